Source: an optimization exercise on an open RTL-to-GDS flow (aim: small area, a short achievable clock period and few clock cycles). Production flows keep margins and buffers that such runs may drop. Only simulation tests tie the RTL to the original design; equivalence was not proved. The runs stand in the order in which they began. Some may have run side by side, so a run need not build on the results above it, and the first need not be the original design. The series may have gaps, and a smaller design here may also do less where the tests do not look.

===== design/flow/design.v =====
`default_nettype none
package sha1_pkg;
    localparam int DIGEST_WORDS = 5;
    localparam int ROUNDS       = 80;
    localparam int ROUND_BITS   = 7;
    localparam int BLOCK_BITS   = 512;
    localparam logic [159:0] H_INIT = {
        32'hC3D2E1F0, 32'h10325476, 32'h98BADCFE, 32'hEFCDAB89, 32'h67452301
    };
    localparam logic [127:0] K_ROUND = {
        32'hCA62C1D6, 32'h8F1BBCDC, 32'h6ED9EBA1, 32'h5A827999
    };
    localparam logic [7:0] PAD_BYTE    = 8'h80;
    localparam logic [5:0] FILL_LAST   = 6'd63;
    localparam logic [5:0] FILL_PRELEN = 6'd55;
    localparam logic [6:0] ROUND_LAST  = 7'd79;
    localparam logic [2:0] WIDX_LAST   = 3'd4;
    localparam logic [1:0] SEL_DATA = 2'd0;
    localparam logic [1:0] SEL_PAD  = 2'd1;
    localparam logic [1:0] SEL_ZERO = 2'd2;
    localparam logic [1:0] SEL_LEN  = 2'd3;
endpackage
`default_nettype wire
`default_nettype none
module sha1_ctrl (
    input  wire logic       i_clk,
    input  wire logic       i_rst_n,
    input  wire logic       i_start,
    input  wire logic       i_byte_present,
    input  wire logic       i_finish,
    input  wire logic [5:0] i_fill,
    input  wire logic       i_round_last,
    input  wire logic       i_emit_last,
    output logic            o_push,
    output logic            o_count_len,
    output logic [1:0]      o_sel,
    output logic            o_round_init,
    output logic            o_round_step,
    output logic            o_add_chain,
    output logic            o_emit_step,
    output logic            o_busy,
    output logic            o_valid
);
    localparam logic [2:0] S_IDLE   = 3'd0;
    localparam logic [2:0] S_PAD80  = 3'd1;
    localparam logic [2:0] S_PADZ   = 3'd2;
    localparam logic [2:0] S_PADLEN = 3'd3;
    localparam logic [2:0] S_ROUND  = 3'd4;
    localparam logic [2:0] S_ADD    = 3'd5;
    localparam logic [2:0] S_EMIT   = 3'd6;
    logic [2:0] r_state;
    logic [2:0] r_ret;
    logic       accept;
    logic       full;
    assign accept = i_start && (r_state == S_IDLE);
    assign full   = (i_fill == sha1_pkg::FILL_LAST);
    always_comb begin
        o_push       = 1'b0;
        o_count_len  = 1'b0;
        o_sel        = sha1_pkg::SEL_DATA;
        o_round_init = 1'b0;
        o_round_step = 1'b0;
        o_add_chain  = 1'b0;
        o_emit_step  = 1'b0;
        case (r_state)
            S_IDLE: begin
                o_push       = accept && i_byte_present;
                o_count_len  = accept && i_byte_present;
                o_round_init = accept && i_byte_present && full;
            end
            S_PAD80: begin
                o_push       = 1'b1;
                o_sel        = sha1_pkg::SEL_PAD;
                o_round_init = full;
            end
            S_PADZ: begin
                o_push       = 1'b1;
                o_sel        = sha1_pkg::SEL_ZERO;
                o_round_init = full;
            end
            S_PADLEN: begin
                o_push       = 1'b1;
                o_sel        = sha1_pkg::SEL_LEN;
                o_round_init = full;
            end
            S_ROUND: o_round_step = 1'b1;
            S_ADD:   o_add_chain  = 1'b1;
            S_EMIT:  o_emit_step  = 1'b1;
            default: ;
        endcase
    end
    assign o_busy  = (r_state != S_IDLE);
    assign o_valid = (r_state == S_EMIT);
    always_ff @(posedge i_clk) begin
        if (!i_rst_n) begin
            r_state <= S_IDLE;
            r_ret   <= S_IDLE;
        end else begin
            case (r_state)
                S_IDLE: begin
                    if (accept) begin
                        if (i_byte_present && full) begin
                            r_state <= S_ROUND;
                            r_ret   <= i_finish ? S_PAD80 : S_IDLE;
                        end else if (i_finish) begin
                            r_state <= S_PAD80;
                        end
                    end
                end
                S_PAD80, S_PADZ: begin
                    if (full) begin
                        r_state <= S_ROUND;
                        r_ret   <= S_PADZ;
                    end else if (i_fill == sha1_pkg::FILL_PRELEN) begin
                        r_state <= S_PADLEN;
                    end else begin
                        r_state <= S_PADZ;
                    end
                end
                S_PADLEN: begin
                    if (full) begin
                        r_state <= S_ROUND;
                        r_ret   <= S_EMIT;
                    end
                end
                S_ROUND: begin
                    if (i_round_last) begin
                        r_state <= S_ADD;
                    end
                end
                S_ADD:  r_state <= r_ret;
                S_EMIT: begin
                    if (i_emit_last) begin
                        r_state <= S_IDLE;
                    end
                end
                default: r_state <= S_IDLE;
            endcase
        end
    end
endmodule
`default_nettype wire
`default_nettype none
module sha1_dp #(
    parameter int LEN_BITS = 16
) (
    input  wire logic       i_clk,
    input  wire logic       i_rst_n,
    input  wire logic       i_push,
    input  wire logic       i_count_len,
    input  wire logic [1:0] i_sel,
    input  wire logic       i_round_init,
    input  wire logic       i_round_step,
    input  wire logic       i_add_chain,
    input  wire logic       i_emit_step,
    input  wire logic [7:0] i_data_byte,
    output logic [5:0]      o_fill,
    output logic            o_round_last,
    output logic            o_emit_last,
    output logic [31:0]     o_digest_word,
    output logic [2:0]      o_word_index,
    output logic            o_last_word
);
    localparam int BB = sha1_pkg::BLOCK_BITS;
    logic [BB-1:0]         r_win;
    logic [31:0]           r_a, r_b, r_c, r_d, r_e;
    logic [31:0]           r_h0, r_h1, r_h2, r_h3, r_h4;
    logic [5:0]            r_fill;
    logic [LEN_BITS-1:0]   r_len;
    logic [6:0]            r_round;
    logic [2:0]            r_widx;
    logic [63:0] len_bits;
    logic [2:0]  len_pos;
    logic [7:0]  push_byte;
    logic [31:0] w0, w2, w8, w13, w_mix, w_new;
    logic [31:0] f_val, k_val;
    logic [31:0] n_a;
    logic [1:0]  stage;
    assign len_bits = {{(64-LEN_BITS){1'b0}}, r_len} << 3;
    assign len_pos  = 3'd7 - r_fill[2:0];
    always_comb begin
        case (i_sel)
            sha1_pkg::SEL_DATA: push_byte = i_data_byte;
            sha1_pkg::SEL_PAD:  push_byte = sha1_pkg::PAD_BYTE;
            sha1_pkg::SEL_ZERO: push_byte = 8'h00;
            default:            push_byte = len_bits[{len_pos, 3'b000} +: 8];
        endcase
    end
    assign w0    = r_win[BB-1 -: 32];
    assign w2    = r_win[BB-1-32*2 -: 32];
    assign w8    = r_win[BB-1-32*8 -: 32];
    assign w13   = r_win[BB-1-32*13 -: 32];
    assign w_mix = w13 ^ w8 ^ w2 ^ w0;
    assign w_new = {w_mix[30:0], w_mix[31]};
    always_comb begin
        if (r_round < 7'd20) begin
            stage = 2'd0;
        end else if (r_round < 7'd40) begin
            stage = 2'd1;
        end else if (r_round < 7'd60) begin
            stage = 2'd2;
        end else begin
            stage = 2'd3;
        end
    end
    always_comb begin
        case (stage)
            2'd0:    f_val = (r_b & r_c) | (~r_b & r_d);
            2'd2:    f_val = (r_b & r_c) | (r_b & r_d) | (r_c & r_d);
            default: f_val = r_b ^ r_c ^ r_d;
        endcase
        k_val = sha1_pkg::K_ROUND[{stage, 5'b00000} +: 32];
    end
    assign n_a = {r_a[26:0], r_a[31:27]} + f_val + r_e + k_val + w0;
    always_ff @(posedge i_clk) begin
        if (i_push) begin
            r_win <= {r_win[BB-9:0], push_byte};
        end else if (i_round_step) begin
            r_win <= {r_win[BB-33:0], w_new};
        end
        if (i_round_init) begin
            r_a <= r_h0;
            r_b <= r_h1;
            r_c <= r_h2;
            r_d <= r_h3;
            r_e <= r_h4;
        end else if (i_round_step) begin
            r_a <= n_a;
            r_b <= r_a;
            r_c <= {r_b[1:0], r_b[31:2]};
            r_d <= r_c;
            r_e <= r_d;
        end
    end
    always_ff @(posedge i_clk) begin
        if (!i_rst_n) begin
            r_h0    <= sha1_pkg::H_INIT[31:0];
            r_h1    <= sha1_pkg::H_INIT[63:32];
            r_h2    <= sha1_pkg::H_INIT[95:64];
            r_h3    <= sha1_pkg::H_INIT[127:96];
            r_h4    <= sha1_pkg::H_INIT[159:128];
            r_fill  <= '0;
            r_len   <= '0;
            r_round <= '0;
            r_widx  <= '0;
        end else begin
            if (i_push) begin
                r_fill <= r_fill + 6'd1;
            end
            if (i_count_len) begin
                r_len <= r_len + 1'b1;
            end
            if (i_round_init) begin
                r_round <= '0;
            end else if (i_round_step) begin
                r_round <= r_round + 7'd1;
            end
            if (i_add_chain) begin
                r_h0 <= r_h0 + r_a;
                r_h1 <= r_h1 + r_b;
                r_h2 <= r_h2 + r_c;
                r_h3 <= r_h3 + r_d;
                r_h4 <= r_h4 + r_e;
            end
            if (i_emit_step) begin
                if (r_widx == sha1_pkg::WIDX_LAST) begin
                    r_widx <= '0;
                    r_h0   <= sha1_pkg::H_INIT[31:0];
                    r_h1   <= sha1_pkg::H_INIT[63:32];
                    r_h2   <= sha1_pkg::H_INIT[95:64];
                    r_h3   <= sha1_pkg::H_INIT[127:96];
                    r_h4   <= sha1_pkg::H_INIT[159:128];
                    r_len  <= '0;
                end else begin
                    r_widx <= r_widx + 3'd1;
                end
            end
        end
    end
    always_comb begin
        case (r_widx)
            3'd0:    o_digest_word = r_h0;
            3'd1:    o_digest_word = r_h1;
            3'd2:    o_digest_word = r_h2;
            3'd3:    o_digest_word = r_h3;
            default: o_digest_word = r_h4;
        endcase
    end
    assign o_fill       = r_fill;
    assign o_round_last = (r_round == sha1_pkg::ROUND_LAST);
    assign o_emit_last  = (r_widx == sha1_pkg::WIDX_LAST);
    assign o_word_index = r_widx;
    assign o_last_word  = (r_widx == sha1_pkg::WIDX_LAST);
endmodule
`default_nettype wire
`default_nettype none
module sha1_hash_engine #(
    parameter int LENGTH_COUNT_BITS = 16
) (
    input  wire logic        i_clk,
    input  wire logic        i_rst_n,
    input  wire logic        start,
    output logic             busy,
    input  wire logic [7:0]  i_data_byte,
    input  wire logic        i_byte_present,
    input  wire logic        i_finish,
    output logic             o_valid,
    output logic [31:0]      o_digest_word,
    output logic [2:0]       o_word_index,
    output logic             o_last_word
);
    logic       push, count_len, round_init, round_step, add_chain, emit_step;
    logic [1:0] sel;
    logic [5:0] fill;
    logic       round_last, emit_last;
    sha1_ctrl u_ctrl (
        .i_clk          (i_clk),
        .i_rst_n        (i_rst_n),
        .i_start        (start),
        .i_byte_present (i_byte_present),
        .i_finish       (i_finish),
        .i_fill         (fill),
        .i_round_last   (round_last),
        .i_emit_last    (emit_last),
        .o_push         (push),
        .o_count_len    (count_len),
        .o_sel          (sel),
        .o_round_init   (round_init),
        .o_round_step   (round_step),
        .o_add_chain    (add_chain),
        .o_emit_step    (emit_step),
        .o_busy         (busy),
        .o_valid        (o_valid)
    );
    sha1_dp #(
        .LEN_BITS (LENGTH_COUNT_BITS)
    ) u_dp (
        .i_clk         (i_clk),
        .i_rst_n       (i_rst_n),
        .i_push        (push),
        .i_count_len   (count_len),
        .i_sel         (sel),
        .i_round_init  (round_init),
        .i_round_step  (round_step),
        .i_add_chain   (add_chain),
        .i_emit_step   (emit_step),
        .i_data_byte   (i_data_byte),
        .o_fill        (fill),
        .o_round_last  (round_last),
        .o_emit_last   (emit_last),
        .o_digest_word (o_digest_word),
        .o_word_index  (o_word_index),
        .o_last_word   (o_last_word)
    );
endmodule
`default_nettype wire

===== design/flow/run.sh =====
#!/bin/bash
# synth_recipe.tcl (not shown) runs the flow's synth.tcl, then flattens the netlist and writes it again
# the make line also repeats each setting of config.mk as NAME=value (left out here)
make -C /OpenROAD-flow-scripts/flow DESIGN_CONFIG=/design/flow/config.mk WORK_HOME=/design/flow/orfs CLKGATE_MAP_FILE= SYNTH_SCRIPT=/design/flow/synth_recipe.tcl finish

===== design/flow/config.mk =====
export PLATFORM = sky130hd
export DESIGN_NAME = sha1_hash_engine
export DESIGN_NICKNAME = sha1_hash_engine
export VERILOG_FILES = /design/flow/design.v
export SDC_FILE = /design/flow/constraint.sdc
export NUM_CORES = 4
export LEC_CHECK = 0
export CAP_MARGIN = 20
export CORE_MARGIN = 2
export CORE_UTILIZATION = 40
export SLEW_MARGIN = 20

===== design/flow/constraint.sdc =====
create_clock -name core_clock -period 7.5 [get_ports {i_clk}]
set_input_delay 1.5000 -clock core_clock [delete_from_list [all_inputs] [get_ports {i_clk}]]
set_output_delay 1.5000 -clock core_clock [all_outputs]
set_load 0.01 [all_outputs]

==> out/results.ini, run 1 <==
[synthesis]
syn_area_per_cell_um2 = 9.15
synth_area_um2 = 50000
ys_top_cells_by_count = nand2_1 (2085), edfxtp_1 (672), inv_1 (254)
ys_ff_latch = 870
synthMuxAreaShare_pct = 0.871
synthSimpleGateAreaFrac_pct = 20.4
synth.top_cell.area_share_pct = 40.4
synth-compound-area-share_pct = 12.0
yosysMostFrequentCell = nand2_1
syn_nets = 5801
yosys.area.top_type = edfxtp_1
yosys_warnings = 2
synthAdderAreaFrac_pct = 9.99
synth_ff_type = edfxtp_1
synth_edf_count = 672
synthTopCellsByArea = edfxtp_1 (40%), nand2_1 (16%), dfxtp_1 (7.9%)
async_flop_share_pct = 0
synth.distinct_cells = 81
seq_area_frac_synth_pct = 48.3
synthCells = 5464
synth_comb_area_leader = simple AND/OR/NAND/NOR gates
synth_xor_area_share_pct = 4.70

[timing]
setup_viol = 0
tns_ns = 0
skew_ns = 0.0534
rsz0062_at_grt = false
period_needed_ns = 6.73
fmax_mhz = 149
worst_slew_pin_slew_ns = 1.10
slew_headroom_pct = 26.0
fin_crit_sh_pct = 89.7
hold_viol = 0
drv_slew = 0

[worst_setup_path]
critical_path_buf_inv_count = 5
cpMostUsedCell = fa_1
critPathLaunchType = register
end_kind = register
required_ns = 7.92
cp_slowest_stage_delay_ns = 0.55
path_max_fanout = 26
cp_slowest_cell = fa_1
arrival_ns = 7.14
worstSetupPathType = reg -> reg
crit_cells = 25
worst_path_dominant_cell_family = compound AO/OA/AOI/OAI gates
worst_r2r_path_depth = 25

[run_status]
status = finished clean

[min_path]
hold_path_class = reg -> reg
hold_path_depth = 2

[clock_network]
htreeDepth = 3
clk_latency_ns = 0.71
path_clk_slew_ns = 0.06
clock-root-buffer = clkbuf_16
cts_tree = built
clockBufferDepth = 3
cts_sinks = 870
cts_resized = 0
holdBufCountCts = 0
cts_made_buffers = 97
cts_setup_buffers = 0

[global_routing]
grt_max_degree = 239
grt_pass1_vias = 36200
grt_pass1_wl_mm = 214
grt-ovfl-total = 0
track_usage_pct = 21.4
antenna_found_initial = 4

[cells_and_area]
num_antenna_cells = 0
largest_reg_flops = 512
regMostFlops = u_dp.r_win
area_growth_pct = 10.7
multi_input_area_um2 = 24000
layout-drive-gt1-share_pct = 4.09
ff_latch_area_um2 = 24100
nFillCells = 11800
layout.cells.non_filler = 7120
layout.nets = 5738

[detailed_routing]
drc = 0
wire_per_inst_um = 19.3
drt_pass1_iterations = 5
finalWirelength_mm = 137
drt_iter0_drc = 3888
ant_nets = 0
num_vias = 38200
via_per_inst = 5.36

[die]
core_area_um2 = 124000
dieWidth_um = 357
dieArea_um2 = 128000
num_io_pins = 51
rows = 129
start_util_pct = 40.4
die_h_um = 357

[place]
port_buffers = 50
place.gp.congestion = 0.922
hpwl_mm = 95.3
dp.cells = 6939

[job]
cap_violations = 0

==> final timing paths <==
path                                              startpoint                            to  slack (ns)
worst max-delay path            u_dp.r_round[3]$_SDFFE_PP0P_        u_dp.r_a[31]$_DFFE_PP_        0.77
worst min-delay path            u_ctrl.r_ret[2]$_SDFFE_PN0P_  u_ctrl.r_ret[2]$_SDFFE_PN0P_        0.45
worst max register to register  u_dp.r_round[3]$_SDFFE_PP0P_        u_dp.r_a[31]$_DFFE_PP_        0.77
worst min register to register  u_ctrl.r_ret[2]$_SDFFE_PN0P_  u_ctrl.r_ret[2]$_SDFFE_PN0P_        0.45
==> cell usage in the layout (no fill, tap or decap), types with 10 or more instances in the layout <==
cell type           n
o21ai_1            45
nor3_1             33
o21bai_1           18
xor2_1             70
clkdlybuf4s50_1    50
and2_1             15
nand3_1            96
a31oi_1            28
dfxtp_1           198
nor2b_1            20
ha_1              198
clkbuf_16          97
or3_1              22
o31ai_1            17
and3_1             35
a21oi_1           237
nand4_1            25
nand2_1          2082
buf_4              26
xnor2_1           198
mux2_2             12
a211oi_1           26
a22oi_1            70
a21o_1            100
clkbuf_1           21
o21ai_0           141
inv_1             253
buf_12             10
clkinv_2           17
o21a_1             57
a22o_1             13
fa_1              125
clkinv_1           19
nand2b_1           28
mux2i_1            30
o211ai_1           61
a221oi_1           18
nor2_1            149
edfxtp_1          672
==> cells by family (layout without fill, tap and decap cells) <==
kind of cell               Yosys count  after routing
DFF                                870            870
AOI/OAI and AO/OA                  913            913
buffers and inverters              505            524
adders and majority gates          324            324
muxes                               42             42
and+or+nand+nor                   2542           2542
xor gates and xnor gates           268            268
==> routing by layer <==
layer  vias to the layer above  share of wire [%]  global-route usage [%]
met1                     18600                 47                    31.6
met5                         -                  0                       0
li1                      18500                  -                       -
met3                       154                6.0                    2.77
met4                         0                2.4                    6.00
met2                      1040                 44                    32.7
==> stage by stage <==
step | util (%) | setup slack, ns | instance area [um2] | hold WS [ns]
floorplan | - | 1.01 | 50000 | 0.427
finish | 44.7 | 0.773 | 55300 | 0.448
global placement | 42.1 | 1.01 | 52100 | 0.438
CTS | 44.7 | 0.826 | 55300 | 0.452
detailed placement | 42.1 | 0.904 | 52100 | 0.443
global route | 44.7 | 0.316 | 55300 | 0.477
==> cell type report <==
class | count | share of cell area (%)
clock buffer | 127 | 4.76
inverter | 257 | 1.74
timing repair buffer | 86 | 1.62
sequential | 870 | 43.7
clock inverter | 54 | 1.05
tap | 1637 | 3.70
multi-input combinational | 4089 | 43.5
==> worst min-delay path: stages (launching register included) <==
cell and delay, ns:
dfxtp_1 0.30, nand2_1 0.05, a21boi_1 0.05
Testbench counts, summed over its fixed seeds: cycles 101,952.
Power of run 1 is not shown: the default activity estimate is doubtful for this run.
==> run 2, diff against run 1 <==
==> design/flow/design.v (replaced) <==
`default_nettype none
package sha1_pkg;
    localparam logic [31:0] H0_INIT = 32'h67452301;
    localparam logic [31:0] H1_INIT = 32'hEFCDAB89;
    localparam logic [31:0] H2_INIT = 32'h98BADCFE;
    localparam logic [31:0] H3_INIT = 32'h10325476;
    localparam logic [31:0] H4_INIT = 32'hC3D2E1F0;
    localparam logic [31:0] K0 = 32'h5A827999;
    localparam logic [31:0] K1 = 32'h6ED9EBA1;
    localparam logic [31:0] K2 = 32'h8F1BBCDC;
    localparam logic [31:0] K3 = 32'hCA62C1D6;
    localparam logic [1:0] SRC_SCHED = 2'd0;   
    localparam logic [1:0] SRC_STG   = 2'd1;   
    localparam logic [1:0] SRC_ZERO  = 2'd2;   
    localparam logic [1:0] SRC_LEN   = 2'd3;   
    localparam logic [1:0] PAD_NONE = 2'd0;    
    localparam logic [1:0] PAD_80   = 2'd1;    
    localparam logic [1:0] PAD_ZB   = 2'd2;    
    localparam logic [1:0] PAD_ZW   = 2'd3;    
endpackage
`default_nettype wire
`default_nettype none
module sha1_ctrl (
    input  wire logic       i_clk,
    input  wire logic       i_rst_n,
    input  wire logic       i_start,
    input  wire logic       i_byte_present,
    input  wire logic       i_finish,
    output logic            o_busy,
    output logic            o_stg_shift,    
    output logic            o_stg_data,     
    output logic            o_pad80,        
    output logic            o_push,         
    output logic [1:0]      o_push_src,
    output logic            o_init,         
    output logic            o_round,        
    output logic [1:0]      o_kst,          
    output logic [1:0]      o_fst,          
    output logic            o_add,          
    output logic            o_first,        
    output logic            o_len_inc,
    output logic            o_len_clr,
    output logic            o_valid,
    output logic [2:0]      o_widx
);
    logic [2:0] r_bcnt;      
    logic [1:0] r_pad;
    logic       r_lenok;     
    logic [6:0] r_wcnt;      
    logic       r_fresh;     
    logic       r_r79;       
    logic       r_addp;      
    logic [1:0] r_fst;
    logic       r_first;     
    logic       r_last;      
    logic       r_valid;
    logic [2:0] r_widx;
    logic busy, acc, acc_b, acc_f;
    logic wlo, w80, use_init, use_rnd, dpa, sched_push, stg_push, zw_push, push, room;
    logic stg_shift, len_push;
    assign wlo = (r_wcnt[6:4] == 3'd0);
    assign w80 = (r_wcnt == 7'd80);
    assign use_init = r_fresh && (r_wcnt == 7'd1) && !r_r79 && !r_addp;
    assign use_rnd  = r_fresh && (r_wcnt[6:1] != 6'd0);
    assign dpa = (wlo || w80) && (!r_fresh || use_init || use_rnd);
    assign sched_push = !wlo && (r_wcnt <= 7'd79);
    assign stg_push   = dpa && r_bcnt[2];
    assign zw_push    = dpa && (r_pad == sha1_pkg::PAD_ZW);
    assign push       = sched_push || stg_push || zw_push;
    assign len_push   = zw_push && r_lenok && (r_wcnt == 7'd15);
    assign busy  = (r_pad != sha1_pkg::PAD_NONE) || (r_bcnt[2] && !dpa);
    assign acc   = i_start && !busy;
    assign acc_b = acc && i_byte_present;
    assign acc_f = acc && i_finish;
    assign room = !r_bcnt[2] || stg_push;
    assign stg_shift = acc_b || (acc_f && !i_byte_present) ||
                       (r_pad == sha1_pkg::PAD_80 && room) ||
                       (r_pad == sha1_pkg::PAD_ZB && !r_bcnt[2]);
    always_comb begin
        if (sched_push)                         o_push_src = sha1_pkg::SRC_SCHED;
        else if (stg_push)                      o_push_src = sha1_pkg::SRC_STG;
        else if (r_lenok && r_wcnt == 7'd15)    o_push_src = sha1_pkg::SRC_LEN;
        else                                    o_push_src = sha1_pkg::SRC_ZERO;
    end
    always_comb begin
        if (r_wcnt <= 7'd20)      o_kst = 2'd0;
        else if (r_wcnt <= 7'd40) o_kst = 2'd1;
        else if (r_wcnt <= 7'd60) o_kst = 2'd2;
        else                      o_kst = 2'd3;
    end
    assign o_busy      = busy;
    assign o_stg_shift = stg_shift;
    assign o_stg_data  = acc_b;
    assign o_pad80     = !acc_b && (acc_f || r_pad == sha1_pkg::PAD_80);
    assign o_push      = push;
    assign o_init      = use_init;
    assign o_round     = use_rnd || r_r79;
    assign o_fst       = r_fst;
    assign o_add       = r_addp;
    assign o_first     = r_first;
    assign o_len_inc   = acc_b;
    assign o_len_clr   = len_push;
    assign o_valid     = r_valid;
    assign o_widx      = r_widx;
    always_ff @(posedge i_clk) begin
        if (!i_rst_n) begin
            r_bcnt  <= '0;
            r_pad   <= sha1_pkg::PAD_NONE;
            r_lenok <= 1'b0;
            r_wcnt  <= '0;
            r_fresh <= 1'b0;
            r_r79   <= 1'b0;
            r_addp  <= 1'b0;
            r_fst   <= '0;
            r_first <= 1'b1;
            r_last  <= 1'b0;
            r_valid <= 1'b0;
            r_widx  <= '0;
        end else begin
            r_bcnt <= r_bcnt - (stg_push ? 3'd4 : 3'd0) + (stg_shift ? 3'd1 : 3'd0);
            case (r_pad)
                sha1_pkg::PAD_NONE: begin
                    if (acc_f) r_pad <= i_byte_present ? sha1_pkg::PAD_80 : sha1_pkg::PAD_ZB;
                end
                sha1_pkg::PAD_80: begin
                    if (room) r_pad <= sha1_pkg::PAD_ZB;
                end
                sha1_pkg::PAD_ZB: begin
                    if (stg_push) begin
                        r_pad   <= sha1_pkg::PAD_ZW;
                        r_lenok <= (r_wcnt != 7'd14);   
                    end
                end
                default: begin
                    if (zw_push && r_wcnt == 7'd15) begin
                        r_lenok <= 1'b1;
                        if (r_lenok) r_pad <= sha1_pkg::PAD_NONE;
                    end
                end
            endcase
            if (use_rnd && w80)  r_wcnt <= (stg_push || zw_push) ? 7'd1 : 7'd0;
            else if (push)       r_wcnt <= r_wcnt + 7'd1;
            if (push)                       r_fresh <= 1'b1;
            else if (use_init || use_rnd)   r_fresh <= 1'b0;
            if (use_init || use_rnd) r_fst <= o_kst;
            r_r79  <= use_rnd && w80;
            r_addp <= r_r79;
            if (len_push) r_last <= 1'b1;
            if (r_addp) begin
                r_first <= r_last;
                r_last  <= 1'b0;
            end
            if (r_addp && r_last) begin
                r_valid <= 1'b1;
                r_widx  <= '0;
            end else if (r_valid) begin
                r_widx <= r_widx + 3'd1;
                if (r_widx == 3'd4) r_valid <= 1'b0;
            end
        end
    end
endmodule
`default_nettype wire
`default_nettype none
module sha1_dp #(
    parameter int LEN_BITS = 16
) (
    input  wire logic       i_clk,
    input  wire logic       i_rst_n,
    input  wire logic [7:0] i_data_byte,
    input  wire logic       i_stg_shift,
    input  wire logic       i_stg_data,
    input  wire logic       i_pad80,
    input  wire logic       i_push,
    input  wire logic [1:0] i_push_src,
    input  wire logic       i_init,
    input  wire logic       i_round,
    input  wire logic [1:0] i_kst,
    input  wire logic [1:0] i_fst,
    input  wire logic       i_add,
    input  wire logic       i_first,
    input  wire logic       i_len_inc,
    input  wire logic       i_len_clr,
    input  wire logic [2:0] i_widx,
    output logic [31:0]     o_digest_word
);
    logic [31:0]         r_stg;
    logic [31:0]         r_win [16];    
    logic [31:0]         r_a, r_b, r_c, r_d, r_e, r_p;
    logic [31:0]         r_h0, r_h1, r_h2, r_h3, r_h4;
    logic [LEN_BITS-1:0] r_len;
    logic [7:0]  stg_byte;
    logic [31:0] w_mix, w_sched, w_in;
    logic [31:0] s0, s1, s2, s3, s4;       
    logic [31:0] f_val, k_val, p_base, n_a, n_p;
    assign stg_byte = i_stg_data ? i_data_byte : (i_pad80 ? 8'h80 : 8'h00);
    assign w_mix   = r_win[2] ^ r_win[7] ^ r_win[13] ^ r_win[15];
    assign w_sched = {w_mix[30:0], w_mix[31]};
    always_comb begin
        case (i_push_src)
            sha1_pkg::SRC_SCHED: w_in = w_sched;
            sha1_pkg::SRC_STG:   w_in = r_stg;
            sha1_pkg::SRC_LEN:   w_in = {{(29-LEN_BITS){1'b0}}, r_len, 3'b000};
            default:             w_in = 32'd0;
        endcase
    end
    assign s0 = i_first ? sha1_pkg::H0_INIT : r_h0;
    assign s1 = i_first ? sha1_pkg::H1_INIT : r_h1;
    assign s2 = i_first ? sha1_pkg::H2_INIT : r_h2;
    assign s3 = i_first ? sha1_pkg::H3_INIT : r_h3;
    assign s4 = i_first ? sha1_pkg::H4_INIT : r_h4;
    always_comb begin
        case (i_fst)
            2'd0:    f_val = (r_b & r_c) | (~r_b & r_d);
            2'd2:    f_val = (r_b & r_c) | (r_b & r_d) | (r_c & r_d);
            default: f_val = r_b ^ r_c ^ r_d;
        endcase
        case (i_kst)
            2'd0:    k_val = sha1_pkg::K0;
            2'd1:    k_val = sha1_pkg::K1;
            2'd2:    k_val = sha1_pkg::K2;
            default: k_val = sha1_pkg::K3;
        endcase
    end
    assign p_base = i_init ? s4 : r_d;
    assign n_p    = p_base + k_val + r_win[0];
    assign n_a    = {r_a[26:0], r_a[31:27]} + f_val + r_p;
    always_ff @(posedge i_clk) begin
        if (i_stg_shift) begin
            r_stg <= {r_stg[23:0], stg_byte};
        end
        if (i_push) begin
            r_win[0] <= w_in;
            for (int i = 1; i < 16; i++) r_win[i] <= r_win[i-1];
        end
        if (i_init) begin
            r_a <= s0;
            r_b <= s1;
            r_c <= s2;
            r_d <= s3;
            r_e <= s4;
        end else if (i_round) begin
            r_a <= n_a;
            r_b <= r_a;
            r_c <= {r_b[1:0], r_b[31:2]};
            r_d <= r_c;
            r_e <= r_d;
        end
        if (i_init || i_round) begin
            r_p <= n_p;
        end
        if (i_add) begin
            r_h0 <= s0 + r_a;
            r_h1 <= s1 + r_b;
            r_h2 <= s2 + r_c;
            r_h3 <= s3 + r_d;
            r_h4 <= s4 + r_e;
        end
    end
    always_ff @(posedge i_clk) begin
        if (!i_rst_n || i_len_clr) begin
            r_len <= '0;
        end else if (i_len_inc) begin
            r_len <= r_len + 1'b1;
        end
    end
    always_comb begin
        case (i_widx)
            3'd0:    o_digest_word = r_h0;
            3'd1:    o_digest_word = r_h1;
            3'd2:    o_digest_word = r_h2;
            3'd3:    o_digest_word = r_h3;
            default: o_digest_word = r_h4;
        endcase
    end
endmodule
`default_nettype wire
`default_nettype none
module sha1_hash_engine #(
    parameter int LENGTH_COUNT_BITS = 16
) (
    input  wire logic        i_clk,
    input  wire logic        i_rst_n,
    input  wire logic        start,
    output logic             busy,
    input  wire logic [7:0]  i_data_byte,
    input  wire logic        i_byte_present,
    input  wire logic        i_finish,
    output logic             o_valid,
    output logic [31:0]      o_digest_word,
    output logic [2:0]       o_word_index,
    output logic             o_last_word
);
    logic       stg_shift, stg_data, pad80, push, init, round, add, first, len_inc, len_clr;
    logic [1:0] push_src, kst, fst;
    logic [2:0] widx;
    sha1_ctrl u_ctrl (
        .i_clk          (i_clk),
        .i_rst_n        (i_rst_n),
        .i_start        (start),
        .i_byte_present (i_byte_present),
        .i_finish       (i_finish),
        .o_busy         (busy),
        .o_stg_shift    (stg_shift),
        .o_stg_data     (stg_data),
        .o_pad80        (pad80),
        .o_push         (push),
        .o_push_src     (push_src),
        .o_init         (init),
        .o_round        (round),
        .o_kst          (kst),
        .o_fst          (fst),
        .o_add          (add),
        .o_first        (first),
        .o_len_inc      (len_inc),
        .o_len_clr      (len_clr),
        .o_valid        (o_valid),
        .o_widx         (widx)
    );
    sha1_dp #(
        .LEN_BITS (LENGTH_COUNT_BITS)
    ) u_dp (
        .i_clk         (i_clk),
        .i_rst_n       (i_rst_n),
        .i_data_byte   (i_data_byte),
        .i_stg_shift   (stg_shift),
        .i_stg_data    (stg_data),
        .i_pad80       (pad80),
        .i_push        (push),
        .i_push_src    (push_src),
        .i_init        (init),
        .i_round       (round),
        .i_kst         (kst),
        .i_fst         (fst),
        .i_add         (add),
        .i_first       (first),
        .i_len_inc     (len_inc),
        .i_len_clr     (len_clr),
        .i_widx        (widx),
        .o_digest_word (o_digest_word)
    );
    assign o_word_index = widx;
    assign o_last_word  = (widx == 3'd4);
endmodule
`default_nettype wire
==> out/results.ini, run 2 <==
[detailed_routing]
finalWirelength_mm = 114
wire_per_inst_um = 20.5
via_per_inst = 5.29
drc = 0
drt_iter0_drc = 2388
ant_nets = 0
drt_pass1_iterations = 6
num_vias = 29300

[global_routing]
grt_pass1_vias = 28600
track_usage_pct = 18.6
grt_pass1_wl_mm = 174
grt-ovfl-total = 0
antenna_found_initial = 2
grt_max_degree = 191

[clock_network]
cts_made_buffers = 98
cts_resized = 0
cts_sinks = 936
path_clk_slew_ns = 0.06
clockBufferDepth = 3
clk_latency_ns = 0.70
clock-root-buffer = clkbuf_16
holdBufCountCts = 0
cts_tree = built
htreeDepth = 3
cts_setup_buffers = 0

[die]
dieArea_um2 = 122000
core_area_um2 = 118000
rows = 126
dieWidth_um = 350
die_h_um = 350
start_util_pct = 40.4
num_io_pins = 51

[worst_setup_path]
critPathLaunchType = register
cp_slowest_cell = a2111oi_2
r2r_slack_ns = 1.28
arrival_ns = 6.67
critical_path.cell_chain = or3_1, a21oi_1, o21ai_1, inv_1, nor2_1, o21ai_0, inv_1, ha_1, fa_1, ha_1, and3_1, nand3_1, a2111oi_2, o21ai_0, o21ai_0, nand3_1, o211a_1, o21bai_1, a21oi_1, xnor2_1
worstSetupPathType = reg -> reg
cpMostUsedCell = o21ai_0
path_max_fanout = 10
required_ns = 7.95
cp_slowest_stage_delay_ns = 0.52
end_kind = register

[synthesis]
synthAdderAreaFrac_pct = 10.4
ys_ff_latch = 936
synth_comb_area_leader = compound AO/OA/AOI/OAI gates
synthMuxAreaShare_pct = 3.09
async_flop_share_pct = 0
syn_nets = 4136
synth_ff_type = edfxtp_1
yosysMostFrequentCell = edfxtp_1
yosys_warnings = 3
synth_xor_area_share_pct = 5.69
synth.distinct_cells = 76
synth_area_um2 = 47800
syn_area_per_cell_um2 = 12.6
seq_area_frac_synth_pct = 57.9
synthTopCellsByArea = edfxtp_1 (56%), ha_1 (6.5%), fa_1 (3.9%)
synthCells = 3783
yosys.area.top_type = edfxtp_1
ys_top_cells_by_count = edfxtp_1 (896), inv_1 (295), a21oi_1 (266)
synth_edf_count = 896
synth-compound-area-share_pct = 11.4
synth.top_cell.area_share_pct = 56.2
synthSimpleGateAreaFrac_pct = 8.37

[cells_and_area]
area_growth_pct = 11.8
layout-drive-gt1-share_pct = 9.42
largest_reg_flops = 512
fin_area_um2 = 53500
layout_commonest_cell = edfxtp_1
num_antenna_cells = 0
regMostFlops = u_dp.r_win
layout_common_cells = edfxtp_1 (896), inv_1 (295), a21oi_1 (265)
layout.nets = 4205

[timing]
fmax_mhz = 161
skew_ns = 0.0394
hold_viol = 0
tns_ns = 0
slew_headroom_pct = 29.8
worst_slew_pin_slew_ns = 1.05
setup_viol = 0
rsz0062_at_grt = false
drv_slew = 0
period_needed_ns = 6.22
fin_crit_sh_pct = 83.0

[place]
hpwl_mm = 80.2
post_dp_cell_area_um2 = 50300
port_buffers = 50
place.gp.congestion = 0.871

[run_status]
status = finished clean

[job]
cap_violations = 0

[min_path]
hold_path_class = reg -> reg

==> run 2: changes by cell type in the layout (fill, tap and decap cells not counted), sizes merged, moves of 37 or more <==
cell    change
nand3      -38
nor2b      +76
xor2       +37
inv        +38
edfxtp    +224
dfxtp     -158
ha         +48
nand2    -1922
or2        +74
o21ai      -60
mux2       +81
o211ai     -47
nor2      +108
==> run 2: path summary, 6_finish.rpt <==
kind / startpoint / to / depth (start not counted)
setup / recovery: u_ctrl.r_wcnt[1]$_SDFFE_PN0P_ / u_dp.r_p[30]$_DFFE_PP_ / 20
hold / removal: u_dp.r_win[5][25]$_DFFE_PP_ / u_dp.r_win[6][25]$_DFFE_PP_ / 0
setup reg to reg: u_ctrl.r_wcnt[1]$_SDFFE_PN0P_ / u_dp.r_p[30]$_DFFE_PP_ / 20
hold reg to reg: u_dp.r_win[5][25]$_DFFE_PP_ / u_dp.r_win[6][25]$_DFFE_PP_ / 0
==> run 2: kinds of logic (layout without fill, tap and decap cells) <==
family / after synthesis / count (layout)
flip-flops: 936 / 936
AO/OA/AOI/OAI: 838 / 838
adder cells (fa/ha/maj): 340 / 340
XOR/XNOR: 311 / 311
multiplexers: 136 / 136
buffers and inverters: 403 / 558
AND/OR/NAND/NOR: 819 / 819
==> run 2: metrics by stage <==
stage               hold WS, ns  util [%]  worst slack, ns  cells
floorplan                 0.400         -            0.377   3783
global placement          0.400      42.5             1.67   5352
detailed placement        0.405      42.5             1.45   5352
CTS                       0.406      45.2             1.39   5538
global route              0.407      45.2            0.818   5538
finish                    0.400      45.2             1.28   5538
==> run 2: routing by layer <==
metal | wire length [um] | vias to the layer above | GRT usage [%]
li1 | - | 13900 | -
met1 | 53300 | 14500 | 26.5
met2 | 52400 | 638 | 29.4
met3 | 4840 | 152 | 2.12
met4 | 3290 | 0 | 6.12
met5 | 0 | - | 0
==> run 2: cell type report <==
type / instances / area, um2
inverters: 295 / 1110
clock buffers: 116 / 2560
clock inverters: 70 / 637
well taps: 1600 / 2000
flip-flops and latches: 936 / 27700
fillers: 10700 / 64900
multi-input cells: 2444 / 18700
repair buffers: 77 / 778
==> run 2: critical path: cells and delay by family, from the launching register on <==
kind                     cells  cell delay (ns)
AND/OR/NAND/NOR              5             1.06
AO/OA/AOI/OAI                9             2.70
flip-flops                   1             0.40
buffers and inverters        2             0.53
XOR/XNOR                     1             0.12
adder cells (fa/ha/maj)      3             1.13
Testbench counts for the RTL of run 2, summed over its fixed seeds: cycles 77,349.
Power of run 2 is not shown: the default activity estimate is doubtful for this run.
==> run 3, diff against run 2 <==
==> design/flow/design.v (replaced) <==
`default_nettype none
package sha1_pkg;
    localparam logic [31:0] H0_INIT = 32'h67452301;
    localparam logic [31:0] H1_INIT = 32'hEFCDAB89;
    localparam logic [31:0] H2_INIT = 32'h98BADCFE;
    localparam logic [31:0] H3_INIT = 32'h10325476;
    localparam logic [31:0] H4_INIT = 32'hC3D2E1F0;
    localparam logic [31:0] K0 = 32'h5A827999;
    localparam logic [31:0] K1 = 32'h6ED9EBA1;
    localparam logic [31:0] K2 = 32'h8F1BBCDC;
    localparam logic [31:0] K3 = 32'hCA62C1D6;
    localparam logic [1:0] SRC_SCHED = 2'd0;   
    localparam logic [1:0] SRC_STG   = 2'd1;   
    localparam logic [1:0] SRC_ZERO  = 2'd2;   
    localparam logic [1:0] SRC_LEN   = 2'd3;   
    localparam logic [1:0] PAD_NONE = 2'd0;    
    localparam logic [1:0] PAD_80   = 2'd1;    
    localparam logic [1:0] PAD_ZB   = 2'd2;    
    localparam logic [1:0] PAD_ZW   = 2'd3;    
endpackage
`default_nettype wire
`default_nettype none
module sha1_ctrl (
    input  wire logic       i_clk,
    input  wire logic       i_rst_n,
    input  wire logic       i_start,
    input  wire logic       i_byte_present,
    input  wire logic       i_finish,
    output logic            o_busy,
    output logic            o_stg_shift,    
    output logic            o_stg_data,     
    output logic            o_pad80,        
    output logic            o_push,         
    output logic [1:0]      o_push_src,
    output logic            o_pre,          
    output logic            o_pre_first,    
    output logic            o_init,         
    output logic            o_step,         
    output logic [1:0]      o_kst,          
    output logic [4:0]      o_cadd,         
    output logic            o_first,        
    output logic            o_len_inc,
    output logic            o_len_clr,
    output logic            o_valid,
    output logic [2:0]      o_widx,
    output logic [4:0]      o_wsel          
);
    logic [2:0] r_bcnt;      
    logic [1:0] r_pad;
    logic       r_lenok;     
    logic [6:0] r_wcnt;      
    logic       r_wlo, r_w80, r_w1, r_ge2, r_sch, r_w14, r_w15, r_w78;   
    logic       r_fresh;     
    logic [1:0] r_kst;       
    logic [3:0] r_ca;        
    logic       r_pre;       
    logic       r_act;       
    logic       r_first;     
    logic       r_last;      
    logic       r_valid;
    logic [2:0] r_widx;
    logic [4:0] r_wsel;
    logic busy, acc, acc_b, acc_f;
    logic use_init, use_rnd, ca0, dpa, sched_push, stg_push, zw_push, push, room;
    logic stg_shift, len_push, pre;
    logic [1:0] n_kst;
    logic [6:0] n_wcnt;
    assign use_init = r_fresh && r_w1 && r_pre;
    assign use_rnd  = r_fresh && r_ge2;
    assign ca0      = use_rnd && r_w78;
    assign pre      = r_ca[3] || (!r_pre && !r_act);
    assign dpa = (r_wlo || r_w80) && (!r_fresh || use_init || use_rnd);
    assign sched_push = r_sch;
    assign stg_push   = dpa && r_bcnt[2];
    assign zw_push    = dpa && (r_pad == sha1_pkg::PAD_ZW);
    assign push       = sched_push || stg_push || zw_push;
    assign len_push   = zw_push && r_lenok && r_w15;
    assign busy  = (r_pad != sha1_pkg::PAD_NONE) || (r_bcnt[2] && !dpa);
    assign acc   = i_start && !busy;
    assign acc_b = acc && i_byte_present;
    assign acc_f = acc && i_finish;
    assign room = !r_bcnt[2] || stg_push;
    assign stg_shift = acc_b || (acc_f && !i_byte_present) ||
                       (r_pad == sha1_pkg::PAD_80 && room) ||
                       (r_pad == sha1_pkg::PAD_ZB && !r_bcnt[2]);
    always_comb begin
        if (sched_push)              o_push_src = sha1_pkg::SRC_SCHED;
        else if (stg_push)           o_push_src = sha1_pkg::SRC_STG;
        else if (r_lenok && r_w15)   o_push_src = sha1_pkg::SRC_LEN;
        else                         o_push_src = sha1_pkg::SRC_ZERO;
    end
    always_comb begin
        if (r_w80 || r_wcnt < 7'd20) n_kst = 2'd0;
        else if (r_wcnt < 7'd40)     n_kst = 2'd1;
        else if (r_wcnt < 7'd60)     n_kst = 2'd2;
        else                         n_kst = 2'd3;
    end
    always_comb begin
        n_wcnt = r_wcnt;
        if (use_rnd && r_w80)  n_wcnt = (stg_push || zw_push) ? 7'd1 : 7'd0;
        else if (push)         n_wcnt = r_wcnt + 7'd1;
    end
    assign o_busy      = busy;
    assign o_stg_shift = stg_shift;
    assign o_stg_data  = acc_b;
    assign o_pad80     = !acc_b && (acc_f || r_pad == sha1_pkg::PAD_80);
    assign o_push      = push;
    assign o_pre       = pre;
    assign o_pre_first = r_ca[3] ? r_last : r_first;
    assign o_init      = use_init;
    assign o_step      = use_init || use_rnd || r_ca[2];
    assign o_kst       = r_kst;
    assign o_cadd      = {r_ca[3], r_ca[2], r_ca[1], r_ca[0], ca0};
    assign o_first     = r_first;
    assign o_len_inc   = acc_b;
    assign o_len_clr   = len_push;
    assign o_valid     = r_valid;
    assign o_widx      = r_widx;
    assign o_wsel      = r_wsel;
    always_ff @(posedge i_clk) begin
        if (!i_rst_n) begin
            r_bcnt  <= '0;
            r_pad   <= sha1_pkg::PAD_NONE;
            r_lenok <= 1'b0;
            r_wcnt  <= '0;
            r_wlo   <= 1'b1;
            r_w80   <= 1'b0;
            r_w1    <= 1'b0;
            r_ge2   <= 1'b0;
            r_sch   <= 1'b0;
            r_w14   <= 1'b0;
            r_w15   <= 1'b0;
            r_w78   <= 1'b0;
            r_fresh <= 1'b0;
            r_kst   <= '0;
            r_ca    <= '0;
            r_pre   <= 1'b0;
            r_act   <= 1'b0;
            r_first <= 1'b1;
            r_last  <= 1'b0;
            r_valid <= 1'b0;
            r_widx  <= '0;
            r_wsel  <= '0;
        end else begin
            r_bcnt <= r_bcnt - (stg_push ? 3'd4 : 3'd0) + (stg_shift ? 3'd1 : 3'd0);
            case (r_pad)
                sha1_pkg::PAD_NONE: begin
                    if (acc_f) r_pad <= i_byte_present ? sha1_pkg::PAD_80 : sha1_pkg::PAD_ZB;
                end
                sha1_pkg::PAD_80: begin
                    if (room) r_pad <= sha1_pkg::PAD_ZB;
                end
                sha1_pkg::PAD_ZB: begin
                    if (stg_push) begin
                        r_pad   <= sha1_pkg::PAD_ZW;
                        r_lenok <= !r_w14;
                    end
                end
                default: begin
                    if (zw_push && r_w15) begin
                        r_lenok <= 1'b1;
                        if (r_lenok) r_pad <= sha1_pkg::PAD_NONE;
                    end
                end
            endcase
            r_wcnt <= n_wcnt;
            r_wlo  <= (n_wcnt < 7'd16);
            r_w80  <= (n_wcnt == 7'd80);
            r_w1   <= (n_wcnt == 7'd1);
            r_ge2  <= (n_wcnt >= 7'd2);
            r_sch  <= (n_wcnt >= 7'd16) && (n_wcnt <= 7'd79);
            r_w14  <= (n_wcnt == 7'd14);
            r_w15  <= (n_wcnt == 7'd15);
            r_w78  <= (n_wcnt == 7'd78);
            if (push)                       r_fresh <= 1'b1;
            else if (use_init || use_rnd)   r_fresh <= 1'b0;
            if (push) r_kst <= n_kst;
            r_ca <= {r_ca[2:0], ca0};
            if (pre)           r_pre <= 1'b1;
            else if (use_init) r_pre <= 1'b0;
            if (use_init)      r_act <= 1'b1;
            else if (r_ca[3])  r_act <= 1'b0;
            if (len_push) r_last <= 1'b1;
            if (r_ca[3]) begin
                r_first <= r_last;
                r_last  <= 1'b0;
            end
            if (r_ca[3] && r_last) begin
                r_valid <= 1'b1;
                r_widx  <= '0;
                r_wsel  <= 5'b00001;
            end else if (r_valid) begin
                r_widx <= r_widx + 3'd1;
                r_wsel <= {r_wsel[3:0], 1'b0};
                if (r_wsel[4]) r_valid <= 1'b0;
            end
        end
    end
endmodule
`default_nettype wire
`default_nettype none
module sha1_dp #(
    parameter int LEN_BITS = 16
) (
    input  wire logic       i_clk,
    input  wire logic       i_rst_n,
    input  wire logic [7:0] i_data_byte,
    input  wire logic       i_stg_shift,
    input  wire logic       i_stg_data,
    input  wire logic       i_pad80,
    input  wire logic       i_push,
    input  wire logic [1:0] i_push_src,
    input  wire logic       i_pre,
    input  wire logic       i_pre_first,
    input  wire logic       i_init,
    input  wire logic       i_step,
    input  wire logic [1:0] i_kst,
    input  wire logic [4:0] i_cadd,
    input  wire logic       i_first,
    input  wire logic       i_len_inc,
    input  wire logic       i_len_clr,
    input  wire logic [4:0] i_wsel,
    output logic [31:0]     o_digest_word
);
    logic [31:0]         r_stg;
    logic [31:0]         r_win [16];    
    logic [31:0]         r_a, r_b, r_c, r_d;
    logic [31:0]         r_qs, r_qc;    
    logic [31:0]         r_h [5];       
    logic [LEN_BITS-1:0] r_len;
    logic [7:0]  stg_byte;
    logic [31:0] w_mix, w_sched, w_in, w0;
    logic [31:0] p1, p2, p3, p4, p0;   
    logic [31:0] fb, fc, f_val, k_val, x1s, x1c, x2s, x2c;
    logic [31:0] ra, ys, yc, n_a;
    logic [31:0] ch_h, ch_x, ch_sum;
    assign stg_byte = i_stg_data ? i_data_byte : (i_pad80 ? 8'h80 : 8'h00);
    assign w0      = r_win[0];
    assign w_mix   = r_win[2] ^ r_win[7] ^ r_win[13] ^ r_win[15];
    assign w_sched = {w_mix[30:0], w_mix[31]};
    always_comb begin
        case (i_push_src)
            sha1_pkg::SRC_SCHED: w_in = w_sched;
            sha1_pkg::SRC_STG:   w_in = r_stg;
            sha1_pkg::SRC_LEN:   w_in = {{(29-LEN_BITS){1'b0}}, r_len, 3'b000};
            default:             w_in = 32'd0;
        endcase
    end
    assign p0 = i_first     ? sha1_pkg::H0_INIT : r_h[4];
    assign p1 = i_pre_first ? sha1_pkg::H1_INIT : r_h[4];
    assign p2 = i_pre_first ? sha1_pkg::H2_INIT : r_h[3];
    assign p3 = i_pre_first ? sha1_pkg::H3_INIT : r_h[2];
    assign p4 = i_pre_first ? sha1_pkg::H4_INIT : r_h[1];
    assign fb = {r_b[1:0], r_b[31:2]};
    always_comb begin
        case (i_kst)
            2'd0:    f_val = (r_a & fb) | (~r_a & r_c);
            2'd2:    f_val = (r_a & fb) | (r_a & r_c) | (fb & r_c);
            default: f_val = r_a ^ fb ^ r_c;
        endcase
        case (i_kst)
            2'd0:    k_val = sha1_pkg::K0;
            2'd1:    k_val = sha1_pkg::K1;
            2'd2:    k_val = sha1_pkg::K2;
            default: k_val = sha1_pkg::K3;
        endcase
    end
    assign x1s = f_val ^ r_d ^ w0;
    assign x1c = {(f_val[30:0] & r_d[30:0]) | (f_val[30:0] & w0[30:0]) | (r_d[30:0] & w0[30:0]), 1'b0};
    assign x2s = x1s ^ x1c ^ k_val;
    assign x2c = {(x1s[30:0] & x1c[30:0]) | (x1s[30:0] & k_val[30:0]) | (x1c[30:0] & k_val[30:0]), 1'b0};
    assign ra  = {r_a[26:0], r_a[31:27]};
    assign ys  = ra ^ r_qs ^ r_qc;
    assign yc  = {(ra[30:0] & r_qs[30:0]) | (ra[30:0] & r_qc[30:0]) | (r_qs[30:0] & r_qc[30:0]), 1'b0};
    assign n_a = ys + yc;
    always_ff @(posedge i_clk) begin
        if (i_pre) begin
            r_a <= p1;
            r_b <= {p2[29:0], p2[31:30]};
            r_c <= p3;
            r_d <= p4;
        end else if (i_step) begin
            r_a <= i_init ? p0 : n_a;
            r_b <= r_a;
            r_c <= fb;
            r_d <= r_c;
            r_qs <= x2s;
            r_qc <= x2c;
        end
    end
    always_comb begin
        ch_h = r_h[0];
        if (i_first) begin
            case (1'b1)
                i_cadd[0]: ch_h = sha1_pkg::H4_INIT;
                i_cadd[1]: ch_h = sha1_pkg::H3_INIT;
                i_cadd[2]: ch_h = sha1_pkg::H2_INIT;
                i_cadd[3]: ch_h = sha1_pkg::H1_INIT;
                default:   ch_h = sha1_pkg::H0_INIT;
            endcase
        end
    end
    assign ch_x   = (i_cadd[0] || i_cadd[1] || i_cadd[2]) ? {r_a[1:0], r_a[31:2]} : r_a;
    assign ch_sum = ch_h + ch_x;
    always_ff @(posedge i_clk) begin
        if (i_cadd != 5'd0) begin
            r_h[0] <= r_h[1];
            r_h[1] <= r_h[2];
            r_h[2] <= r_h[3];
            r_h[3] <= r_h[4];
            r_h[4] <= ch_sum;
        end
    end
    always_ff @(posedge i_clk) begin
        if (i_stg_shift) begin
            r_stg <= {r_stg[23:0], stg_byte};
        end
        if (i_push) begin
            r_win[0] <= w_in;
            for (int i = 1; i < 16; i++) r_win[i] <= r_win[i-1];
        end
    end
    always_ff @(posedge i_clk) begin
        if (!i_rst_n || i_len_clr) begin
            r_len <= '0;
        end else if (i_len_inc) begin
            r_len <= r_len + 1'b1;
        end
    end
    assign o_digest_word = ({32{i_wsel[0]}} & r_h[4]) | ({32{i_wsel[1]}} & r_h[3]) |
                           ({32{i_wsel[2]}} & r_h[2]) | ({32{i_wsel[3]}} & r_h[1]) |
                           ({32{i_wsel[4]}} & r_h[0]);
endmodule
`default_nettype wire
`default_nettype none
module sha1_hash_engine #(
    parameter int LENGTH_COUNT_BITS = 16
) (
    input  wire logic        i_clk,
    input  wire logic        i_rst_n,
    input  wire logic        start,
    output logic             busy,
    input  wire logic [7:0]  i_data_byte,
    input  wire logic        i_byte_present,
    input  wire logic        i_finish,
    output logic             o_valid,
    output logic [31:0]      o_digest_word,
    output logic [2:0]       o_word_index,
    output logic             o_last_word
);
    logic       stg_shift, stg_data, pad80, push, pre, pre_first, init, step, first;
    logic       len_inc, len_clr;
    logic [1:0] push_src, kst;
    logic [4:0] cadd;
    logic [2:0] widx;
    logic [4:0] wsel;
    sha1_ctrl u_ctrl (
        .i_clk          (i_clk),
        .i_rst_n        (i_rst_n),
        .i_start        (start),
        .i_byte_present (i_byte_present),
        .i_finish       (i_finish),
        .o_busy         (busy),
        .o_stg_shift    (stg_shift),
        .o_stg_data     (stg_data),
        .o_pad80        (pad80),
        .o_push         (push),
        .o_push_src     (push_src),
        .o_pre          (pre),
        .o_pre_first    (pre_first),
        .o_init         (init),
        .o_step         (step),
        .o_kst          (kst),
        .o_cadd         (cadd),
        .o_first        (first),
        .o_len_inc      (len_inc),
        .o_len_clr      (len_clr),
        .o_valid        (o_valid),
        .o_widx         (widx),
        .o_wsel         (wsel)
    );
    sha1_dp #(
        .LEN_BITS (LENGTH_COUNT_BITS)
    ) u_dp (
        .i_clk         (i_clk),
        .i_rst_n       (i_rst_n),
        .i_data_byte   (i_data_byte),
        .i_stg_shift   (stg_shift),
        .i_stg_data    (stg_data),
        .i_pad80       (pad80),
        .i_push        (push),
        .i_push_src    (push_src),
        .i_pre         (pre),
        .i_pre_first   (pre_first),
        .i_init        (init),
        .i_step        (step),
        .i_kst         (kst),
        .i_cadd        (cadd),
        .i_first       (first),
        .i_len_inc     (len_inc),
        .i_len_clr     (len_clr),
        .i_wsel        (wsel),
        .o_digest_word (o_digest_word)
    );
    assign o_word_index = widx;
    assign o_last_word  = wsel[4];
endmodule
`default_nettype wire
--- a/design/flow/config.mk
+++ b/design/flow/config.mk
@@ -8,4 +8,5 @@
 export CAP_MARGIN = 20
 export CORE_MARGIN = 2
 export CORE_UTILIZATION = 40
+export SETUP_SLACK_MARGIN = 4
 export SLEW_MARGIN = 20
==> out/results.ini, run 3 <==
[run_status]
status = finished clean

[die]
start_util_pct = 40.3
rows = 116
die_h_um = 322
dieWidth_um = 322
dieArea_um2 = 103000
core_area_um2 = 100000
num_io_pins = 51

[clock_network]
clock-root-buffer = clkbuf_16
clk_latency_ns = 0.66
htreeDepth = 3
cts_made_buffers = 97
cts_tree = built
clockBufferDepth = 3
holdBufCountCts = 0
cts_sinks = 952
path_clk_slew_ns = 0.06

[detailed_routing]
drt_pass1_iterations = 5
finalWirelength_mm = 96.0
num_vias = 22300
drt_iter0_drc = 2574
met2_length_mm = 43.2
ant_nets = 0
drc = 0
met3WireLength_mm = 6.33
wire_per_inst_um = 23.6
via_per_inst = 5.49
wl_met1_mm = 42.5
maxUsedRoutingLayer = met4

[global_routing]
grt_max_degree = 207
grt_pass1_wl_mm = 141
grt-ovfl-total = 0
track_usage_pct = 18.1
antenna_found_initial = 1
grt_pass1_vias = 22100

[place]
hpwl_mm = 60.2
port_buffers = 50
place.gp.congestion = 0.873

[worst_setup_path]
cp_slowest_cell = fa_2
cpMostUsedCell = o31ai_2
required_ns = 7.90
worstSetupPathType = reg -> reg
cp_slowest_stage_delay_ns = 0.39
critical_path.cell_chain = and3_4, nor3_4, buf_4, clkbuf_16, mux2_4, ha_4, fa_2, nand3_4, a2111oi_4, o31ai_2, nand2b_2, a41oi_4, o31ai_2, a21oi_2, o21ai_2, xor2_1
critPathLaunchType = register
end_kind = register
path_max_fanout = 8
arrival_ns = 3.96

[cells_and_area]
num_antenna_cells = 0
layout-drive-gt1-share_pct = 15.0
multi_input_area_um2 = 11900
regMostFlops = u_dp.r_win
largestRegisters = u_dp.r_win x512, u_dp.r_h x160
area_growth_pct = 16.9
largest_reg_flops = 512
nFillCells = 8415
layout.nets = 2906
ff_latch_area_um2 = 28000
layout_common_cells = edfxtp_1 (895), inv_1 (149), nand2_1 (123)
layout_commonest_cell = edfxtp_1

[timing]
drv_slew = 0
tns_ns = 0
hold_viol = 0
fmax_mhz = 281
slew_headroom_pct = 31.6
worst_slew_pin_slew_ns = 1.02
setup_viol = 0
fin_crit_sh_pct = 47.5
rsz0062_at_grt = true
period_needed_ns = 3.56
skew_ns = 0.0353

[synthesis]
synthCells = 2540
seq_area_frac_synth_pct = 69.5
synth_edf_count = 895
ys_top_cells_by_count = edfxtp_1 (895), inv_1 (149), nand2_1 (129)
syn_area_per_cell_um2 = 15.9
synth_ff_type = edfxtp_1
yosys_warnings = 4
synth.distinct_cells = 74
synth_area_um2 = 40300
synth.top_cell.area_share_pct = 66.7
yosysMostFrequentCell = edfxtp_1
yosys.area.top_type = edfxtp_1
async_flop_share_pct = 0
ys_ff_latch = 952
synthTopCellsByArea = edfxtp_1 (67%), fa_1 (6.0%), dfxtp_1 (2.8%)
syn_nets = 2754

[min_path]
hold_path_class = reg -> reg

[job]
cap_violations = 0

run 3: cell types whose count changed after synthesis, moves of 45 or more:
cell and change:
a21o_1 -80, nor2b_1 -86, inv_1 -146, ha_1 -167
nor2_1 -154, o22a_1 +48, mux2_2 -63, a22o_1 +49
o21ai_0 -45, a21oi_1 -182, or2_2 -80, xnor2_1 -92
run 3: layout make-up:
class,instances,share of cell area (%)
sequential,952,59.5
multi-input combinational,1346,25.3
clock buffer,106,5.31
tap,1298,3.44
timing repair buffer,143,3.15
clock inverter,72,2.00
inverter,151,1.27
timing repair inverter,1,0.0345
run 3: critical path, delay by kind of cell (launching register included):
family,cells,cell delay [ns]
adder cells (fa/ha/maj),2,0.57
AND/OR/NAND/NOR,4,0.58
XOR/XNOR,1,0.15
flip-flops,1,0.36
AO/OA/AOI/OAI,6,0.99
buffers and inverters,2,0.33
multiplexers,1,0.31
run 3: path summary, 6_finish.rpt:
check                                                  from                          end  slack [ns]  cells after the start
worst max-delay path                u_ctrl.r_ge2$_SDFF_PN0_    u_dp.r_h[4][30]$_DFFE_PP_        3.94                     16
worst min-delay path            u_dp.r_win[1][26]$_DFFE_PN_  u_dp.r_win[2][26]$_DFFE_PN_        0.40                      0
worst max register to register      u_ctrl.r_ge2$_SDFF_PN0_    u_dp.r_h[4][30]$_DFFE_PP_        3.94                     16
worst min register to register  u_dp.r_win[1][26]$_DFFE_PN_  u_dp.r_win[2][26]$_DFFE_PN_        0.40                      0
run 3: repair_timing:
item	in CTS	in global routing
setup buffers	45	20
setup endpoints to repair	223	230
resized for setup	145	84
pin swaps	45	61
gates cloned	3	6
endpoints found under the hold margin	0	0
run 3: through the flow:
stage	util (%)	std cells	setup WS [ns]	cell area (um2)	hold slack [ns]
floorplan	-	2540	3.74	40500	0.400
global placement	42.5	3817	3.46	42500	0.400
detailed placement	42.5	3817	3.34	42500	0.405
CTS	46.5	4043	3.64	46500	0.400
global route	47.1	4069	3.79	47100	0.420
finish	47.1	4069	3.94	47100	0.401
run 3: kinds of logic (layout without fill, tap and decap cells):
| group | after synthesis | after routing | share of synthesized area (%) |
|---|---|---|---|
| AOI/OAI and AO/OA | 524 | 524 | 9.67 |
| xor gates and xnor gates | 183 | 183 | 3.97 |
| adders and majority gates | 202 | 202 | 8.51 |
| buffers and inverters | 243 | 473 | 2.27 |
| DFF | 952 | 952 | 69.5 |
| muxes | 72 | 72 | 1.88 |
| and+or+nand+nor | 364 | 365 | 4.21 |
run 3: routing by layer:
layer	vias to the layer above	global-route usage (%)
met2	849	27.3
met1	11400	26.6
met4	0	6.37
met5	-	0
met3	173	2.68
li1	9907	-
Testbench counts for the RTL of run 3, summed over its fixed seeds: cycles 77,349.
Power of run 3 is not shown: the default activity estimate is doubtful for this run.
==> run 4, diff against run 3 <==
--- a/design/flow/config.mk
+++ b/design/flow/config.mk
@@ -7,6 +7,6 @@
 export LEC_CHECK = 0
 export CAP_MARGIN = 20
 export CORE_MARGIN = 2
-export CORE_UTILIZATION = 40
-export SETUP_SLACK_MARGIN = 4
+export CORE_UTILIZATION = 60
+export SETUP_SLACK_MARGIN = 5
 export SLEW_MARGIN = 20
==> out/results.ini, run 4 <==
[worst_setup_path]
required_ns = 7.92
worstSetupPathType = reg -> reg
path_max_fanout = 6
worst_r2r_path_depth = 16
end_kind = register
critPathLaunchType = register
r2r_slack_ns = 3.89
arrival_ns = 4.03

[job]
cap_violations = 0

[detailed_routing]
wire_per_inst_um = 27.2
drc = 0
drt_iter0_drc = 2793
drt_pass1_iterations = 8
ant_nets = 0
finalWirelength_mm = 104
via_per_inst = 6.20
num_vias = 23600

[synthesis]
syn_nets = 2754
synth.top_cell.area_share_pct = 66.7
async_flop_share_pct = 0
ys_top_cells_by_count = edfxtp_1 (895), inv_1 (149), nand2_1 (129)
synth_area_um2 = 40300
yosys.area.top_type = edfxtp_1
synthTopCellsByArea = edfxtp_1 (67%), fa_1 (6.0%), dfxtp_1 (2.8%)
yosys_warnings = 4
synth_edf_count = 895
synthCells = 2540
seq_area_frac_synth_pct = 69.5
synth_ff_type = edfxtp_1
syn_area_per_cell_um2 = 15.9
ys_ff_latch = 952
synth.distinct_cells = 74
yosysMostFrequentCell = edfxtp_1

[die]
core_area_um2 = 66800
die_h_um = 263
rows = 95
dieArea_um2 = 69300
start_util_pct = 60.4
dieWidth_um = 263
num_io_pins = 51

[timing]
tns_ns = 0
skew_ns = 0.0294
drv_slew = 0
period_needed_ns = 3.61
worst_slew_pin_slew_ns = 0.819
setup_viol = 0
rsz0062_at_grt = true
fin_crit_sh_pct = 48.2
fmax_mhz = 277
hold_viol = 0
slew_headroom_pct = 45.4

[cells_and_area]
multi_input_area_um2 = 13200
regMostFlops = u_dp.r_win
layout.nets = 3071
ff_latch_area_um2 = 28100
final_util_pct = 74.0
layout-drive-gt1-share_pct = 25.9
largest_reg_flops = 512
fin_area_um2 = 49500
largestRegisters = u_dp.r_win x512, u_dp.r_h x160
layout_commonest_cell = edfxtp_1
area_growth_pct = 22.7
layout.cells.non_filler = 3814
layout_common_cells = edfxtp_1 (895), buf_4 (136), inv_1 (135)
nFillCells = 4121

[clock_network]
cts_tree = built
path_clk_slew_ns = 0.06
clock-root-buffer = clkbuf_16
htreeDepth = 3
clockBufferDepth = 3
clk_latency_ns = 0.68
cts_made_buffers = 98
cts_sinks = 952

[global_routing]
grt_max_degree = 101
track_usage_pct = 29.5
antenna_found_initial = 0
grt_pass1_wl_mm = 151
grt-ovfl-total = 0
grt_pass1_vias = 23500

[min_path]
hold_path_depth = 0
hold_path_class = reg -> reg

[place]
dp.cells = 3391
port_buffers = 50
place.gp.congestion = 0.898
hpwl_mm = 58.3
post_dp_cell_area_um2 = 41900

[run_status]
status = finished clean

run 4: cell types whose count changed in the layout (fill, tap and decap cells not counted), sizes merged, moves of 3 or more:
cell,delta
clkbuf,+11
clkdlybuf4s50,-8
buf,+170
clkinv,+11
bufinv,-11
clkinvlp,-5
inv,-3
bufbuf,+3
run 4: critical path, stage by stage (launching register included):
cell and delay [ns]:
dfxtp_4 0.34, and3_4 0.21, nor3_4 0.24, buf_6 0.14, buf_12 0.12, mux2_2 0.38, ha_4 0.24, a211oi_4 0.27
o21ai_2 0.14, a2111oi_4 0.31, buf_4 0.20, o21ai_4 0.08, a31oi_4 0.19, o21bai_1 0.10, a21oi_2 0.16, o21ai_1 0.10
xor2_1 0.14
run 4: path summary, 6_finish.rpt:
| path | startpoint | endpoint |
|---|---|---|
| hold reg to reg | u_dp.r_win[6][10]$_DFFE_PN_ | u_dp.r_win[7][10]$_DFFE_PN_ |
| setup reg to reg | u_ctrl.r_ge2$_SDFF_PN0_ | u_dp.r_h[4][29]$_DFFE_PP_ |
| setup / recovery | u_ctrl.r_ge2$_SDFF_PN0_ | u_dp.r_h[4][29]$_DFFE_PP_ |
| hold / removal | u_dp.r_win[6][10]$_DFFE_PN_ | u_dp.r_win[7][10]$_DFFE_PN_ |
run 4: logic make-up (layout without fill, tap and decap cells):
group                      count (synthesis)  count (layout)  share of synthesized area, %
DFF                                      952             952                          69.5
AOI/OAI and AO/OA                        524             524                          9.67
and+or+nand+nor                          364             369                          4.21
buffers and inverters                    243             638                          2.27
adders and majority gates                202             202                          8.51
xor gates and xnor gates                 183             183                          3.97
muxes                                     72              72                          1.88
other                                      0               1                             0
run 4: per-stage QoR:
step | hold slack [ns] | worst slack [ns]
final | 0.405 | 3.89
after global routing | 0.402 | 3.74
after CTS | 0.395 | 4.00
after detailed placement | 0.405 | 3.17
after global placement | 0.400 | 3.24
after floorplan | 0.400 | 3.74
run 4: layout make-up:
| class | count | share of cell area (%) |
|---|---|---|
| well taps | 873 | 2.21 |
| inverters | 151 | 1.23 |
| repair buffers | 302 | 6.53 |
| clock buffers | 120 | 5.19 |
| diodes | 1 | 0.00506 |
| repair inverters | 2 | 0.0658 |
| multi-input cells | 1350 | 26.7 |
| flip-flops and latches | 952 | 56.7 |
| clock inverters | 63 | 1.29 |
run 4: what timing repair did:
action / CTS / global route
pin swaps: 213 / 108
setup buffers: 167 / 50
cloned: 17 / 5
resized for setup: 524 / 138
endpoints found under the setup margin: 1046 / 428
hold buffers: 0 / 0
run 4: routing by layer:
metal | global-route usage (%) | share of wire (%)
met4 | 14.1 | 5.2
met2 | 45.1 | 46
met3 | 4.21 | 7.9
met1 | 42.4 | 41
met5 | 0 | 0
Power of run 4 is not shown: the default activity estimate is doubtful for this run.
==> run 5, diff against run 4 <==
--- a/design/flow/design.v
+++ b/design/flow/design.v
@@ -37,13 +37,18 @@
     output logic            o_init,         
     output logic            o_step,         
     output logic [1:0]      o_kst,          
+    output logic            o_fch,          
+    output logic            o_fmj,          
     output logic [4:0]      o_cadd,         
+    output logic            o_rol,          
+    output logic            o_ren,          
     output logic            o_first,        
     output logic            o_len_inc,
     output logic            o_len_clr,
+    output logic [4:0]      o_wsel,         
     output logic            o_valid,
     output logic [2:0]      o_widx,
-    output logic [4:0]      o_wsel          
+    output logic            o_last
 );
     logic [2:0] r_bcnt;      
     logic [1:0] r_pad;
@@ -57,26 +62,32 @@
     logic       r_act;       
     logic       r_first;     
     logic       r_last;      
+    logic [4:0] r_wsel;
     logic       r_valid;
     logic [2:0] r_widx;
-    logic [4:0] r_wsel;
-    logic busy, acc, acc_b, acc_f;
+    logic       r_lastw;
+    logic       r_busy;
+    logic       r_init, r_rnd, r_step, r_push, r_prev, r_rol, r_ren;
+    logic       r_fch, r_fmj;    
+    logic acc, acc_b, acc_f;
     logic use_init, use_rnd, ca0, dpa, sched_push, stg_push, zw_push, push, room;
     logic stg_shift, len_push, pre;
-    logic [1:0] n_kst;
+    logic [1:0] n_kst, n_pad;
     logic [6:0] n_wcnt;
-    assign use_init = r_fresh && r_w1 && r_pre;
-    assign use_rnd  = r_fresh && r_ge2;
-    assign ca0      = use_rnd && r_w78;
-    assign pre      = r_ca[3] || (!r_pre && !r_act);
+    logic [2:0] n_bcnt;
+    logic       n_lenok, n_fresh, n_pre, n_wlo, n_w80, n_w1, n_ge2, n_busy;
+    logic       n_sch, n_w78, n_act, n_dpa, n_init, n_rnd;
+    assign use_init = r_init;
+    assign use_rnd  = r_rnd;
+    assign ca0      = r_w78;
+    assign pre      = r_prev;
     assign dpa = (r_wlo || r_w80) && (!r_fresh || use_init || use_rnd);
     assign sched_push = r_sch;
     assign stg_push   = dpa && r_bcnt[2];
     assign zw_push    = dpa && (r_pad == sha1_pkg::PAD_ZW);
-    assign push       = sched_push || stg_push || zw_push;
+    assign push       = r_push;
     assign len_push   = zw_push && r_lenok && r_w15;
-    assign busy  = (r_pad != sha1_pkg::PAD_NONE) || (r_bcnt[2] && !dpa);
-    assign acc   = i_start && !busy;
+    assign acc   = i_start && !r_busy;
     assign acc_b = acc && i_byte_present;
     assign acc_f = acc && i_finish;
     assign room = !r_bcnt[2] || stg_push;
@@ -99,8 +110,50 @@
         n_wcnt = r_wcnt;
         if (use_rnd && r_w80)  n_wcnt = (stg_push || zw_push) ? 7'd1 : 7'd0;
         else if (push)         n_wcnt = r_wcnt + 7'd1;
+        n_wlo = (n_wcnt < 7'd16);
+        n_w80 = (n_wcnt == 7'd80);
+        n_w1  = (n_wcnt == 7'd1);
+        n_ge2 = (n_wcnt >= 7'd2);
+        n_bcnt = r_bcnt - (stg_push ? 3'd4 : 3'd0) + (stg_shift ? 3'd1 : 3'd0);
+        n_pad   = r_pad;
+        n_lenok = r_lenok;
+        case (r_pad)
+            sha1_pkg::PAD_NONE: begin
+                if (acc_f) n_pad = i_byte_present ? sha1_pkg::PAD_80 : sha1_pkg::PAD_ZB;
+            end
+            sha1_pkg::PAD_80: begin
+                if (room) n_pad = sha1_pkg::PAD_ZB;
+            end
+            sha1_pkg::PAD_ZB: begin
+                if (stg_push) begin
+                    n_pad   = sha1_pkg::PAD_ZW;
+                    n_lenok = !r_w14;
+                end
+            end
+            default: begin
+                if (zw_push && r_w15) begin
+                    n_lenok = 1'b1;
+                    if (r_lenok) n_pad = sha1_pkg::PAD_NONE;
+                end
+            end
+        endcase
+        if (push)                       n_fresh = 1'b1;
+        else if (use_init || use_rnd)   n_fresh = 1'b0;
+        else                            n_fresh = r_fresh;
+        if (pre)           n_pre = 1'b1;
+        else if (use_init) n_pre = 1'b0;
+        else               n_pre = r_pre;
+        if (use_init)      n_act = 1'b1;
+        else if (r_ca[3])  n_act = 1'b0;
+        else               n_act = r_act;
+        n_sch  = (n_wcnt >= 7'd16) && (n_wcnt <= 7'd79);
+        n_w78  = (n_wcnt == 7'd78);
+        n_init = n_fresh && n_w1 && n_pre;
+        n_rnd  = n_fresh && n_ge2;
+        n_dpa  = (n_wlo || n_w80) && (!n_fresh || n_init || n_rnd);
+        n_busy = (n_pad != sha1_pkg::PAD_NONE) || (n_bcnt[2] && !n_dpa);
     end
-    assign o_busy      = busy;
+    assign o_busy      = r_busy;
     assign o_stg_shift = stg_shift;
     assign o_stg_data  = acc_b;
     assign o_pad80     = !acc_b && (acc_f || r_pad == sha1_pkg::PAD_80);
@@ -108,15 +161,20 @@
     assign o_pre       = pre;
     assign o_pre_first = r_ca[3] ? r_last : r_first;
     assign o_init      = use_init;
-    assign o_step      = use_init || use_rnd || r_ca[2];
+    assign o_step      = r_step;
     assign o_kst       = r_kst;
+    assign o_fch       = r_fch;
+    assign o_fmj       = r_fmj;
     assign o_cadd      = {r_ca[3], r_ca[2], r_ca[1], r_ca[0], ca0};
+    assign o_rol       = r_rol;
+    assign o_ren       = r_ren;
     assign o_first     = r_first;
     assign o_len_inc   = acc_b;
     assign o_len_clr   = len_push;
+    assign o_wsel      = r_wsel;
     assign o_valid     = r_valid;
     assign o_widx      = r_widx;
-    assign o_wsel      = r_wsel;
+    assign o_last      = r_lastw;
     always_ff @(posedge i_clk) begin
         if (!i_rst_n) begin
             r_bcnt  <= '0;
@@ -138,62 +196,59 @@
             r_act   <= 1'b0;
             r_first <= 1'b1;
             r_last  <= 1'b0;
+            r_wsel  <= '0;
             r_valid <= 1'b0;
             r_widx  <= '0;
-            r_wsel  <= '0;
+            r_lastw <= 1'b0;
+            r_busy  <= 1'b0;
+            r_init  <= 1'b0;
+            r_rnd   <= 1'b0;
+            r_step  <= 1'b0;
+            r_push  <= 1'b0;
+            r_prev  <= 1'b1;
+            r_rol   <= 1'b0;
+            r_ren   <= 1'b0;
+            r_fch   <= 1'b1;
+            r_fmj   <= 1'b0;
         end else begin
-            r_bcnt <= r_bcnt - (stg_push ? 3'd4 : 3'd0) + (stg_shift ? 3'd1 : 3'd0);
-            case (r_pad)
-                sha1_pkg::PAD_NONE: begin
-                    if (acc_f) r_pad <= i_byte_present ? sha1_pkg::PAD_80 : sha1_pkg::PAD_ZB;
-                end
-                sha1_pkg::PAD_80: begin
-                    if (room) r_pad <= sha1_pkg::PAD_ZB;
-                end
-                sha1_pkg::PAD_ZB: begin
-                    if (stg_push) begin
-                        r_pad   <= sha1_pkg::PAD_ZW;
-                        r_lenok <= !r_w14;
-                    end
-                end
-                default: begin
-                    if (zw_push && r_w15) begin
-                        r_lenok <= 1'b1;
-                        if (r_lenok) r_pad <= sha1_pkg::PAD_NONE;
-                    end
-                end
-            endcase
-            r_wcnt <= n_wcnt;
-            r_wlo  <= (n_wcnt < 7'd16);
-            r_w80  <= (n_wcnt == 7'd80);
-            r_w1   <= (n_wcnt == 7'd1);
-            r_ge2  <= (n_wcnt >= 7'd2);
-            r_sch  <= (n_wcnt >= 7'd16) && (n_wcnt <= 7'd79);
-            r_w14  <= (n_wcnt == 7'd14);
-            r_w15  <= (n_wcnt == 7'd15);
-            r_w78  <= (n_wcnt == 7'd78);
-            if (push)                       r_fresh <= 1'b1;
-            else if (use_init || use_rnd)   r_fresh <= 1'b0;
-            if (push) r_kst <= n_kst;
+            r_bcnt  <= n_bcnt;
+            r_pad   <= n_pad;
+            r_lenok <= n_lenok;
+            r_wcnt  <= n_wcnt;
+            r_wlo   <= n_wlo;
+            r_w80   <= n_w80;
+            r_w1    <= n_w1;
+            r_ge2   <= n_ge2;
+            r_sch   <= n_sch;
+            r_w14   <= (n_wcnt == 7'd14);
+            r_w15   <= (n_wcnt == 7'd15);
+            r_w78   <= n_w78;
+            r_init  <= n_init;
+            r_rnd   <= n_rnd;
+            r_step  <= n_init || n_rnd || r_ca[1];
+            r_push  <= n_sch || (n_dpa && (n_bcnt[2] || n_pad == sha1_pkg::PAD_ZW));
+            r_prev  <= r_ca[2] || (!n_pre && !n_act);
+            r_rol   <= n_w78 || r_w78 || r_ca[0];
+            r_ren   <= n_w78 || r_w78 || r_ca[0] || r_ca[1] || r_ca[2];
+            r_fresh <= n_fresh;
+            r_pre   <= n_pre;
+            r_busy  <= n_busy;
+            if (push) begin
+                r_kst <= n_kst;
+                r_fch <= (n_kst == 2'd0);
+                r_fmj <= (n_kst == 2'd2);
+            end
             r_ca <= {r_ca[2:0], ca0};
-            if (pre)           r_pre <= 1'b1;
-            else if (use_init) r_pre <= 1'b0;
-            if (use_init)      r_act <= 1'b1;
-            else if (r_ca[3])  r_act <= 1'b0;
+            r_act <= n_act;
             if (len_push) r_last <= 1'b1;
             if (r_ca[3]) begin
                 r_first <= r_last;
                 r_last  <= 1'b0;
             end
-            if (r_ca[3] && r_last) begin
-                r_valid <= 1'b1;
-                r_widx  <= '0;
-                r_wsel  <= 5'b00001;
-            end else if (r_valid) begin
-                r_widx <= r_widx + 3'd1;
-                r_wsel <= {r_wsel[3:0], 1'b0};
-                if (r_wsel[4]) r_valid <= 1'b0;
-            end
+            r_wsel  <= (r_ca[3] && r_last) ? 5'b00001 : {r_wsel[3:0], 1'b0};
+            r_valid <= (r_wsel != 5'd0);
+            r_widx  <= {r_wsel[4], r_wsel[3] || r_wsel[2], r_wsel[3] || r_wsel[1]};
+            r_lastw <= r_wsel[4];
         end
     end
 endmodule
@@ -215,7 +270,11 @@
     input  wire logic       i_init,
     input  wire logic       i_step,
     input  wire logic [1:0] i_kst,
+    input  wire logic       i_fch,
+    input  wire logic       i_fmj,
     input  wire logic [4:0] i_cadd,
+    input  wire logic       i_rol,
+    input  wire logic       i_ren,
     input  wire logic       i_first,
     input  wire logic       i_len_inc,
     input  wire logic       i_len_clr,
@@ -225,9 +284,10 @@
     logic [31:0]         r_stg;
     logic [31:0]         r_win [16];    
     logic [31:0]         r_a, r_b, r_c, r_d;
-    logic [31:0]         r_qs, r_qc;    
+    logic [31:0]         r_qx, r_qa;    
     logic [31:0]         r_h [5];       
     logic [LEN_BITS-1:0] r_len;
+    logic [31:0]         r_out;         
     logic [7:0]  stg_byte;
     logic [31:0] w_mix, w_sched, w_in, w0;
     logic [31:0] p1, p2, p3, p4, p0;   
@@ -253,11 +313,9 @@
     assign p4 = i_pre_first ? sha1_pkg::H4_INIT : r_h[1];
     assign fb = {r_b[1:0], r_b[31:2]};
     always_comb begin
-        case (i_kst)
-            2'd0:    f_val = (r_a & fb) | (~r_a & r_c);
-            2'd2:    f_val = (r_a & fb) | (r_a & r_c) | (fb & r_c);
-            default: f_val = r_a ^ fb ^ r_c;
-        endcase
+        if (i_fch)      f_val = (r_a & fb) | (~r_a & r_c);
+        else if (i_fmj) f_val = (r_a & fb) | (r_a & r_c) | (fb & r_c);
+        else            f_val = r_a ^ fb ^ r_c;
         case (i_kst)
             2'd0:    k_val = sha1_pkg::K0;
             2'd1:    k_val = sha1_pkg::K1;
@@ -270,8 +328,8 @@
     assign x2s = x1s ^ x1c ^ k_val;
     assign x2c = {(x1s[30:0] & x1c[30:0]) | (x1s[30:0] & k_val[30:0]) | (x1c[30:0] & k_val[30:0]), 1'b0};
     assign ra  = {r_a[26:0], r_a[31:27]};
-    assign ys  = ra ^ r_qs ^ r_qc;
-    assign yc  = {(ra[30:0] & r_qs[30:0]) | (ra[30:0] & r_qc[30:0]) | (r_qs[30:0] & r_qc[30:0]), 1'b0};
+    assign ys  = ra ^ r_qx;
+    assign yc  = {(ra[30:0] & r_qx[30:0]) | r_qa[30:0], 1'b0};
     assign n_a = ys + yc;
     always_ff @(posedge i_clk) begin
         if (i_pre) begin
@@ -284,8 +342,8 @@
             r_b <= r_a;
             r_c <= fb;
             r_d <= r_c;
-            r_qs <= x2s;
-            r_qc <= x2c;
+            r_qx <= x2s ^ x2c;
+            r_qa <= x2s & x2c;
         end
     end
     always_comb begin
@@ -300,10 +358,14 @@
             endcase
         end
     end
-    assign ch_x   = (i_cadd[0] || i_cadd[1] || i_cadd[2]) ? {r_a[1:0], r_a[31:2]} : r_a;
-    assign ch_sum = ch_h + ch_x;
+    assign ch_x   = i_rol ? {r_a[1:0], r_a[31:2]} : r_a;
+    sha1_add32 u_chadd (
+        .i_a (ch_h),
+        .i_b (ch_x),
+        .o_s (ch_sum)
+    );
     always_ff @(posedge i_clk) begin
-        if (i_cadd != 5'd0) begin
+        if (i_ren) begin
             r_h[0] <= r_h[1];
             r_h[1] <= r_h[2];
             r_h[2] <= r_h[3];
@@ -327,9 +389,37 @@
             r_len <= r_len + 1'b1;
         end
     end
-    assign o_digest_word = ({32{i_wsel[0]}} & r_h[4]) | ({32{i_wsel[1]}} & r_h[3]) |
-                           ({32{i_wsel[2]}} & r_h[2]) | ({32{i_wsel[3]}} & r_h[1]) |
-                           ({32{i_wsel[4]}} & r_h[0]);
+    always_ff @(posedge i_clk) begin
+        r_out <= ({32{i_wsel[0]}} & r_h[4]) | ({32{i_wsel[1]}} & r_h[3]) |
+                 ({32{i_wsel[2]}} & r_h[2]) | ({32{i_wsel[3]}} & r_h[1]) |
+                 ({32{i_wsel[4]}} & r_h[0]);
+    end
+    assign o_digest_word = r_out;
+endmodule
+`default_nettype wire
+`default_nettype none
+module sha1_add32 (
+    input  wire logic [31:0] i_a,
+    input  wire logic [31:0] i_b,
+    output logic [31:0]      o_s
+);
+    logic [31:0] g [6];
+    logic [31:0] p [6];
+    assign g[0] = i_a & i_b;
+    assign p[0] = i_a ^ i_b;
+    for (genvar l = 0; l < 5; l++) begin : g_lvl
+        for (genvar i = 0; i < 32; i++) begin : g_bit
+            if (((i >> l) & 1) == 1) begin : g_join
+                localparam int J = ((i >> l) << l) - 1;
+                assign g[l+1][i] = g[l][i] | (p[l][i] & g[l][J]);
+                assign p[l+1][i] = p[l][i] & p[l][J];
+            end else begin : g_pass
+                assign g[l+1][i] = g[l][i];
+                assign p[l+1][i] = p[l][i];
+            end
+        end
+    end
+    assign o_s = p[0] ^ {g[5][30:0], 1'b0};
 endmodule
 `default_nettype wire
 `default_nettype none
@@ -352,8 +442,10 @@
     logic       len_inc, len_clr;
     logic [1:0] push_src, kst;
     logic [4:0] cadd;
+    logic       fch, fmj, rol, ren;
     logic [2:0] widx;
     logic [4:0] wsel;
+    logic       last;
     sha1_ctrl u_ctrl (
         .i_clk          (i_clk),
         .i_rst_n        (i_rst_n),
@@ -371,13 +463,18 @@
         .o_init         (init),
         .o_step         (step),
         .o_kst          (kst),
+        .o_fch          (fch),
+        .o_fmj          (fmj),
         .o_cadd         (cadd),
+        .o_rol          (rol),
+        .o_ren          (ren),
         .o_first        (first),
         .o_len_inc      (len_inc),
         .o_len_clr      (len_clr),
+        .o_wsel         (wsel),
         .o_valid        (o_valid),
         .o_widx         (widx),
-        .o_wsel         (wsel)
+        .o_last         (last)
     );
     sha1_dp #(
         .LEN_BITS (LENGTH_COUNT_BITS)
@@ -395,7 +492,11 @@
         .i_init        (init),
         .i_step        (step),
         .i_kst         (kst),
+        .i_fch         (fch),
+        .i_fmj         (fmj),
         .i_cadd        (cadd),
+        .i_rol         (rol),
+        .i_ren         (ren),
         .i_first       (first),
         .i_len_inc     (len_inc),
         .i_len_clr     (len_clr),
@@ -403,6 +504,6 @@
         .o_digest_word (o_digest_word)
     );
     assign o_word_index = widx;
-    assign o_last_word  = wsel[4];
+    assign o_last_word  = last;
 endmodule
 `default_nettype wire
--- a/design/flow/config.mk
+++ b/design/flow/config.mk
@@ -7,6 +7,8 @@
 export LEC_CHECK = 0
 export CAP_MARGIN = 20
 export CORE_MARGIN = 2
-export CORE_UTILIZATION = 60
-export SETUP_SLACK_MARGIN = 5
+export CORE_UTILIZATION = 70
+export CTS_CLUSTER_DIAMETER = 60
+export CTS_CLUSTER_SIZE = 30
+export SETUP_SLACK_MARGIN = 4
 export SLEW_MARGIN = 20
==> out/results.ini, run 5 <==
[synthesis]
async_flop_share_pct = 0
ys_top_cells_by_count = edfxtp_1 (894), inv_1 (253), nand2_1 (230)
synth_edf_count = 894
synth_area_um2 = 42100
synthTopCellsByArea = edfxtp_1 (64%), ha_1 (5.0%), dfxtp_1 (4.6%)
yosys_warnings = 7
yosys.area.top_type = edfxtp_1
synthCells = 2897
ys_ff_latch = 991
yosysMostFrequentCell = edfxtp_1
synth.distinct_cells = 72
syn_area_per_cell_um2 = 14.5
synth_ff_type = edfxtp_1
seq_area_frac_synth_pct = 68.4
synth.top_cell.area_share_pct = 63.8
syn_nets = 3173

[min_path]
hold_path_depth = 0
min_from = u_dp.r_win[3][22]$_DFFE_PP_
whs_endpoint = u_dp.r_win[4][22]$_DFFE_PP_
hold_path_class = reg -> reg

[cells_and_area]
regMostFlops = u_dp.r_win
largest_reg_flops = 512
area_growth_pct = 9.28
nFillCells = 3423
ff_latch_area_um2 = 28800
multi_input_area_um2 = 12200
largestRegisters = u_dp.r_win x512, u_dp.r_h x160
layout.cells.non_filler = 3776
layout_commonest_cell = edfxtp_1
layout.nets = 3237
final_util_pct = 77.6
layout-drive-gt1-share_pct = 9.97
layout_common_cells = edfxtp_1 (894), inv_1 (252), nand2_1 (227)

[timing]
skew_ns = 0.0451
fin_crit_sh_pct = 46.1
worst_slew_pin_slew_ns = 1.05
holdWs_ns = 0.411
tns_ns = 0
period_needed_ns = 3.46
slew_headroom_pct = 29.8
setup_viol = 0
rsz0062_at_grt = true
drv_slew = 0
hold_viol = 0
fmax_mhz = 289

[die]
rows = 89
num_io_pins = 51
dieWidth_um = 249
start_util_pct = 71.0
dieArea_um2 = 62100
core_area_um2 = 59200
die_h_um = 249

[worst_setup_path]
r2r-end = u_dp.r_qx[30]$_DFFE_PP_
arrival_ns = 3.86
required_ns = 7.90
reg2reg_from = u_dp.r_a[30]$_DFFE_PP_
path_max_fanout = 5
critPathLaunchType = register
r2r_slack_ns = 4.04
end_kind = register
worstSetupPathType = reg -> reg
worst_r2r_path_depth = 8

[global_routing]
grt-ovfl-total = 0
grt_pass1_vias = 23500
grt_pass1_wl_mm = 143
grt_max_degree = 225
track_usage_pct = 30.8
antenna_found_initial = 3

[clock_network]
cts_made_buffers = 53
clockBufferDepth = 3
htreeDepth = 2
cts_sinks = 991
path_clk_slew_ns = 0.10
clock-root-buffer = clkbuf_16
cts_tree = built
clk_latency_ns = 0.66

[detailed_routing]
drc = 0
drt_iter0_drc = 2967
drt_pass1_iterations = 8
via_per_inst = 6.34
num_vias = 23900
wire_per_inst_um = 25.5
finalWirelength_mm = 96.2
ant_nets = 0

[run_status]
status = finished clean

[place]
port_buffers = 50
dp.cells = 3630
hpwl_mm = 62.7
place.gp.congestion = 0.909

[job]
cap_violations = 0

run 5: cell count changes after synthesis, moves of 26 or more:
cell,previous run,this run
or2_2,3,35
a22o_1,65,3
inv_1,149,253
fa_1,121,95
o21ai_0,77,206
mux2i_1,42,3
dfxtp_1,57,97
ha_1,80,168
nand2_1,129,230
a21oi_1,84,122
run 5: what timing repair did:
item                                    CTS  global route
resized for setup                        36            44
gates cloned                              2             0
hold buffers                              0             0
setup buffers                            21            23
pin swaps                                11            27
endpoints found under the setup margin   44           214
run 5: logic make-up after synthesis:
logic type	share of synthesized area, %
flip-flops	68.4
adder cells (fa/ha/maj)	9.52
AO/OA/AOI/OAI	8.71
multiplexers	0.955
AND/OR/NAND/NOR	5.46
buffers and inverters	3.25
XOR/XNOR	3.66
run 5: worst max-delay path, stage by stage, from the launching register on:
cell	delay (ns)
edfxtp_1	0.41
buf_4	0.20
fa_1	0.44
mux2_2	0.27
o21ai_0	0.52
fa_1	0.51
inv_1	0.08
fa_1	0.45
ha_1	0.31
run 5: worst max path at each step:
stage                     depth (start not counted)                         to                 startpoint
after floorplan                                   5   u_ctrl.r_busy$_SDFF_PN0_   u_ctrl.r_push$_SDFF_PN0_
after global placement                           11   u_ctrl.r_push$_SDFF_PN0_             i_byte_present
after detailed placement                         14  u_dp.r_h[4][31]$_DFFE_PP_  u_ctrl.r_first$_SDFF_PN1_
after CTS                                        14  u_dp.r_h[4][31]$_DFFE_PP_  u_ctrl.r_first$_SDFF_PN1_
after global routing                             12     u_dp.r_a[29]$_DFFE_PP_     u_dp.r_a[12]$_DFFE_PP_
final                                             8    u_dp.r_qx[30]$_DFFE_PP_     u_dp.r_a[30]$_DFFE_PP_
run 5: metrics by stage:
step	worst slack, ns	instance area, um2
2_1_floorplan	1.76	42100
3_3_place_gp	3.26	43300
3_5_place_dp	3.26	43300
4_1_cts	3.95	45500
5_1_grt	3.86	46000
6_report	4.04	46000
run 5: layer usage:
layer	up-vias	wire length (um)	track usage, %
met4	4	3050	9.90
met1	11900	39100	44.1
met3	167	8620	5.16
li1	10600	-	-
met2	1272	45400	49.1
met5	-	16	0
run 5: final cells by class:
class                      count  share of cell area (%)
sequential                   991                    62.7
clock buffer                  58                    3.02
clock inverter                36                    1.02
timing repair buffer         116                    2.47
tap                          773                    2.10
multi-input combinational   1546                    26.6
antenna                        3                  0.0163
inverter                     253                    2.07
Testbench counts for the RTL of run 5, summed over its fixed seeds: cycles 77,357.
Power of run 5 is not shown: the default activity estimate is doubtful for this run.
==> run 6, diff against run 5 <==
--- a/design/flow/config.mk
+++ b/design/flow/config.mk
@@ -8,7 +8,5 @@
 export CAP_MARGIN = 20
 export CORE_MARGIN = 2
 export CORE_UTILIZATION = 70
-export CTS_CLUSTER_DIAMETER = 60
-export CTS_CLUSTER_SIZE = 30
 export SETUP_SLACK_MARGIN = 4
 export SLEW_MARGIN = 20
==> out/results.ini, run 6 <==
[run_status]
status = finished clean

[synthesis]
synth_comb_area_leader = adder cells
yosysMostFrequentCell = edfxtp_1
synth_area_um2 = 42100
synth_xor_area_share_pct = 3.66
synth.top_cell.area_share_pct = 63.8
syn_area_per_cell_um2 = 14.5
ys_top_cells_by_count = edfxtp_1 (894), inv_1 (253), nand2_1 (230)
synth_edf_count = 894
syn_nets = 3173
synthMuxAreaShare_pct = 0.955
synth_ff_type = edfxtp_1
yosys.area.top_type = edfxtp_1
synthAdderAreaFrac_pct = 9.52
async_flop_share_pct = 0
seq_area_frac_synth_pct = 68.4
synth.distinct_cells = 72
synthSimpleGateAreaFrac_pct = 5.46
synthCells = 2897
synthTopCellsByArea = edfxtp_1 (64%), ha_1 (5.0%), dfxtp_1 (4.6%)
synth-compound-area-share_pct = 8.71
ys_ff_latch = 991
yosys_warnings = 7

[cells_and_area]
largestRegisters = u_dp.r_win x512, u_dp.r_h x160
layout_commonest_cell = edfxtp_1
num_antenna_cells = 0
layout-drive-gt1-share_pct = 11.7
layout.nets = 3281
layout.cells.non_filler = 3856
largest_reg_flops = 512
area_growth_pct = 12.6
ff_latch_area_um2 = 28800
final_util_pct = 79.9
nFillCells = 3182
layout_common_cells = edfxtp_1 (894), inv_1 (252), nand2_1 (227)
regMostFlops = u_dp.r_win
multi_input_area_um2 = 12300

[worst_setup_path]
end_kind = register
arrival_ns = 3.90
path_max_fanout = 3
r2r_slack_ns = 4.02
worst_r2r_path_depth = 14
required_ns = 7.92
critPathLaunchType = register
reg2reg_from = u_ctrl.r_first$_SDFF_PN1_
crit_start = u_ctrl.r_first$_SDFF_PN1_
worstSetupPathType = reg -> reg

[die]
dieArea_um2 = 62100
start_util_pct = 71.0
die_h_um = 249
dieWidth_um = 249
rows = 89
num_io_pins = 51
core_area_um2 = 59200

[timing]
fmax_mhz = 287
fin_crit_sh_pct = 46.4
tns_ns = 0
setup_viol = 0
skew_ns = 0.0343
slew_headroom_pct = 15.8
drv_slew = 0
rsz0062_at_grt = true
worst_slew_pin_slew_ns = 1.25
holdWs_ns = 0.409
hold_viol = 0
period_needed_ns = 3.48

[place]
port_buffers = 50
hpwl_mm = 62.7
place.gp.congestion = 0.909
dp.cells = 3630

[clock_network]
cts_sinks = 991
clockBufferDepth = 3
clk_latency_ns = 0.68
htreeDepth = 3
cts_tree = built
path_clk_slew_ns = 0.06
cts_made_buffers = 97
clock-root-buffer = clkbuf_16

[job]
cap_violations = 0

[global_routing]
antenna_found_initial = 4
grt_pass1_vias = 24400
grt-ovfl-total = 0
grt_max_degree = 225
grt_pass1_wl_mm = 150
track_usage_pct = 32.5

[detailed_routing]
drt_iter0_drc = 3237
via_per_inst = 6.38
ant_nets = 0
wire_per_inst_um = 26.0
drt_pass1_iterations = 6
num_vias = 24600
finalWirelength_mm = 100
drc = 0

[min_path]
hold_path_class = reg -> reg
hold_path_depth = 0
min_from = u_dp.r_win[4][3]$_DFFE_PP_

## run 6: cell counts after synthesis
Identical to the previous run, type by type.
## run 6: worst paths after layout
check | to
hold reg to reg | u_dp.r_win[5][3]$_DFFE_PP_
setup / recovery | u_dp.r_h[4][31]$_DFFE_PP_
hold / removal | u_dp.r_win[5][3]$_DFFE_PP_
setup reg to reg | u_dp.r_h[4][31]$_DFFE_PP_
## run 6: layer usage
layer  wire length, um  GRT usage, %  part of all wire, %
met1             39800          46.9                   40
met2             47300          51.3                   47
met3              9490          5.22                  9.4
met4              3780          11.7                  3.8
met5                27             0                0.027
## run 6: repair_timing
action                                  CTS  global route
gates cloned                              2             0
resized for setup                        31            52
setup buffers                            25            21
hold buffers                              0             0
pin swaps                                12            27
endpoints found under the setup margin   47           105
## run 6: metrics by stage
step	cell area (um2)	worst slack, ns
floorplan	42100	1.76
global placement	43300	3.26
detailed placement	43300	3.26
CTS	46900	4.00
global route	47400	3.88
finish	47400	4.02
## run 6: cell families (layout without fill, tap and decap cells)
group	count (synthesis)	in the layout
simple gates	500	500
buf+inv	361	546
xor+xnor	176	176
compound gates	570	571
fa+ha+maj	263	263
mux	36	36
flops	991	991
## run 6: layout make-up
| cell class | instances | share of cell area, % |
|---|---|---|
| tap | 773 | 2.04 |
| clock buffer | 123 | 5.52 |
| sequential | 991 | 60.8 |
| clock inverter | 54 | 1.37 |
| inverter | 253 | 2.01 |
| multi-input combinational | 1546 | 25.9 |
| timing repair buffer | 116 | 2.35 |
## run 6: critical path, stage by stage, from the launching register on
cell and delay (ns):
dfxtp_4 0.36, buf_12 0.10, clkinvlp_4 0.08, or4_4 0.57
o21ai_2 0.08, ha_2 0.20, fa_2 0.24, a211oi_2 0.09
o21ai_1 0.16, nand2_2 0.11, o41a_1 0.43, o2111a_1 0.29
o31ai_2 0.26, a21oi_1 0.11, xnor2_1 0.14
Power of run 6 is not shown: the default activity estimate is doubtful for this run.
==> run 7, diff against run 6 <==
--- a/design/flow/config.mk
+++ b/design/flow/config.mk
@@ -8,5 +8,7 @@
 export CAP_MARGIN = 20
 export CORE_MARGIN = 2
 export CORE_UTILIZATION = 70
-export SETUP_SLACK_MARGIN = 4
+export CTS_CLUSTER_DIAMETER = 60
+export CTS_CLUSTER_SIZE = 30
+export SETUP_SLACK_MARGIN = 3
 export SLEW_MARGIN = 20
==> out/results.ini, run 7 <==
[run_status]
status = finished clean

[clock_network]
clock-root-buffer = clkbuf_16
path_clk_slew_ns = 0.10
htreeDepth = 2
cts_tree = built
cts_sinks = 991
cts_setup_buffers = 0
clockBufferDepth = 3
clk_latency_ns = 0.66
cts_made_buffers = 52

[detailed_routing]
drc = 0
ant_nets = 0
finalWirelength_mm = 93.3
wire_per_inst_um = 25.0
drt_iter0_drc = 2943
via_per_inst = 6.30
drt_pass1_iterations = 9
num_vias = 23500

[die]
rows = 89
num_io_pins = 51
start_util_pct = 71.0
dieArea_um2 = 62100
core_area_um2 = 59200
die_h_um = 249
dieWidth_um = 249

[place]
port_buffers = 50
post_dp_cell_area_um2 = 43400
place.gp.congestion = 0.917
hpwl_mm = 62.8

[cells_and_area]
regMostFlops = u_dp.r_win
fin_area_um2 = 45200
nFillCells = 3439
largest_reg_flops = 512
largestRegisters = u_dp.r_win x512, u_dp.r_h x160
layout_commonest_cell = edfxtp_1
final_util_pct = 76.3
area_growth_pct = 7.50
ff_latch_area_um2 = 28800
layout-drive-gt1-share_pct = 7.04
layout_common_cells = edfxtp_1 (894), inv_1 (253), nand2_1 (229)
layout.nets = 3191
multi_input_area_um2 = 12000

[timing]
worst_slew_pin_slew_ns = 1.18
tns_ns = 0
setup_viol = 0
rsz0062_at_grt = false
slew_headroom_pct = 21.2
fmax_mhz = 237
drv_slew = 0
hold_viol = 0
period_needed_ns = 4.23
skew_ns = 0.0474
fin_crit_sh_pct = 56.3

[synthesis]
synth_edf_count = 894
synth_ff_type = edfxtp_1
yosys_warnings = 7
ys_top_cells_by_count = edfxtp_1 (894), inv_1 (253), nand2_1 (230)
synthCells = 2897
synth.distinct_cells = 72
syn_nets = 3173
ys_ff_latch = 991
synth.top_cell.area_share_pct = 63.8
yosysMostFrequentCell = edfxtp_1
synthTopCellsByArea = edfxtp_1 (64%), ha_1 (5.0%), dfxtp_1 (4.6%)
synth_area_um2 = 42100
seq_area_frac_synth_pct = 68.4
async_flop_share_pct = 0
yosys.area.top_type = edfxtp_1
syn_area_per_cell_um2 = 14.5

[global_routing]
grt_util_met2_pct = 46.6
track_usage_pct = 30.2
grt_pass1_wl_mm = 140
grt_busiest_layer = met2
met1_usage_pct = 43.7
grt_max_degree = 217
antenna_found_initial = 4
grt_pass1_vias = 23300
met3_usage_pct = 5.88
grt-ovfl-total = 0

[job]
cap_violations = 0

[worst_setup_path]
worstSetupPathType = reg -> reg
critPathLaunchType = register
arrival_ns = 4.64
required_ns = 7.91
path_max_fanout = 38
worst_r2r_path_depth = 14
end_kind = register

[min_path]
hold_path_class = reg -> reg
hold_path_depth = 0

[run 7: cell counts after synthesis]
Identical to the previous run, type by type.
[run 7: cell families (layout without fill, tap and decap cells)]
group                      Yosys count  count (layout)  synth area share, %
buffers and inverters              361             419                 3.25
other                                0               1                    0
DFF                                991             991                 68.4
AOI/OAI and AO/OA                  570             570                 8.71
adders and majority gates          263             263                 9.52
and+or+nand+nor                    500             500                 5.46
muxes                               36              36                0.955
xor gates and xnor gates           176             176                 3.66
[run 7: worst max-delay path, cell delays in order, from the launching register on]
cell and delay (ns):
dfxtp_1 0.35, buf_6 0.27, inv_1 0.18, or4_1 0.75, o21ai_0 0.18, ha_1 0.22, fa_1 0.23, a211oi_1 0.10
o21ai_0 0.19, nand2_1 0.15, o41a_1 0.49, a21boi_0 0.42, a211o_1 0.23, a21oi_1 0.09, xnor2_1 0.13
[run 7: area by class of cell]
| class | count | share of cell area [%] |
|---|---|---|
| sequential | 991 | 63.7 |
| multi-input combinational | 1545 | 26.5 |
| clock buffer | 58 | 3.00 |
| tap | 773 | 2.14 |
| inverter | 253 | 2.10 |
| timing repair buffer | 72 | 1.67 |
| clock inverter | 36 | 0.924 |
| antenna | 1 | 0.00553 |
[run 7: path summary, 6_finish.rpt]
kind,startpoint,end,slack (ns)
hold / removal,u_dp.r_win[5][15]$_DFFE_PP_,u_dp.r_win[6][15]$_DFFE_PP_,0.40
setup / recovery,u_ctrl.r_first$_SDFF_PN1_,u_dp.r_h[4][26]$_DFFE_PP_,3.27
hold reg to reg,u_dp.r_win[5][15]$_DFFE_PP_,u_dp.r_win[6][15]$_DFFE_PP_,0.40
setup reg to reg,u_ctrl.r_first$_SDFF_PN1_,u_dp.r_h[4][26]$_DFFE_PP_,3.27
[run 7: repair_timing]
| action | CTS | global route |
|---|---|---|
| endpoints found under the hold margin | 0 | 0 |
| gates resized for setup | 0 | 1 |
| hold buffers | 0 | 0 |
| endpoints found under the setup margin | 0 | 1 |
[run 7: per-layer routing]
metal	up-vias	part of all wire [%]
met5	-	0.043
met4	6	3.5
met3	175	9.8
met2	1138	46
met1	11600	40
li1	10500	-
[run 7: through the flow]
stage	hold slack, ns	instances	setup WS (ns)
after detailed placement	0.405	3631	3.25
after global placement	0.400	3631	3.28
after floorplan	0.400	2897	1.76
after CTS	0.402	3725	3.20
after global routing	0.416	3728	3.08
final	0.403	3729	3.27
Power of run 7 is not shown: the default activity estimate is doubtful for this run.
==> run 8, diff against run 7 <==
--- a/design/flow/design.v
+++ b/design/flow/design.v
@@ -76,6 +76,8 @@
     logic [6:0] n_wcnt;
     logic [2:0] n_bcnt;
     logic       n_lenok, n_fresh, n_pre, n_wlo, n_w80, n_w1, n_ge2, n_busy;
+    logic       in_shift, padshift, n_pbusy, n_full, n_push;
+    logic [2:0] n_bcnt0, n_bcnt1;
     logic       n_sch, n_w78, n_act, n_dpa, n_init, n_rnd;
     assign use_init = r_init;
     assign use_rnd  = r_rnd;
@@ -91,9 +93,10 @@
     assign acc_b = acc && i_byte_present;
     assign acc_f = acc && i_finish;
     assign room = !r_bcnt[2] || stg_push;
-    assign stg_shift = acc_b || (acc_f && !i_byte_present) ||
-                       (r_pad == sha1_pkg::PAD_80 && room) ||
+    assign in_shift  = acc && (i_byte_present || i_finish);
+    assign padshift  = (r_pad == sha1_pkg::PAD_80 && room) ||
                        (r_pad == sha1_pkg::PAD_ZB && !r_bcnt[2]);
+    assign stg_shift = in_shift || padshift;
     always_comb begin
         if (sched_push)              o_push_src = sha1_pkg::SRC_SCHED;
         else if (stg_push)           o_push_src = sha1_pkg::SRC_STG;
@@ -114,7 +117,9 @@
         n_w80 = (n_wcnt == 7'd80);
         n_w1  = (n_wcnt == 7'd1);
         n_ge2 = (n_wcnt >= 7'd2);
-        n_bcnt = r_bcnt - (stg_push ? 3'd4 : 3'd0) + (stg_shift ? 3'd1 : 3'd0);
+        n_bcnt0 = r_bcnt - (stg_push ? 3'd4 : 3'd0) + (padshift ? 3'd1 : 3'd0);
+        n_bcnt1 = r_bcnt - (stg_push ? 3'd4 : 3'd0) + 3'd1;
+        n_bcnt  = in_shift ? n_bcnt1 : n_bcnt0;
         n_pad   = r_pad;
         n_lenok = r_lenok;
         case (r_pad)
@@ -151,7 +156,11 @@
         n_init = n_fresh && n_w1 && n_pre;
         n_rnd  = n_fresh && n_ge2;
         n_dpa  = (n_wlo || n_w80) && (!n_fresh || n_init || n_rnd);
-        n_busy = (n_pad != sha1_pkg::PAD_NONE) || (n_bcnt[2] && !n_dpa);
+        n_pbusy = (r_pad != sha1_pkg::PAD_NONE) && (n_pad != sha1_pkg::PAD_NONE);
+        n_full  = (r_bcnt[2] && !stg_push) || (r_bcnt == 3'd3 && padshift);
+        n_busy  = n_pbusy || acc_f || ((n_full || (r_bcnt == 3'd3 && in_shift)) && !n_dpa);
+        n_push  = n_sch || (n_dpa && (n_full || (r_bcnt == 3'd3 && in_shift) ||
+                                      n_pad == sha1_pkg::PAD_ZW));
     end
     assign o_busy      = r_busy;
     assign o_stg_shift = stg_shift;
@@ -226,7 +235,7 @@
             r_init  <= n_init;
             r_rnd   <= n_rnd;
             r_step  <= n_init || n_rnd || r_ca[1];
-            r_push  <= n_sch || (n_dpa && (n_bcnt[2] || n_pad == sha1_pkg::PAD_ZW));
+            r_push  <= n_push;
             r_prev  <= r_ca[2] || (!n_pre && !n_act);
             r_rol   <= n_w78 || r_w78 || r_ca[0];
             r_ren   <= n_w78 || r_w78 || r_ca[0] || r_ca[1] || r_ca[2];
@@ -323,10 +332,10 @@
             default: k_val = sha1_pkg::K3;
         endcase
     end
-    assign x1s = f_val ^ r_d ^ w0;
-    assign x1c = {(f_val[30:0] & r_d[30:0]) | (f_val[30:0] & w0[30:0]) | (r_d[30:0] & w0[30:0]), 1'b0};
-    assign x2s = x1s ^ x1c ^ k_val;
-    assign x2c = {(x1s[30:0] & x1c[30:0]) | (x1s[30:0] & k_val[30:0]) | (x1c[30:0] & k_val[30:0]), 1'b0};
+    assign x1s = r_d ^ w0 ^ k_val;
+    assign x1c = {(r_d[30:0] & w0[30:0]) | (r_d[30:0] & k_val[30:0]) | (w0[30:0] & k_val[30:0]), 1'b0};
+    assign x2s = x1s ^ x1c ^ f_val;
+    assign x2c = {(x1s[30:0] & x1c[30:0]) | (x1s[30:0] & f_val[30:0]) | (x1c[30:0] & f_val[30:0]), 1'b0};
     assign ra  = {r_a[26:0], r_a[31:27]};
     assign ys  = ra ^ r_qx;
     assign yc  = {(ra[30:0] & r_qx[30:0]) | r_qa[30:0], 1'b0};
--- a/design/flow/config.mk
+++ b/design/flow/config.mk
@@ -10,5 +10,5 @@
 export CORE_UTILIZATION = 70
 export CTS_CLUSTER_DIAMETER = 60
 export CTS_CLUSTER_SIZE = 30
-export SETUP_SLACK_MARGIN = 3
+export SETUP_SLACK_MARGIN = 4
 export SLEW_MARGIN = 20
==> out/results.ini, run 8 <==
[die]
rows = 89
core_area_um2 = 58700
num_io_pins = 51
start_util_pct = 70.4
die_h_um = 247
dieArea_um2 = 61000
dieWidth_um = 247

[timing]
rsz0062_at_grt = true
slew_headroom_pct = 26.9
setup_viol = 0
skew_ns = 0.0314
hold_viol = 0
fin_crit_sh_pct = 48.2
period_needed_ns = 3.62
tns_ns = 0
worst_slew_pin_slew_ns = 1.10
fmax_mhz = 277
timing.final.ws_setup_ns = 3.88
drv_slew = 0
holdWs_ns = 0.422

[cells_and_area]
largest_reg_flops = 512
layout_commonest_cell = edfxtp_1
area_growth_pct = 10.0
regMostFlops = u_dp.r_win
fin_area_um2 = 45500
layout_common_cells = edfxtp_1 (894), inv_1 (213), nand2_1 (170)
layout-drive-gt1-share_pct = 11.4
largestRegisters = u_dp.r_win x512, u_dp.r_h x160
layout.nets = 3084

[min_path]
hold_path_class = reg -> reg
whs_endpoint = u_dp.r_win[12][11]$_DFFE_PP_
min_from = u_dp.r_win[11][11]$_DFFE_PP_
hold_path_depth = 0

[global_routing]
grt_max_degree = 96
grt-ovfl-total = 0
antenna_found_initial = 3
track_usage_pct = 31.7
grt_pass1_wl_mm = 142
grt_pass1_vias = 23000

[detailed_routing]
drt_pass1_iterations = 9
drt_iter0_drc = 3172
finalWirelength_mm = 96.2
num_vias = 23500
drc = 0
via_per_inst = 6.44
ant_nets = 0
wire_per_inst_um = 26.3

[worst_setup_path]
worstSetupPathType = reg -> reg
required_ns = 7.89
arrival_ns = 4.01
path_max_fanout = 8
r2r-end = u_dp.r_h[4][31]$_DFFE_PP_
critPathLaunchType = register
reg2reg_from = u_ctrl.r_first$_SDFF_PN1_
worst_r2r_path_depth = 16
end_kind = register
r2r_slack_ns = 3.88

[synthesis]
yosysMostFrequentCell = edfxtp_1
synthCells = 2737
synth_ff_type = edfxtp_1
async_flop_share_pct = 0
synth_edf_count = 894
ys_ff_latch = 991
ys_top_cells_by_count = edfxtp_1 (894), inv_1 (214), nand2_1 (172)
yosys_warnings = 7
synth_area_um2 = 41300
yosys.area.top_type = edfxtp_1
synthTopCellsByArea = edfxtp_1 (65%), dfxtp_1 (4.7%), fa_1 (4.5%)
synth.top_cell.area_share_pct = 65.0
syn_area_per_cell_um2 = 15.1
synth.distinct_cells = 70
syn_nets = 2984
seq_area_frac_synth_pct = 69.7

[place]
place.gp.congestion = 0.932
hpwl_mm = 61.1
port_buffers = 50
dp_slack_ns = 3.04
post_dp_cell_area_um2 = 42700

[clock_network]
cts_sinks = 991
path_clk_slew_ns = 0.11
holdBufCountCts = 0
clk_latency_ns = 0.66
clockBufferDepth = 3
htreeDepth = 2
cts_tree = built
cts_made_buffers = 51
clock-root-buffer = clkbuf_16

[run_status]
status = finished clean

[job]
cap_violations = 0

## run 8: cell count changes after synthesis, sizes merged, moves of 13 or more
cell,previous run,this run
a22o,3,18
xnor2,122,96
inv,253,215
clkbuf,98,82
o21ai,208,142
nor2b,7,20
nand2,230,172
xor2,54,76
ha,168,142
mux2i,3,28
o21a,11,25
a222oi,32,48
a21oi,123,99
nor2,94,133
## run 8: what timing repair did
action | CTS | global route
gates resized for setup | 30 | 59
pin swaps | 12 | 30
cloned | 1 | 2
endpoints found under the setup margin | 43 | 23
setup buffers | 20 | 45
## run 8: cells by family after synthesis
kind of cell,after synthesis,share of synthesized area (%)
compound gates,499,8.32
xor+xnor,172,3.65
fa+ha+maj,234,8.76
buf+inv,309,2.82
flops,991,69.7
mux,61,1.58
simple gates,471,5.22
## run 8: area by class of cell
type / count / area [um2]
clock inverters: 32 / 467
multi-input cells: 1438 / 11800
repair buffers: 139 / 1260
diodes: 2 / 5.00
fillers: 3248 / 13200
well taps: 773 / 967
flip-flops and latches: 991 / 28800
inverters: 216 / 816
clock buffers: 59 / 1350
## run 8: worst max-delay path, cell delays in order, from the launching register on
cell and delay (ns):
dfxtp_4 0.40, inv_6 0.05, nor2_4 0.14, nand2_2 0.10, buf_4 0.19, o21a_1 0.11
ha_1 0.31, nor3_1 0.31, nor4_2 0.10, o2bb2ai_2 0.14, a22oi_2 0.24, a311oi_2 0.15
o21a_1 0.23, o21a_1 0.23, o41a_1 0.42, a21oi_2 0.15, xnor2_1 0.08
## run 8: worst max path at each step
stage	from	end	slack (ns)	cells after the start
final	u_ctrl.r_first$_SDFF_PN1_	u_dp.r_h[4][31]$_DFFE_PP_	3.88	16
after global placement	u_ctrl.r_first$_SDFF_PN1_	u_dp.r_h[4][31]$_DFFE_PP_	3.10	16
after CTS	u_dp.r_a[0]$_DFFE_PP_	u_dp.r_a[28]$_DFFE_PP_	3.92	11
after global routing	u_dp.r_a[2]$_DFFE_PP_	u_dp.r_h[4][31]$_DFFE_PP_	3.75	14
after floorplan	u_ctrl.r_push$_SDFF_PN0_	u_ctrl.r_busy$_SDFF_PN0_	1.80	9
after detailed placement	u_ctrl.r_first$_SDFF_PN1_	u_dp.r_h[4][31]$_DFFE_PP_	3.04	15
## run 8: routing by layer
layer,vias to the layer above,share of wire (%),track usage (%),routed length [um]
met3,213,9.6,5.77,9250
li1,10200,-,-,-
met1,11700,40,45.8,38200
met5,-,0,0,0
met4,0,4.1,11.7,3990
met2,1344,47,49.0,44700
## run 8: stage by stage
stage,util [%],instances
6_report,77.5,3650
5_1_grt,77.5,3649
4_1_cts,76.3,3600
3_5_place_dp,72.7,3488
3_3_place_gp,72.7,3488
2_1_floorplan,-,2737
Testbench counts for the RTL of run 8, summed over its fixed seeds: cycles 77,357.
Power of run 8 is not shown: the default activity estimate is doubtful for this run.
==> run 9, diff against run 8 <==
--- a/design/flow/config.mk
+++ b/design/flow/config.mk
@@ -10,5 +10,5 @@
 export CORE_UTILIZATION = 70
 export CTS_CLUSTER_DIAMETER = 60
 export CTS_CLUSTER_SIZE = 30
-export SETUP_SLACK_MARGIN = 4
+export SETUP_SLACK_MARGIN = 4.5
 export SLEW_MARGIN = 20
==> out/results.ini, run 9 <==
[run_status]
status = finished clean

[die]
num_io_pins = 51
core_area_um2 = 58700
dieWidth_um = 247
rows = 89
die_h_um = 247
dieArea_um2 = 61000
start_util_pct = 70.4

[worst_setup_path]
cp_slowest_cell = fa_2
critical_path.cell_chain = buf_12, inv_8, nor2_4, nand2_4, buf_6, buf_6, o21a_1, ha_1, o211ai_1, o211ai_1, or3b_4, o21a_1, or2_1, buf_4, nand2_4, fa_2
critPathLaunchType = register
arrival_ns = 3.96
r2r-end = u_dp.r_h[4][16]$_DFFE_PP_
worstSetupPathType = reg -> reg
end_kind = register
reg2reg_from = u_ctrl.r_first$_SDFF_PN1_
r2r_slack_ns = 3.93
worst_r2r_path_depth = 16
path_max_fanout = 6
required_ns = 7.90
cp_slowest_stage_delay_ns = 0.47

[clock_network]
cts_tree = built
path_clk_slew_ns = 0.10
clock-root-buffer = clkbuf_16
cts_made_buffers = 52
holdBufCountCts = 0
cts_sinks = 991
clk_latency_ns = 0.68
htreeDepth = 2
clockBufferDepth = 3

[min_path]
min_from = u_dp.r_win[8][19]$_DFFE_PP_
whs_endpoint = u_dp.r_win[9][19]$_DFFE_PP_
hold_path_depth = 0
hold_path_class = reg -> reg

[place]
hpwl_mm = 61.2
place.gp.congestion = 0.911
port_buffers = 50

[global_routing]
antenna_found_initial = 2
grt_pass1_vias = 23400
grt-ovfl-total = 0
grt_max_degree = 209
track_usage_pct = 32.4
grt_pass1_wl_mm = 144

[synthesis]
synth.distinct_cells = 70
syn_nets = 2984
synth-compound-area-share_pct = 8.32
synth_area_um2 = 41300
syn_area_per_cell_um2 = 15.1
yosysMostFrequentCell = edfxtp_1
yosys_warnings = 7
synth_edf_count = 894
ys_ff_latch = 991
synth_comb_area_leader = adder cells
synthCells = 2737
synthTopCellsByArea = edfxtp_1 (65%), dfxtp_1 (4.7%), fa_1 (4.5%)
seq_area_frac_synth_pct = 69.7
synth_ff_type = edfxtp_1
synthMuxAreaShare_pct = 1.58
yosys.area.top_type = edfxtp_1
async_flop_share_pct = 0
synthAdderAreaFrac_pct = 8.76
ys_top_cells_by_count = edfxtp_1 (894), inv_1 (214), nand2_1 (172)
synth_xor_area_share_pct = 3.65
synthSimpleGateAreaFrac_pct = 5.22
synth.top_cell.area_share_pct = 65.0

[cells_and_area]
nFillCells = 3152
num_antenna_cells = 0
largestRegisters = u_dp.r_win x512, u_dp.r_h x160
layout.nets = 3124
layout-drive-gt1-share_pct = 14.9
layout_common_cells = edfxtp_1 (894), inv_1 (210), nand2_1 (164)
layout_commonest_cell = edfxtp_1
regMostFlops = u_dp.r_win
area_growth_pct = 12.1
largest_reg_flops = 512

[timing]
slew_headroom_pct = 25.5
tns_ns = 0
rsz0062_at_grt = true
fin_crit_sh_pct = 47.6
setup_viol = 0
period_needed_ns = 3.57
skew_ns = 0.0303
fmax_mhz = 280
hold_viol = 0
worst_slew_pin_slew_ns = 1.12
drv_slew = 0

[detailed_routing]
wire_per_inst_um = 26.6
num_vias = 23800
via_per_inst = 6.46
drt_pass1_iterations = 9
drc = 0
ant_nets = 0
finalWirelength_mm = 98.1
drt_iter0_drc = 3147

[job]
cap_violations = 0

run 9: cell counts after synthesis:
No cell type changed its count.
run 9: metrics by stage:
step | area, um2 | setup slack [ns] | instances | util [%] | hold slack, ns
floorplan | 41600 | 1.80 | 2737 | - | 0.400
global placement | 42900 | 3.40 | 3486 | 73.1 | 0.400
CTS | 45700 | 4.02 | 3650 | 77.9 | 0.408
detailed placement | 42900 | 3.29 | 3487 | 73.2 | 0.405
global route | 46300 | 3.81 | 3689 | 78.9 | 0.414
finish | 46300 | 3.93 | 3689 | 78.9 | 0.411
run 9: what timing repair did:
item,4_1_cts,5_1_grt
endpoints found under the setup margin,284,345
setup buffers,68,38
cloned,2,1
resized for setup,134,61
pin swaps,58,53
run 9: cell families after synthesis:
group,after synthesis
AO/OA/AOI/OAI,499
AND/OR/NAND/NOR,471
XOR/XNOR,172
multiplexers,61
flip-flops,991
adder cells (fa/ha/maj),234
buffers and inverters,309
run 9: final cells by class:
| class | instances | area, um2 | share of cell area (%) |
|---|---|---|---|
| clock buffer | 54 | 1310 | 2.83 |
| inverter | 216 | 823 | 1.78 |
| clock inverter | 39 | 559 | 1.21 |
| tap | 773 | 967 | 2.09 |
| sequential | 991 | 28800 | 62.2 |
| timing repair buffer | 178 | 1630 | 3.53 |
| multi-input combinational | 1438 | 12200 | 26.3 |
run 9: worst max-delay path by stage:
stage	startpoint	to	slack, ns
final	u_ctrl.r_first$_SDFF_PN1_	u_dp.r_h[4][16]$_DFFE_PP_	3.93
after global routing	u_ctrl.r_ca[0]$_SDFF_PN0_	u_dp.r_h[4][31]$_DFFE_PP_	3.81
after CTS	u_ctrl.r_first$_SDFF_PN1_	u_dp.r_h[4][31]$_DFFE_PP_	4.02
after detailed placement	u_ctrl.r_rol$_SDFF_PN0_	u_dp.r_h[4][31]$_DFFE_PP_	3.29
after global placement	u_ctrl.r_rol$_SDFF_PN0_	u_dp.r_h[4][31]$_DFFE_PP_	3.40
after floorplan	u_ctrl.r_push$_SDFF_PN0_	u_ctrl.r_busy$_SDFF_PN0_	1.80
run 9: layer usage:
layer	wire, um	vias up	GRT usage, %
met2	46200	1321	51.0
met3	8720	252	4.86
li1	-	10300	-
met4	4240	0	12.7
met5	0	-	0
met1	39000	11900	46.5
run 9: worst max-delay path: cells and delay by family (launching register included):
kind	cells	cell delay, ns
AND/OR/NAND/NOR	5	0.97
adder cells (fa/ha/maj)	2	0.75
AO/OA/AOI/OAI	4	0.69
buffers and inverters	5	0.52
flip-flops	1	0.37
Power of run 9 is not shown: the default activity estimate is doubtful for this run.
==> run 10, diff against run 9 <==
==> design/flow/design.v: back to that of run 5 <==
==> out/results.ini, run 10 <==
[run_status]
status = finished clean

[die]
core_area_um2 = 59200
rows = 89
dieWidth_um = 249
start_util_pct = 71.0
dieArea_um2 = 62100
num_io_pins = 51
die_h_um = 249

[clock_network]
cts_sinks = 991
clock-root-buffer = clkbuf_16
cts_made_buffers = 50
path_clk_slew_ns = 0.11
htreeDepth = 2
clk_latency_ns = 0.66
cts_tree = built
clockBufferDepth = 3

[synthesis]
synthTopCellsByArea = edfxtp_1 (64%), ha_1 (5.0%), dfxtp_1 (4.6%)
synth_area_um2 = 42100
syn_nets = 3173
ys_top_cells_by_count = edfxtp_1 (894), inv_1 (253), nand2_1 (230)
yosys_warnings = 7
synth.top_cell.area_share_pct = 63.8
syn_area_per_cell_um2 = 14.5
synth_edf_count = 894
synthCells = 2897
synth.distinct_cells = 72
ys_ff_latch = 991
seq_area_frac_synth_pct = 68.4
yosysMostFrequentCell = edfxtp_1
synth_ff_type = edfxtp_1
yosys.area.top_type = edfxtp_1
async_flop_share_pct = 0

[cells_and_area]
nFillCells = 3144
largestRegisters = u_dp.r_win x512, u_dp.r_h x160
layout_commonest_cell = edfxtp_1
area_growth_pct = 13.5
largest_reg_flops = 512
layout_common_cells = edfxtp_1 (894), inv_1 (242), nand2_1 (226)
layout-drive-gt1-share_pct = 17.3
regMostFlops = u_dp.r_win
layout.nets = 3336

[min_path]
hold_path_depth = 0
whs_endpoint = u_dp.r_win[7][15]$_DFFE_PP_
hold_path_class = reg -> reg
min_from = u_dp.r_win[6][15]$_DFFE_PP_

[place]
place.gp.congestion = 0.960
port_buffers = 50
dp_slack_ns = 3.51
hpwl_mm = 63.4

[global_routing]
grt-ovfl-total = 0
grt_pass1_vias = 24300
grt_pass1_wl_mm = 149
track_usage_pct = 32.1
grt_max_degree = 116
antenna_found_initial = 2

[timing]
drv_slew = 0
slew_headroom_pct = 31.3
fmax_mhz = 295
tns_ns = 0
worst_slew_pin_slew_ns = 1.03
holdWs_ns = 0.414
hold_viol = 0
skew_ns = 0.0326
period_needed_ns = 3.39
rsz0062_at_grt = true
timing.final.ws_setup_ns = 4.11
setup_viol = 0
fin_crit_sh_pct = 45.2

[detailed_routing]
drt_iter0_drc = 2935
via_per_inst = 6.39
finalWirelength_mm = 101
wire_per_inst_um = 26.0
ant_nets = 0
drt_pass1_iterations = 8
num_vias = 24800
drc = 0

[worst_setup_path]
worst_r2r_path_depth = 11
end_kind = register
critPathLaunchType = register
r2r_slack_ns = 4.11
arrival_ns = 3.77
r2r-end = u_dp.r_a[28]$_DFFE_PP_
path_max_fanout = 4
required_ns = 7.88
reg2reg_from = u_dp.r_a[28]$_DFFE_PP_
worstSetupPathType = reg -> reg

[job]
cap_violations = 0

-- run 10: cell count changes in the layout (fill, tap and decap cells not counted), sizes merged, moves of 16 or more --
cell / delta
mux2i: -25
a21oi: +24
xor2: -22
inv: +26
ha: +26
buf: +39
o21ai: +65
nor2: -39
xnor2: +26
nand2: +58
a222oi: -16
-- run 10: how the worst max path moves through the flow --
stage | startpoint | end | cells after the start
global placement | i_byte_present | u_ctrl.r_push$_SDFF_PN0_ | 11
finish | u_dp.r_a[28]$_DFFE_PP_ | u_dp.r_a[28]$_DFFE_PP_ | 11
detailed placement | i_byte_present | u_ctrl.r_push$_SDFF_PN0_ | 11
floorplan | u_ctrl.r_push$_SDFF_PN0_ | u_ctrl.r_busy$_SDFF_PN0_ | 5
CTS | u_dp.r_a[28]$_DFFE_PP_ | u_dp.r_a[28]$_DFFE_PP_ | 11
global route | u_dp.r_a[9]$_DFFE_PP_ | u_dp.r_a[31]$_DFFE_PP_ | 13
-- run 10: through the flow --
step	utilization, %	area (um2)	std cells
after CTS	79.1	46900	3828
after global placement	73.3	43400	3631
after floorplan	-	42200	2897
after global routing	80.6	47800	3871
after detailed placement	73.3	43400	3631
final	80.6	47800	3872
-- run 10: critical path, stage by stage, from the launching register on --
cell and delay (ns):
edfxtp_1 0.53, ha_4 0.21, or2_4 0.26, ha_4 0.24, a211oi_4 0.31, nor4_4 0.07, o21a_1 0.20, or3_4 0.44
o311ai_4 0.35, a21oi_2 0.13, xnor2_2 0.27, o21ai_1 0.11
-- run 10: routing by layer --
metal	wire, um	share of wire, %	track usage, %	vias to the layer above
met5	13	0.013	0	-
met4	4540	4.5	11.6	2
met3	8830	8.8	5.14	244
met2	47600	47	51.9	1336
met1	39600	39	45.0	12400
li1	-	-	-	10800
-- run 10: repair_timing --
action                                 CTS  global route
pin swaps                              106           102
setup buffers                          103            43
setup endpoints to repair              505           339
endpoints found under the hold margin    0             0
cloned                                   4             0
hold buffers                             0             0
resized for setup                      272           120
-- run 10: cells by family (layout without fill, tap and decap cells) --
family / after synthesis / count (layout) / share of synthesized area (%)
AOI/OAI and AO/OA: 570 / 571 / 8.71
xor gates and xnor gates: 176 / 176 / 3.66
adders and majority gates: 263 / 263 / 9.52
buffers and inverters: 361 / 561 / 3.25
DFF: 991 / 991 / 68.4
muxes: 36 / 36 / 0.955
other: 0 / 1 / 0
and+or+nand+nor: 500 / 500 / 5.46
-- run 10: layout make-up --
cell class                      count  area [um2]  share of cell area (%)
Antenna cell                        1        2.50                 0.00524
Clock buffer                       63        1420                    2.96
Clock inverter                     27         300                   0.629
Inverter                          253         963                    2.02
Multi-Input combinational cell   1546       13300                    27.8
Sequential cell                   991       28800                    60.4
Tap cell                          773         967                    2.03
Timing Repair Buffer              218        2020                    4.23
Testbench counts for the RTL of run 10, summed over its fixed seeds: cycles 77,357.
Power of run 10 is not shown: the default activity estimate is doubtful for this run.
==> run 11, diff against run 10 <==
--- a/design/flow/config.mk
+++ b/design/flow/config.mk
@@ -10,5 +10,6 @@
 export CORE_UTILIZATION = 70
 export CTS_CLUSTER_DIAMETER = 60
 export CTS_CLUSTER_SIZE = 30
-export SETUP_SLACK_MARGIN = 4.5
+export PLACE_DENSITY = 0.74
+export SETUP_SLACK_MARGIN = 4
 export SLEW_MARGIN = 20
==> out/results.ini, run 11 <==
[min_path]
min_from = u_dp.r_win[3][22]$_DFFE_PP_
hold_path_class = reg -> reg
whs_endpoint = u_dp.r_win[4][22]$_DFFE_PP_
hold_path_depth = 0

[die]
die_h_um = 249
rows = 89
core_area_um2 = 59200
num_io_pins = 51
dieWidth_um = 249
start_util_pct = 71.0
dieArea_um2 = 62100

[clock_network]
cts_sinks = 991
path_clk_slew_ns = 0.10
holdBufCountCts = 0
cts_tree = built
clock-root-buffer = clkbuf_16
clockBufferDepth = 3
htreeDepth = 2
cts_made_buffers = 53
clk_latency_ns = 0.66

[timing]
slew_headroom_pct = 29.8
fin_crit_sh_pct = 46.1
worst_slew_pin_slew_ns = 1.05
drv_slew = 0
fmax_mhz = 289
setup_viol = 0
rsz0062_at_grt = true
tns_ns = 0
skew_ns = 0.0451
hold_viol = 0
period_needed_ns = 3.46

[detailed_routing]
drt_iter0_drc = 2967
wire_per_inst_um = 25.5
via_per_inst = 6.34
num_vias = 23900
drt_pass1_iterations = 8
drc = 0
ant_nets = 0
finalWirelength_mm = 96.2

[cells_and_area]
multi_input_area_um2 = 12200
area_growth_pct = 9.28
layout.nets = 3237
largestRegisters = u_dp.r_win x512, u_dp.r_h x160
largest_reg_flops = 512
final_util_pct = 77.6
layout_common_cells = edfxtp_1 (894), inv_1 (252), nand2_1 (227)
layout-drive-gt1-share_pct = 9.97
ff_latch_area_um2 = 28800
layout_commonest_cell = edfxtp_1
regMostFlops = u_dp.r_win
nFillCells = 3423

[worst_setup_path]
arrival_ns = 3.86
required_ns = 7.90
end_kind = register
worst_r2r_path_depth = 8
crit_start = u_dp.r_a[30]$_DFFE_PP_
worstSetupPathType = reg -> reg
reg2reg_from = u_dp.r_a[30]$_DFFE_PP_
path_max_fanout = 5
r2r_slack_ns = 4.04
critPathLaunchType = register
r2r-end = u_dp.r_qx[30]$_DFFE_PP_

[global_routing]
antenna_found_initial = 3
grt_pass1_vias = 23500
grt-ovfl-total = 0
track_usage_pct = 30.8
grt_max_degree = 225
grt_pass1_wl_mm = 143

[synthesis]
syn_nets = 3173
synth.distinct_cells = 72
async_flop_share_pct = 0
yosysMostFrequentCell = edfxtp_1
yosys.area.top_type = edfxtp_1
synth_edf_count = 894
seq_area_frac_synth_pct = 68.4
synth_ff_type = edfxtp_1
synth_area_um2 = 42100
yosys_warnings = 7
synthTopCellsByArea = edfxtp_1 (64%), ha_1 (5.0%), dfxtp_1 (4.6%)
synthCells = 2897
synth.top_cell.area_share_pct = 63.8
ys_ff_latch = 991
ys_top_cells_by_count = edfxtp_1 (894), inv_1 (253), nand2_1 (230)
syn_area_per_cell_um2 = 14.5

[job]
cap_violations = 0

[place]
hpwl_mm = 62.7
port_buffers = 50
place.gp.congestion = 0.909

[run_status]
status = finished clean

-- run 11: cells by family after synthesis --
family                     after synthesis  share of synthesized area [%]
buffers and inverters                  361                           3.25
adders and majority gates              263                           9.52
DFF                                    991                           68.4
and+or+nand+nor                        500                           5.46
AOI/OAI and AO/OA                      570                           8.71
xor gates and xnor gates               176                           3.66
muxes                                   36                          0.955
-- run 11: worst max path at each step --
stage                                     end  slack, ns  depth (start not counted)
finish                u_dp.r_qx[30]$_DFFE_PP_       4.04                          8
global route           u_dp.r_a[29]$_DFFE_PP_       3.86                         12
CTS                 u_dp.r_h[4][31]$_DFFE_PP_       3.95                         14
detailed placement  u_dp.r_h[4][31]$_DFFE_PP_       3.26                         14
global placement     u_ctrl.r_push$_SDFF_PN0_       3.26                         11
floorplan            u_ctrl.r_busy$_SDFF_PN0_       1.76                          5
-- run 11: layout make-up --
class	instances	share of cell area (%)
inverter	253	2.07
tap	773	2.10
timing repair buffer	116	2.47
antenna	3	0.0163
sequential	991	62.7
clock buffer	58	3.02
multi-input combinational	1546	26.6
clock inverter	36	1.02
-- run 11: metrics by stage --
step / setup WS (ns) / hold slack [ns] / area, um2 / std cells
after floorplan: 1.76 / 0.400 / 42100 / 2897
after global placement: 3.26 / 0.400 / 43300 / 3630
after detailed placement: 3.26 / 0.405 / 43300 / 3630
after CTS: 3.95 / 0.413 / 45500 / 3747
after global routing: 3.86 / 0.414 / 46000 / 3773
final: 4.04 / 0.411 / 46000 / 3776
-- run 11: timing repair --
item                       CTS  global route
setup buffers               21            23
setup endpoints to repair   44           214
resized for setup           36            44
cloned                       2             0
pin swaps                   11            27
-- run 11: per-layer routing --
layer | GRT usage, % | vias up | share of wire (%)
met2 | 49.1 | 1272 | 47
met5 | 0 | - | 0.017
met3 | 5.16 | 167 | 9.0
li1 | - | 10600 | -
met4 | 9.90 | 4 | 3.2
met1 | 44.1 | 11900 | 41
-- run 11: worst max-delay path: stages, from the launching register on --
cell      delay (ns)
edfxtp_1        0.41
buf_4           0.20
fa_1            0.44
mux2_2          0.27
o21ai_0         0.52
fa_1            0.51
inv_1           0.08
fa_1            0.45
ha_1            0.31
Power of run 11 is not shown: the default activity estimate is doubtful for this run.

==> separate check: timing with driven ports <==
In the flow no input, the clock included, has a driving cell. The finished layouts below were timed again as built, in two steps. Step 1 (the two cells are an assumption about what drives the block):
set clk [get_ports {i_clk}]
set_driving_cell -lib_cell sky130_fd_sc_hd__clkbuf_16 $clk
set_driving_cell -lib_cell sky130_fd_sc_hd__buf_2 [delete_from_list [all_inputs] $clk]
Step 2 moves the port delays by t, midway between the first and last clock arrival at a register: inputs arrive t later, outputs are due t later. That takes back most of the time a late clock gives input paths. a / b / c = ideal ports / drivers / drivers and shift; a / b = the first two.
| run | t, ns | setup slack, ns | worst setup path at the end |
|---|---|---|---|
| run 1 | 0.760 | 0.773 / 0.773 / 0.773 | register to register |
| run 2 | 0.750 | 1.277 / 1.277 / 1.277 | register to register |
| run 3 | 0.710 | 3.937 / 3.895 / 3.564 | input to register |
| run 4 | 0.732 | 3.886 / 3.886 / 3.886 | register to register |
| run 5 | 0.708 | 4.045 / 4.045 / 3.480 | input to register |
| run 6 | 0.733 | 4.020 / 4.020 / 3.447 | input to register |
| run 7 | 0.701 | 3.274 / 3.274 / 3.274 | register to register |
| run 8 | 0.705 | 3.884 / 3.884 / 3.504 | input to register |
| run 9 | 0.722 | 3.932 / 3.932 / 3.894 | input to register |
| run 10 | 0.712 | 4.110 / 4.110 / 3.864 | input to register |
| run 11 | 0.708 | 4.045 / 4.045 / 3.480 | input to register |
After both steps setup and hold are still met in every run listed. For run 6, which loses most, drivers alone change the setup slack by 0.000 ns; drivers and shift together by -0.573 ns.
